Background: an optimization exercise with open tools, aiming at small area. Do not read the settings as production practice.
Where RTL was checked, it was by simulation tests only, not by an equivalence proof against the original.
Runs are listed by start time; runs that overlapped did not see each other's results, and the first one shown may already differ from the original design.
The series may have gaps, and a smaller design here may also do less where the tests do not look.
For run 1, only the layout was checked, not whether the RTL still works.
Power and IR drop assume default switching activity.

<file path="flow/run.sh">
#!/bin/bash
# synth_recipe.tcl (not shown) runs the flow's synth.tcl, then flattens the netlist and writes it again
# the make line also repeats each setting of config.mk as NAME=value (left out here)
make -C /OpenROAD-flow-scripts/flow DESIGN_CONFIG=/design/flow/config.mk WORK_HOME=/design/flow/orfs CLKGATE_MAP_FILE= SYNTH_SCRIPT=/design/flow/synth_recipe.tcl finish
</file>
<file path="flow/design.v">
module reorder_buffer (
	input  logic                                  clock,
	input  logic                                  reset,
	input  logic [3-1:0]               dispatch_valid,
	input  logic [3*$clog2(32)-1:0]            dispatch_dest,
	input  logic [3*32-1:0]         dispatch_npc,
	output logic [$clog2(3+1)-1:0]                         dispatch_num,
	output logic [3*$clog2(8)-1:0]            dispatch_tag,
	input  logic [3-1:0]               cdb_valid,
	input  logic [3*$clog2(8)-1:0]            cdb_rob_tag,
	input  logic [3*32-1:0]         cdb_value,
	input  logic [3-1:0]               cdb_halt,
	output logic [3-1:0]               retire_valid,
	output logic [3*$clog2(32)-1:0]            retire_dest_reg,
	output logic [3*32-1:0]         retire_value,
	output logic [3*32-1:0]         retire_npc,
	output logic [3-1:0]               retire_halt
);
	localparam int TW = $clog2(8);
	localparam int RW = $clog2(32);
	localparam int CW = $clog2(3+1);
	localparam int OW = TW + 1;
	logic [TW-1:0] head;
	logic [TW-1:0] tail;
	logic [OW-1:0] count;
	logic stopped;
	logic [8-1:0] done_q;
	logic [8-1:0] halt_q;
	logic [RW-1:0]        dest_q [8];
	logic [32-1:0]     npc_q [8];
	logic [32-1:0]     value_q [8];
	logic [CW-1:0]            req_num;
	logic [OW-1:0]            free_num;
	logic [3-1:0]  alloc_en;
	logic [TW-1:0]            alloc_tag [3];
	logic [TW-1:0]            ret_idx [3];
	logic [CW-1:0]            retire_num;
	logic                     retire_go;
	logic                     halt_retire;
	always_comb begin
		req_num = '0;
		for (int i = 0; i < 3; i++) begin
			if (dispatch_valid[i])
				req_num = req_num + CW'(1);
		end
		free_num = OW'(8) - count;
		if (OW'(req_num) < free_num)
			dispatch_num = req_num;
		else
			dispatch_num = CW'(free_num);
		for (int i = 0; i < 3; i++) begin
			alloc_tag[i]            = tail + TW'(i);
			dispatch_tag[i*TW +: TW] = alloc_tag[i];
			alloc_en[i]             = i < int'(dispatch_num);
		end
	end
	always_comb begin
		retire_num  = '0;
		halt_retire = 1'b0;
		retire_go   = !stopped;
		for (int i = 0; i < 3; i++) begin
			ret_idx[i] = head + TW'(i);
			retire_go = retire_go && (i < int'(count)) && done_q[ret_idx[i]];
			retire_valid[i]               = retire_go;
			retire_dest_reg[i*RW +: RW]   = dest_q[ret_idx[i]];
			retire_value[i*32 +: 32] = value_q[ret_idx[i]];
			retire_npc[i*32 +: 32]   = npc_q[ret_idx[i]];
			retire_halt[i]                = halt_q[ret_idx[i]];
			if (retire_go) begin
				retire_num = retire_num + CW'(1);
				if (halt_q[ret_idx[i]]) begin
					halt_retire = 1'b1;
					retire_go   = 1'b0;
				end
			end
		end
	end
	always_ff @(posedge clock) begin
		if (reset) begin
			head    <= '0;
			tail    <= '0;
			count   <= '0;
			stopped <= 1'b0;
			done_q  <= '0;
		end else begin
			head  <= head + TW'(retire_num);
			tail  <= tail + TW'(dispatch_num);
			count <= count + OW'(dispatch_num) - OW'(retire_num);
			if (halt_retire)
				stopped <= 1'b1;
			for (int i = 0; i < 3; i++) begin
				if (alloc_en[i])
					done_q[alloc_tag[i]] <= 1'b0;
			end
			for (int i = 0; i < 3; i++) begin
				if (cdb_valid[i])
					done_q[cdb_rob_tag[i*TW +: TW]] <= 1'b1;
			end
		end
	end
	always_ff @(posedge clock) begin
		for (int i = 0; i < 3; i++) begin
			if (alloc_en[i]) begin
				dest_q[alloc_tag[i]] <= dispatch_dest[i*RW +: RW];
				npc_q[alloc_tag[i]]  <= dispatch_npc[i*32 +: 32];
			end
			if (cdb_valid[i]) begin
				value_q[cdb_rob_tag[i*TW +: TW]] <= cdb_value[i*32 +: 32];
				halt_q[cdb_rob_tag[i*TW +: TW]]  <= cdb_halt[i];
			end
		end
	end
endmodule
module retire_stage (
	input  logic                                   clock,
	input  logic                                   reset,
	input  logic [3-1:0]                retire_valid,
	input  logic [3*$clog2(32)-1:0] retire_dest_reg,
	input  logic [3*32-1:0]          retire_value,
	input  logic [3*32-1:0]          retire_npc,
	input  logic [3-1:0]                retire_halt,
	output logic [3-1:0]                commit_wr_en,
	output logic [3*$clog2(32)-1:0] commit_wr_idx,
	output logic [3*32-1:0]          commit_wr_data,
	output logic [3*32-1:0]          commit_npc,
	output logic [3-1:0]                commit_valid,
	output logic                                   error_status
);
	localparam int RW = $clog2(32);
	localparam logic NO_ERROR      = 1'b0;
	localparam logic HALTED_ON_WFI = 1'b1;
	logic [3-1:0] wr_en_next;
	logic                    halt_seen;
	always_comb begin
		for (int i = 0; i < 3; i++) begin
			wr_en_next[i] = retire_valid[i] && (retire_dest_reg[i*RW +: RW] != RW'(0));
			for (int j = i + 1; j < 3; j++) begin
				if (retire_valid[j] && (retire_dest_reg[j*RW +: RW] == retire_dest_reg[i*RW +: RW]))
					wr_en_next[i] = 1'b0;
			end
		end
		halt_seen = |(retire_valid & retire_halt);
	end
	always_ff @(posedge clock) begin
		if (reset) begin
			commit_wr_en <= '0;
			commit_valid <= '0;
			error_status <= NO_ERROR;
		end else begin
			commit_wr_en <= wr_en_next;
			commit_valid <= retire_valid;
			if (halt_seen)
				error_status <= HALTED_ON_WFI;
		end
	end
	always_ff @(posedge clock) begin
		commit_wr_idx  <= retire_dest_reg;
		commit_wr_data <= retire_value;
		commit_npc     <= retire_npc;
	end
endmodule
module commit_top (
	input  logic                                       clock,
	input  logic                                       reset,
	input  logic [3-1:0]                    dispatch_valid,
	input  logic [3*$clog2(32)-1:0] dispatch_dest,
	input  logic [3*32-1:0]              dispatch_npc,
	output logic [$clog2(3+1)-1:0]          dispatch_num,
	output logic [3*$clog2(8)-1:0]  dispatch_tag,
	input  logic [3-1:0]                    complete_valid,
	input  logic [3*$clog2(8)-1:0]  complete_tag,
	input  logic [3*32-1:0]              complete_value,
	input  logic [3-1:0]                    complete_halt,
	output logic [3-1:0]                    commit_wr_en,
	output logic [3*$clog2(32)-1:0] commit_wr_idx,
	output logic [3*32-1:0]              commit_wr_data,
	output logic [3*32-1:0]              commit_npc,
	output logic [3-1:0]                    commit_valid,
	output logic                                       error_status
);
	logic [3-1:0]                    rt_valid;
	logic [3*$clog2(32)-1:0] rt_dest_reg;
	logic [3*32-1:0]              rt_value;
	logic [3*32-1:0]              rt_npc;
	logic [3-1:0]                    rt_halt;
	reorder_buffer i_reorder_buffer (
		.clock           (clock),
		.reset           (reset),
		.dispatch_valid  (dispatch_valid),
		.dispatch_dest   (dispatch_dest),
		.dispatch_npc    (dispatch_npc),
		.dispatch_num    (dispatch_num),
		.dispatch_tag    (dispatch_tag),
		.cdb_valid       (complete_valid),
		.cdb_rob_tag     (complete_tag),
		.cdb_value       (complete_value),
		.cdb_halt        (complete_halt),
		.retire_valid    (rt_valid),
		.retire_dest_reg (rt_dest_reg),
		.retire_value    (rt_value),
		.retire_npc      (rt_npc),
		.retire_halt     (rt_halt)
	);
	retire_stage i_retire_stage (
		.clock           (clock),
		.reset           (reset),
		.retire_valid    (rt_valid),
		.retire_dest_reg (rt_dest_reg),
		.retire_value    (rt_value),
		.retire_npc      (rt_npc),
		.retire_halt     (rt_halt),
		.commit_wr_en    (commit_wr_en),
		.commit_wr_idx   (commit_wr_idx),
		.commit_wr_data  (commit_wr_data),
		.commit_npc      (commit_npc),
		.commit_valid    (commit_valid),
		.error_status    (error_status)
	);
endmodule
</file>
<file path="flow/constraint.sdc">
create_clock -name core_clock -period 8.0 [get_ports {clock}]
set_input_delay 1.6000 -clock core_clock [delete_from_list [all_inputs] [get_ports {clock}]]
set_output_delay 1.6000 -clock core_clock [all_outputs]
set_load 0.01 [all_outputs]
</file>
<file path="flow/config.mk">
export PLATFORM = sky130hd
export DESIGN_NAME = commit_top
export DESIGN_NICKNAME = commit_top
export VERILOG_FILES = /design/flow/design.v
export SDC_FILE = /design/flow/constraint.sdc
export NUM_CORES = 4
export LEC_CHECK = 0
export CAP_MARGIN = 20
export CORE_MARGIN = 2
export CORE_UTILIZATION = 40
export SLEW_MARGIN = 20
</file>
==> metrics.md, run 1 <==
| Metric | Value |
|---|---|
| Gp weighted congestion | 0.8488 |
| Num ports | 452 |
| Final Hold Vio Count | 0 |
| DR vias | 34,800 |
| Final cycle utilization of the critical path | 0.7689 |
| Number of max-cap violations | 0 |
| Setup Fix Bufs, Post-CTS | 0 |
| Post-Syn Area per Cell | between 10 and 15 um2 |
| Cell count after synthesis | about 4,300 |
| Worst-path fanout max | 21 |
| Fin Setup TNS | 0 ns |
| Critical path arrival | 4.55 ns |
| Global routing met3 resource utilization | 0.06003 |
| Final-report setup violation count | 0 |
| Reg-to-reg setup timing slack | 3.15 ns |
| Synthesized area | ~47,000 um2 |
| Reg clk slew, reported paths | 0.06 ns |
| Starting Density | 0.4023 |
| Busiest grt layer | met2 |
| Fin crit period | 6.151 ns |
| Clk_skew | 0.04527 ns |
| PostCTS Resize Cnt | 0 |
| Worst Hold Depth | 2 |
| Rows | 125 |
| Yosys warnings | 4 |
| H-Tree Depth | 3 |
| First-pass GRT wire length | ~230,000 um |
| Hold_sp | i_retire_stage.error_status |
| Worst min-delay path endpoint | i_retire_stage.error_status |
| Flip-flop and latch count after synthesis | 793 |
| Vias in the first global route | roughly 34,000 |
| PwrDens | 307.3 nW/um2 |
| RR Endpoint | i_retire_stage.commit_wr_en[0] |
| Critical Path RT | 6.40 ns |
| GRT met1 Usage | 0.3269 |
| Most used DFF post-synth | edfxtp_1 |
| Antenna-violating nets left | 0 |
| CP Class | primary input to output pin |
| Worst Setup SP | dispatch_valid[0] |
| Hold WS | 0.5176 ns |
| Die H | 345.6 um |
| Final Max Tran Viols | 0 |
| Core box area | 116,000 um2 |
| Status | timing/DRC/antenna clean |
| Post-synth top area share | 0.3550 |
| Achievable Freq | roughly 160 MHz |
| NumNets Final | around 4,600 |
| DRT Pass-1 Iters | 8 |
| Port bufs | around 450 |
| Vias per cell | 5.797 |
| TritonCTS clock tree | done |
| Worst r2r src | i_reorder_buffer.head[0] |
| CTS Sinks | 793 |
| Total GRT Usage | 0.2552 |
| Max transition margin | 0.1906 |
| Layout area overhead | 17.04% |
| Worst r2r path cells | 9 |
| Worst-Margin Slew | about 1.2 ns |
| Initial antenna violation count | 44 |
| Register area share after synthesis | 0.4584 |
| Worst setup SP type | primary input |
| Peak supply drop | roughly 0.29 mV |
| CTS Root Cell | clkbuf_16 |
| Synth cell types | 62 |
| Top cell type by total area after synthesis | edfxtp_1 |
| Leak | 18.37 nW |
| Worst hold path type | register to register |
| DR DRC count | 0 |
| RSZ-0062 raised after global routing | false |
| Post-synth EDFFs | 552 |
| GRT overflow | 0 |
| Cts hold-fix bufs | 0 |
| Worst setup EP type | output pin |
| Avg WL per Cell | between 20 and 30 um |
| Area post-placement | 51,380 um2 |
| Post-DP HPWL | 92,030 um |
| Clock Path Buffers | 3 |
| Die area | 119,500 um2 |
| Total CTS buffers | 95 |
| Initial DRC count | 3,368 |
| Final Cell Area | 54,640 um2 |
| Fraction of layout cells with a size suffix above 1 | 0.1556 |
| Final wirelength | 156,400 um |
| Async SR Flop Fraction | 0 |
| Syn_nets | 4,571 |
| Grt met2 use | 0.4234 |
| Die W | 345.6 um |
| Ranking of synthesized cells by area | edfxtp_1, mux2i_1, mux4_2, dfxtp_1, mux2_2 |
| Largest net degree at the start of global routing | 202 |
| Clock latency (worst-skew pair) | 0.71 ns |
## stage by stage
step | std cells | setup WS [ns] | total power [W] | utilization
after floorplan | 4300 | 2.930 | 0.009905 | -
after global placement | 5805 | 1.832 | 0.01235 | 0.4427
after detailed placement | 5805 | 1.851 | 0.01242 | 0.4427
after CTS | 5985 | 1.842 | 0.01688 | 0.4705
after global routing | 5992 | 1.701 | 0.01752 | 0.4706
final | 6003 | 1.849 | 0.01679 | 0.4709
## worst max-delay path: stages
cell             delay, ns
clkdlybuf4s50_1       0.51
inv_1                 0.07
ha_1                  0.19
a21oi_1               0.15
ha_1                  0.24
or2_2                 0.31
a31o_1                0.24
nand2_1               0.56
clkdlybuf4s50_1       0.67
## Yosys cell counts, types with 3 or more instances
| cell type | count |
|---|---|
| nand3b_1 | 5 |
| clkbuf_1 | 275 |
| nor4_1 | 6 |
| and2_1 | 6 |
| o32ai_1 | 3 |
| xor2_1 | 6 |
| o211ai_1 | 7 |
| inv_1 | 42 |
| a21oi_1 | 334 |
| nor2b_1 | 8 |
| a211oi_1 | 3 |
| a211o_1 | 3 |
| o2bb2ai_1 | 4 |
| o21ai_0 | 356 |
| buf_6 | 11 |
| edfxtp_1 | 552 |
| mux2_2 | 206 |
| nor3b_1 | 8 |
| a21o_1 | 4 |
| nor3_1 | 16 |
| buf_2 | 161 |
| buf_4 | 11 |
| o21ai_1 | 104 |
| nand4_1 | 13 |
| ha_1 | 40 |
| nand2_1 | 489 |
| buf_8 | 5 |
| nor3_4 | 5 |
| or2_2 | 3 |
| buf_1 | 69 |
| fa_1 | 4 |
| mux4_2 | 216 |
| nor2_1 | 346 |
| a41oi_1 | 4 |
| xnor2_1 | 23 |
| mux2i_1 | 637 |
| nand2b_1 | 7 |
| dfxtp_1 | 241 |
| or3_1 | 6 |
| a311o_1 | 5 |
| o2111ai_1 | 4 |
| nand3_1 | 25 |
## cell usage in the layout, fill, tap and decap left out, drive strengths merged, types with 4 or more instances in the layout
cell type	n
o211ai	7
nor3	23
nand4	13
nor4	6
buf	63
nand3b	5
clkdlybuf4s50	451
nor2	346
xor2	7
diode	18
a21o	4
a41oi	4
ha	40
dfxtp	241
o2111ai	4
mux2	206
xnor2	24
a21oi	334
nand2b	7
fa	4
or3	6
mux4	216
nor2b	8
nor3b	8
clkbuf	136
mux2i	637
clkinv	34
a311o	5
and2	6
o21ai	460
o2bb2ai	4
edfxtp	552
nand3	25
inv	49
nand2	489
## worst max path at each step
stage	end	slack [ns]
CTS	dispatch_num[1]	1.84
global route	dispatch_num[1]	1.70
detailed placement	dispatch_num[1]	1.85
finish	dispatch_num[1]	1.85
global placement	dispatch_num[1]	1.83
floorplan	i_reorder_buffer.dest_q[3][0]	2.93
## flip-flops by register name, summed over array words and instances (netlist names)
register / flops
i_reorder_buffer.npc_q: 256
i_reorder_buffer.value_q: 256
i_retire_stage.commit_npc: 96
i_retire_stage.commit_wr_data: 96
i_reorder_buffer.dest_q: 40
i_retire_stage.commit_wr_idx: 15
i_reorder_buffer.done_q: 8
i_reorder_buffer.halt_q: 8
i_reorder_buffer.count: 4
i_reorder_buffer.head: 3
i_reorder_buffer.tail: 3
i_retire_stage.commit_valid: 3
i_retire_stage.commit_wr_en: 3
i_reorder_buffer.stopped: 1
i_retire_stage.error_status: 1
## power breakdown
part | internal (W) | switching, W
combinational | 0.00255 | 0.00333
sequential | 0.00592 | 0.000557
clock | 0.00254 | 0.00189
## kinds of logic (layout without fill, tap and decap cells)
kind of cell,after synthesis,in the layout,synth area share
XOR/XNOR,31,31,0.006137
AND/OR/NAND/NOR,949,949,0.08297
AO/OA/AOI/OAI,848,848,0.09476
flip-flops,793,793,0.4584
multiplexers,1059,1059,0.2904
buffers and inverters,576,737,0.05488
other,0,18,0
adder cells (fa/ha/maj),44,44,0.01243
## layout make-up
| type | instances | area, um2 |
|---|---|---|
| Multi-Input combinational cell | 2931 | 22880 |
| Tap cell | 1524 | 1907 |
| Sequential cell | 793 | 21410 |
| Fill cell | 10430 | 61400 |
| Antenna cell | 18 | 45.04 |
| Timing Repair Buffer | 514 | 5012 |
| Clock inverter | 44 | 375.4 |
| Inverter | 43 | 168.9 |
| Clock buffer | 136 | 2849 |
## per-layer routing
layer / vias to the layer above / routed length [um]
li1: 15810 / -
met1: 17010 / 62080
met2: 1580 / 74990
met3: 342 / 14080
met4: 60 / 4910
met5: - / 384
==> run 2: changes to the inputs <==
==> flow/design.v (replaced) <==
module commit_top (
	input  logic                                       clock,
	input  logic                                       reset,
	input  logic [3-1:0]                    dispatch_valid,
	input  logic [3*$clog2(32)-1:0] dispatch_dest,
	input  logic [3*32-1:0]              dispatch_npc,
	output logic [$clog2(3+1)-1:0]          dispatch_num,
	output logic [3*$clog2(8)-1:0]  dispatch_tag,
	input  logic [3-1:0]                    complete_valid,
	input  logic [3*$clog2(8)-1:0]  complete_tag,
	input  logic [3*32-1:0]              complete_value,
	input  logic [3-1:0]                    complete_halt,
	output logic [3-1:0]                    commit_wr_en,
	output logic [3*$clog2(32)-1:0] commit_wr_idx,
	output logic [3*32-1:0]              commit_wr_data,
	output logic [3*32-1:0]              commit_npc,
	output logic [3-1:0]                    commit_valid,
	output logic                                       error_status
);
	localparam int W  = 3;
	localparam int N  = 8;
	localparam int XL = 32;
	localparam int TW = $clog2(8);
	localparam int RW = $clog2(32);
	localparam int CW = $clog2(3+1);
	localparam int OW = TW + 1;
	logic [TW-1:0] head;
	logic [TW-1:0] tail;
	logic [OW-1:0] count;
	logic          stopped;
	logic [TW-1:0] out_head;
	logic [N-1:0]  done_q;
	logic [N-1:0]  halt_q;
	logic [RW-1:0] dest_q  [N];
	logic [XL-1:0] npc_q   [N];
	logic [XL-1:0] value_q [N];
	logic [N-1:0]  halt_nq;
	logic [RW-1:0] dest_nq  [N];
	logic [XL-1:0] npc_nq   [N];
	logic [XL-1:0] value_nq [N];
	logic [CW-1:0] req_num;
	logic [OW-1:0] free_num;
	logic [W-1:0]  alloc_en;
	always_comb begin
		req_num  = CW'(dispatch_valid[0]) + CW'(dispatch_valid[1]) + CW'(dispatch_valid[2]);
		free_num = OW'(N) - count;
		if (OW'(req_num) < free_num)
			dispatch_num = req_num;
		else
			dispatch_num = CW'(free_num);
		for (int i = 0; i < W; i++) begin
			dispatch_tag[i*TW +: TW] = tail + TW'(i);
			alloc_en[i]              = i < int'(dispatch_num);
		end
	end
	logic [W-1:0]  ret;
	logic [CW-1:0] retire_num;
	logic          halt_retire;
	always_comb begin
		logic go;
		logic [TW-1:0] idx;
		go          = !stopped;
		halt_retire = 1'b0;
		retire_num  = '0;
		for (int i = 0; i < W; i++) begin
			idx    = head + TW'(i);
			go     = go && (i < int'(count)) && done_q[idx];
			ret[i] = go;
			if (go) begin
				retire_num = retire_num + CW'(1);
				if (halt_q[idx]) begin
					halt_retire = 1'b1;
					go          = 1'b0;
				end
			end
		end
	end
	always_ff @(posedge clock) begin
		if (reset) begin
			head         <= '0;
			tail         <= '0;
			count        <= '0;
			stopped      <= 1'b0;
			done_q       <= '0;
			commit_valid <= '0;
			error_status <= 1'b0;
		end else begin
			head         <= head + TW'(retire_num);
			tail         <= tail + TW'(dispatch_num);
			count        <= count + OW'(dispatch_num) - OW'(retire_num);
			commit_valid <= ret;
			if (halt_retire) begin
				stopped      <= 1'b1;
				error_status <= 1'b1;
			end
			for (int e = 0; e < N; e++) begin
				if ((alloc_en[0] && tail == TW'(e)) ||
				    (alloc_en[1] && tail + TW'(1) == TW'(e)) ||
				    (alloc_en[2] && tail + TW'(2) == TW'(e)))
					done_q[e] <= 1'b0;
				if ((complete_valid[0] && complete_tag[0*TW +: TW] == TW'(e)) ||
				    (complete_valid[1] && complete_tag[1*TW +: TW] == TW'(e)) ||
				    (complete_valid[2] && complete_tag[2*TW +: TW] == TW'(e)))
					done_q[e] <= 1'b1;
			end
		end
	end
	always_ff @(posedge clock)
		out_head <= head;
	always_ff @(posedge clock) begin
		for (int e = 0; e < N; e++) begin
			logic [W-1:0] da, cw;
			logic [RW-1:0] nd;
			logic [XL-1:0] nn, nv;
			logic nh;
			logic wa, wc;
			nd = '0; nn = '0; nv = '0; nh = 1'b0;
			for (int i = 0; i < W; i++) begin
				da[i] = alloc_en[i] && (tail + TW'(i) == TW'(e));
				cw[i] = complete_valid[i] && (complete_tag[i*TW +: TW] == TW'(e));
				nd = nd | ({RW{da[i]}} & dispatch_dest[i*RW +: RW]);
				nn = nn | ({XL{da[i]}} & dispatch_npc[i*XL +: XL]);
				nv = nv | ({XL{cw[i]}} & complete_value[i*XL +: XL]);
				nh = nh | (cw[i] & complete_halt[i]);
			end
			wa = |da;
			wc = |cw;
			dest_nq[e]  <= ~nd & ({RW{wa}} | dest_nq[e]);
			npc_nq[e]   <= ~nn & ({XL{wa}} | npc_nq[e]);
			value_nq[e] <= ~nv & ({XL{wc}} | value_nq[e]);
			halt_nq[e]  <= ~nh & (wc | halt_nq[e]);
		end
	end
	always_comb begin
		for (int e = 0; e < N; e++) begin
			dest_q[e]  = ~dest_nq[e];
			npc_q[e]   = ~npc_nq[e];
			value_q[e] = ~value_nq[e];
			halt_q[e]  = ~halt_nq[e];
		end
	end
	logic [N-1:0]  osel;
	logic [RW-1:0] o_dest [W];
	always_comb begin
		for (int e = 0; e < N; e++)
			osel[e] = out_head == TW'(e);
		commit_wr_idx  = '0;
		commit_wr_data = '0;
		commit_npc     = '0;
		for (int i = 0; i < W; i++) begin
			for (int e = 0; e < N; e++) begin
				if (osel[(e - i + N) % N]) begin
					commit_wr_idx[i*RW +: RW]  = commit_wr_idx[i*RW +: RW]  | dest_q[e];
					commit_wr_data[i*XL +: XL] = commit_wr_data[i*XL +: XL] | value_q[e];
					commit_npc[i*XL +: XL]     = commit_npc[i*XL +: XL]     | npc_q[e];
				end
			end
			o_dest[i] = commit_wr_idx[i*RW +: RW];
		end
		for (int i = 0; i < W; i++) begin
			commit_wr_en[i] = commit_valid[i] && (o_dest[i] != RW'(0));
			for (int j = i + 1; j < W; j++)
				if (commit_valid[j] && (o_dest[j] == o_dest[i]))
					commit_wr_en[i] = 1'b0;
		end
	end
endmodule
==> metrics.md, run 2 <==
| Metric | Value |
|---|---|
| Comb pwr share | 0.475 (was 0.351) |
| Reg-to-reg setup timing slack | 3.60 ns (was 3.15 ns) |
| Busiest grt layer | met2 (unchanged) |
| Yosys warnings | 8 (was 4) |
| NumNets Final | 4,204 (was 4,649) |
| Grt met2 use | 0.5425 (was 0.4234) |
| Crit path buffers/inverters | 3 (unchanged) |
| DR DRC count | 0 (unchanged) |
| Synthesized area | 35,020 um2 (was 46,690 um2) |
| Clk_skew | 0.02142 ns (was 0.04527 ns) |
| Fin crit period | 6.196 ns (was 6.151 ns) |
| Clock latency (worst-skew pair) | 0.64 ns (was 0.71 ns) |
| RSZ-0062 raised after global routing | false (unchanged) |
| Top cell type by total area after synthesis | dfxtp_1 (was edfxtp_1) |
| Count leader, synth | o22ai_1 (was mux2i_1) |
| Fraction of layout cells with a size suffix above 1 | 0.08115 (was 0.1556) |
| Status | timing/DRC/antenna clean (unchanged) |
| Sequential share of power | 0.321 (was 0.386) |
| Clock Path Buffers | 3 (unchanged) |
| DRT Pass-1 Iters | 12 (was 8) |
| Internal | 0.009325 W (was 0.01101 W) |
| Final wirelength | 165,200 um (was 156,400 um) |
| Largest net degree at the start of global routing | 193 (was 202) |
| Xor/xnor share of the synthesized area | 0.005502 (was 0.006137) |
| Worst min-delay path endpoint | done_q[1] (was i_retire_stage.error_status) |
| Initial antenna violation count | 31 (was 44) |
| Setup Fix Bufs, Post-CTS | 0 (unchanged) |
| Port bufs | 451 (unchanged) |
| Worst r2r src | tail[1] (was i_reorder_buffer.head[0]) |
| Die W | 299.9 um (was 345.6 um) |
| Async SR Flop Fraction | 0 (unchanged) |
| Global routing met3 resource utilization | 0.09112 (was 0.06003) |
| CTS Sinks | 585 (was 793) |
| Adder-Cell Fraction of Synth Area | 0.009646 (was 0.01243) |
| Synth cell types | 65 (was 62) |
| Gp weighted congestion | 0.8810 (was 0.8488) |
| Psw | 0.006793 W (was 0.005781 W) |
| Worst-Margin Slew | 1.226 ns (was 1.214 ns) |
| Core box area | 86,750 um2 (was 116,000 um2) |
| Total CTS buffers | 71 (was 95) |
| Worst setup SP type | register (was primary input) |
| PostCTS Resize Cnt | 0 (unchanged) |
| Simple-Gate Fraction of Synth Area | 0.08599 (was 0.08297) |
| Achievable Freq | 161.4 MHz (was 162.6 MHz) |
| Max transition margin | 0.1824 (was 0.1906) |
| Clock power frac | 0.203 (was 0.264) |
| Critical Path RT | 6.40 ns (about the same) |
| Worst-path fanout max | 153 (was 21) |
| Cell count after synthesis | 3,968 (was 4,300) |
| Final Hold Vio Count | 0 (unchanged) |
| CP Class | register to output pin (was primary input to output pin) |
| H-Tree Depth | 3 (unchanged) |
| Post-DP HPWL | 93,390 um (was 92,030 um) |
| Fin Setup TNS | 0 ns (unchanged) |
| CTS Root Cell | clkbuf_16 (unchanged) |
| Final cycle utilization of the critical path | 0.7745 (was 0.7689) |
| Avg WL per Cell | 31.93 um (was 26.06 um) |
| CP max stage delay | 0.82 ns (was 0.67 ns) |
| Antenna-violating nets left | 0 (unchanged) |
| Post-synth top area share | 0.3344 (was 0.3550) |
| Worst Hold Depth | 2 (unchanged) |
| Register area share after synthesis | 0.3344 (was 0.4584) |
| Initial DRC count | 6,524 (was 3,368) |
| Final Cell Area | 41,940 um2 (was 54,640 um2) |
| Num ports | 452 (unchanged) |
| Ranking of synthesized cells by area | dfxtp_1, o22ai_1, a222oi_1, o21a_1, a221oi_1 (was edfxtp_1, mux2i_1, mux4_2, dfxtp_1, mux2_2) |
| Most frequent cells after synthesis | o22ai_1, dfxtp_1, clkbuf_1 (was mux2i_1, edfxtp_1, nand2_1) |
| Final Max Tran Viols | 0 (unchanged) |
| PwrDens | 384.3 nW/um2 (was 307.3 nW/um2) |
| Worst hold path type | register to register (unchanged) |
| Main combinational cell family by area after synthesis | compound AO/OA/AOI/OAI gates (was multiplexers) |
| Vias per cell | 7.540 (was 5.797) |
| Vias in the first global route | 36,570 (was 33,820) |
| RR Endpoint | npc_nq[5][28] (was i_retire_stage.commit_wr_en[0]) |
| Cts hold-fix bufs | 0 (unchanged) |
| Flip-flop and latch count after synthesis | 585 (was 793) |
| Complex-gate fraction of the synthesized area | 0.4407 (was 0.09476) |
| CP cell instances | inv_1 > nand2b_4 > buf_12 > o22ai_1 > or4_1 > clkdlybuf4s50_1 (was clkdlybuf4s50_1 > inv_1 > ha_1 > a21oi_1 > ha_1 > or2_2 > a31o_1 > nand2_1 > clkdlybuf4s50_1) |
| Hold_sp | done_q[1] (was i_retire_stage.error_status) |
| Number of fill cells | 8,378 (was 10,430) |
| Starting Density | 0.4037 (was 0.4023) |
| DR vias | 39,020 (was 34,800) |
| GRT overflow | 0 (unchanged) |
| Reg clk slew, reported paths | 0.06 ns (about the same) |
| Peak supply drop | 0.2931 mV (was 0.2896 mV) |
| Number of max-cap violations | 0 (unchanged) |
| Most used DFF post-synth | dfxtp_1 (was edfxtp_1) |
| Worst r2r path cells | 7 (was 9) |
| Worst setup EP type | output pin (unchanged) |
| Leak | 15.44 nW (was 18.37 nW) |
| Rows | 108 (was 125) |
| Most frequent cells in the layout | o22ai_1, dfxtp_1, clkdlybuf4s50_1, o21a_1, a222oi_1 (was mux2i_1, edfxtp_1, nand2_1, clkdlybuf4s50_1, o21ai_0) |
| Layout area overhead | 19.75% (was 17.04%) |
| First-pass GRT wire length | 240,700 um (was 228,500 um) |
| Die area | 89,940 um2 (was 119,500 um2) |
| Commonest non-fill, non-tap cell in the layout | o22ai_1 (was mux2i_1) |
| Delay-heaviest family, CP | buffers and inverters (unchanged) |
| Post-Syn Area per Cell | 8.826 um2 (was 10.86 um2) |
| Total GRT Usage | 0.3473 (was 0.2552) |
| Critical path arrival | 4.60 ns (was 4.55 ns) |
| Syn_nets | 4,219 (was 4,571) |
| GRT met1 Usage | 0.4344 (was 0.3269) |
| TritonCTS clock tree | done (unchanged) |
| Slowest CP cell | dfxtp_1 (was clkdlybuf4s50_1) |
| Switching share of power | 0.4214 (was 0.3443) |
| Area post-placement | 39,530 um2 (was 51,380 um2) |
| Post-synth EDFFs | 0 (was 552) |
| Post-synthesis mux area share | 0.02726 (was 0.2904) |
| Final-report setup violation count | 0 (unchanged) |
| Die H | 299.9 um (was 345.6 um) |
-- run 2: cell count changes in the layout (fill, tap and decap cells not counted), moves of 199 or more --
cell	delta
nor2_1	-336
edfxtp_1	-552
o21ai_0	-354
a222oi_1	+264
dfxtp_1	+345
o21a_1	+270
mux2i_1	-617
a21oi_1	-321
mux2_2	-199
o22ai_1	+767
nand2_1	-468
-- run 2: layer usage --
metal | part of all wire | vias up | routed length, um
met5 | 0.0010 | - | 172
met4 | 0.055 | 28 | 9072
met3 | 0.13 | 624 | 21150
met2 | 0.45 | 3094 | 74460
met1 | 0.37 | 18810 | 60380
li1 | - | 16460 | -
-- run 2: worst max path at each step --
stage	from	endpoint	depth (start not counted)
floorplan	dispatch_valid[0]	dispatch_num[1]	6
global route	out_head[2]	commit_npc[32]	6
finish	out_head[2]	commit_npc[10]	6
detailed placement	dispatch_valid[0]	dispatch_num[1]	8
global placement	dispatch_valid[0]	dispatch_num[1]	8
CTS	out_head[2]	commit_npc[30]	6
-- run 2: worst min-delay path: cells and delay by family, from the launching register on --
family / cells / cell delay, ns
AOI/OAI and AO/OA: 1 / 0.05
and+or+nand+nor: 1 / 0.06
DFF: 1 / 0.33
-- run 2: cell type report --
| type | instances | area [um2] | share of cell area |
|---|---|---|---|
| antenna | 15 | 37.54 | 0.0008950 |
| clock buffer | 106 | 2100 | 0.05006 |
| clock inverter | 19 | 202.7 | 0.004833 |
| inverter | 209 | 784.5 | 0.01871 |
| multi-input combinational | 2544 | 20300 | 0.4841 |
| sequential | 585 | 11710 | 0.2793 |
| tap | 1155 | 1445 | 0.03446 |
| timing repair buffer | 542 | 5353 | 0.1276 |
-- run 2: logic make-up after synthesis --
group,count (synthesis)
buffers and inverters,839
xor gates and xnor gates,22
muxes,57
and+or+nand+nor,479
AOI/OAI and AO/OA,1962
DFF,585
adders and majority gates,24
-- run 2: metrics by stage --
step / utilization / instances / power (W) / setup WS (ns) / hold WS, ns
final: 0.4834 / 5175 / 0.01612 / 1.804 / 0.4801
after global routing: 0.4834 / 5174 / 0.01680 / 1.662 / 0.4953
after CTS: 0.4822 / 5157 / 0.01591 / 1.853 / 0.4778
after detailed placement: 0.4557 / 5032 / 0.01263 / 2.054 / 0.4697
after global placement: 0.4553 / 5031 / 0.01252 / 2.073 / 0.4627
after floorplan: - / 3968 / 0.009439 / 3.325 / 0.3258
-- run 2: power by group through the flow --
stage	sequential, W	clock (W)	combinational [W]
2_1_floorplan	0.00485	0	0.00459
3_3_place_gp	0.00513	0	0.00739
3_5_place_dp	0.00516	0	0.00746
4_1_cts	0.00511	0.00330	0.00750
5_1_grt	0.00532	0.00342	0.00806
6_report	0.00518	0.00327	0.00766
==> run 3: changes to the inputs <==
==> flow/design.v (replaced) <==
module rob_wcell #(
	parameter int WIDTH = 1
) (
	input  logic [2:0]       sel,
	input  logic             we,
	input  logic [WIDTH-1:0] d0,
	input  logic [WIDTH-1:0] d1,
	input  logic [WIDTH-1:0] d2,
	input  logic [WIDTH-1:0] q_n,
	output logic [WIDTH-1:0] q_n_next
);
	assign q_n_next = ~(({WIDTH{sel[0]}} & d0) | ({WIDTH{sel[1]}} & d1) | ({WIDTH{sel[2]}} & d2))
	                & ({WIDTH{we}} | q_n);
endmodule
module rob_lane #(
	parameter int WIDTH = 1
) (
	input  logic [2:0]       sel,
	input  logic [WIDTH-1:0] d0,
	input  logic [WIDTH-1:0] d1,
	input  logic [WIDTH-1:0] d2,
	output logic [WIDTH-1:0] lane_n
);
	assign lane_n = ~(({WIDTH{sel[0]}} & d0) | ({WIDTH{sel[1]}} & d1) | ({WIDTH{sel[2]}} & d2));
endmodule
module rob_load #(
	parameter int WIDTH = 1
) (
	input  logic             we,
	input  logic             we_n,
	input  logic [WIDTH-1:0] lane_n,
	input  logic [WIDTH-1:0] q_n,
	output logic [WIDTH-1:0] q_n_next
);
	assign q_n_next = ({WIDTH{we_n}} | lane_n) & ({WIDTH{we}} | q_n);
endmodule
module rob_bank #(
	parameter int WIDTH = 1
) (
	input  logic             row,
	input  logic [WIDTH-1:0] q_n0,
	input  logic [WIDTH-1:0] q_n1,
	output logic [WIDTH-1:0] q
);
	assign q = row ? ~q_n1 : ~q_n0;
endmodule
module rob_pick #(
	parameter int WIDTH = 1
) (
	input  logic [3:0]       sel,
	input  logic [WIDTH-1:0] b0,
	input  logic [WIDTH-1:0] b1,
	input  logic [WIDTH-1:0] b2,
	input  logic [WIDTH-1:0] b3,
	output logic [WIDTH-1:0] q
);
	assign q = ({WIDTH{sel[0]}} & b0) | ({WIDTH{sel[1]}} & b1)
	         | ({WIDTH{sel[2]}} & b2) | ({WIDTH{sel[3]}} & b3);
endmodule
module commit_top (
	input  logic                                       clock,
	input  logic                                       reset,
	input  logic [3-1:0]                    dispatch_valid,
	input  logic [3*$clog2(32)-1:0] dispatch_dest,
	input  logic [3*32-1:0]              dispatch_npc,
	output logic [$clog2(3+1)-1:0]          dispatch_num,
	output logic [3*$clog2(8)-1:0]  dispatch_tag,
	input  logic [3-1:0]                    complete_valid,
	input  logic [3*$clog2(8)-1:0]  complete_tag,
	input  logic [3*32-1:0]              complete_value,
	input  logic [3-1:0]                    complete_halt,
	output logic [3-1:0]                    commit_wr_en,
	output logic [3*$clog2(32)-1:0] commit_wr_idx,
	output logic [3*32-1:0]              commit_wr_data,
	output logic [3*32-1:0]              commit_npc,
	output logic [3-1:0]                    commit_valid,
	output logic                                       error_status
);
	localparam int W  = 3;
	localparam int N  = 8;
	localparam int XL = 32;
	localparam int TW = $clog2(8);
	localparam int RW = $clog2(32);
	localparam int CW = $clog2(3+1);
	localparam int OW = TW + 1;
	logic [TW-1:0] head;
	logic [TW-1:0] tail;
	logic [OW-1:0] count;
	logic [TW-1:0] out_head;
	logic [N-1:0]  done_q;
	logic [N-1:0]  halt_nq;
	logic [RW-1:0] dest_nq  [N];
	logic [XL-1:0] npc_nq   [N];
	logic [XL-1:0] value_nq [N];
	logic [N-1:0] head_oh, tail_oh;
	always_comb begin
		tail = head + count[TW-1:0];
		for (int e = 0; e < N; e++) begin
			head_oh[e] = head == TW'(e);
			tail_oh[e] = tail == TW'(e);
		end
	end
	logic [CW-1:0] req_num;
	logic [OW-1:0] free_num;
	logic [W-1:0]  alloc_en;
	always_comb begin
		req_num  = CW'(dispatch_valid[0]) + CW'(dispatch_valid[1]) + CW'(dispatch_valid[2]);
		free_num = OW'(N) - count;
		if (OW'(req_num) < free_num)
			dispatch_num = req_num;
		else
			dispatch_num = CW'(free_num);
		for (int i = 0; i < W; i++) begin
			dispatch_tag[i*TW +: TW] = tail + TW'(i);
			alloc_en[i]              = i < int'(dispatch_num);
		end
	end
	logic [W-1:0]  ret;
	logic [W-1:0]  h_done, h_halt;
	logic [CW-1:0] retire_num;
	logic          halt_retire;
	always_comb begin
		for (int i = 0; i < W; i++) begin
			h_done[i] = 1'b0;
			h_halt[i] = 1'b0;
			for (int e = 0; e < N; e++) begin
				h_done[i] = h_done[i] | (head_oh[(e - i + N) % N] & done_q[e]);
				h_halt[i] = h_halt[i] | (head_oh[(e - i + N) % N] & ~halt_nq[e]);
			end
		end
		ret[0] = !error_status && (count != '0) && h_done[0];
		ret[1] = ret[0] && !h_halt[0] && (count > OW'(1)) && h_done[1];
		ret[2] = ret[1] && !h_halt[1] && (count > OW'(2)) && h_done[2];
		halt_retire = |(ret & h_halt);
		retire_num  = {ret[1], ret[0] & ~ret[1] | ret[2]};
	end
	logic [W-1:0] da [N];
	logic [W-1:0] cw [N];
	logic [N-1:0] wa, wc;
	always_comb begin
		for (int e = 0; e < N; e++) begin
			for (int i = 0; i < W; i++) begin
				da[e][i] = alloc_en[i] && tail_oh[(e - i + N) % N];
				cw[e][i] = complete_valid[i] && (complete_tag[i*TW +: TW] == TW'(e));
			end
			wa[e] = |da[e];
			wc[e] = |cw[e];
		end
	end
	always_ff @(posedge clock) begin
		if (reset) begin
			head         <= '0;
			count        <= '0;
			done_q       <= '0;
			commit_valid <= '0;
			error_status <= 1'b0;
		end else begin
			head         <= head + TW'(retire_num);
			count        <= count + OW'(dispatch_num) - OW'(retire_num);
			commit_valid <= ret;
			if (halt_retire)
				error_status <= 1'b1;
			done_q <= (done_q & ~wa) | wc;
		end
	end
	always_ff @(posedge clock)
		out_head <= head;
	logic [N-1:0]  halt_nd;
	logic [RW-1:0] dest_nd  [N];
	logic [XL-1:0] npc_nd   [N];
	logic [XL-1:0] value_nd [N];
	localparam int NB = N / 2;
	localparam int BW = TW - 1;
	logic [W-1:0]  lsel [NB];
	logic [RW-1:0] l_dest_n [NB];
	logic [XL-1:0] l_npc_n  [NB];
	always_comb
		for (int k = 0; k < NB; k++)
			for (int i = 0; i < W; i++)
				lsel[k][i] = tail[BW-1:0] + BW'(i) == BW'(k);
	for (genvar k = 0; k < NB; k++) begin : g_lane
		rob_lane #(.WIDTH(RW)) i_dest (
			.sel(lsel[k]),
			.d0(dispatch_dest[0*RW +: RW]), .d1(dispatch_dest[1*RW +: RW]), .d2(dispatch_dest[2*RW +: RW]),
			.lane_n(l_dest_n[k]));
		rob_lane #(.WIDTH(XL)) i_npc (
			.sel(lsel[k]),
			.d0(dispatch_npc[0*XL +: XL]), .d1(dispatch_npc[1*XL +: XL]), .d2(dispatch_npc[2*XL +: XL]),
			.lane_n(l_npc_n[k]));
	end
	for (genvar e = 0; e < N; e++) begin : g_entry
		rob_load #(.WIDTH(RW)) i_dest (
			.we(wa[e]), .we_n(~wa[e]), .lane_n(l_dest_n[e % NB]),
			.q_n(dest_nq[e]), .q_n_next(dest_nd[e]));
		rob_load #(.WIDTH(XL)) i_npc (
			.we(wa[e]), .we_n(~wa[e]), .lane_n(l_npc_n[e % NB]),
			.q_n(npc_nq[e]), .q_n_next(npc_nd[e]));
		rob_wcell #(.WIDTH(XL)) i_value (
			.sel(cw[e]), .we(wc[e]),
			.d0(complete_value[0*XL +: XL]), .d1(complete_value[1*XL +: XL]), .d2(complete_value[2*XL +: XL]),
			.q_n(value_nq[e]), .q_n_next(value_nd[e]));
		rob_wcell #(.WIDTH(1)) i_halt (
			.sel(cw[e]), .we(wc[e]),
			.d0(complete_halt[0]), .d1(complete_halt[1]), .d2(complete_halt[2]),
			.q_n(halt_nq[e]), .q_n_next(halt_nd[e]));
	end
	always_ff @(posedge clock) begin
		for (int e = 0; e < N; e++) begin
			dest_nq[e]  <= dest_nd[e];
			npc_nq[e]   <= npc_nd[e];
			value_nq[e] <= value_nd[e];
			halt_nq[e]  <= halt_nd[e];
		end
	end
	logic [NB-1:0] brow;
	logic [NB-1:0] bsel [W];
	logic [RW-1:0] b_dest  [NB];
	logic [XL-1:0] b_value [NB];
	logic [XL-1:0] b_npc   [NB];
	logic [RW-1:0] o_dest  [W];
	always_comb begin
		for (int k = 0; k < NB; k++)
			brow[k] = out_head[BW] ^ (BW'(k) < out_head[BW-1:0]);
		for (int i = 0; i < W; i++)
			for (int k = 0; k < NB; k++)
				bsel[i][k] = out_head[BW-1:0] + BW'(i) == BW'(k);
	end
	for (genvar k = 0; k < NB; k++) begin : g_bank
		rob_bank #(.WIDTH(RW)) i_dest (
			.row(brow[k]), .q_n0(dest_nq[k]), .q_n1(dest_nq[k + NB]), .q(b_dest[k]));
		rob_bank #(.WIDTH(XL)) i_value (
			.row(brow[k]), .q_n0(value_nq[k]), .q_n1(value_nq[k + NB]), .q(b_value[k]));
		rob_bank #(.WIDTH(XL)) i_npc (
			.row(brow[k]), .q_n0(npc_nq[k]), .q_n1(npc_nq[k + NB]), .q(b_npc[k]));
	end
	for (genvar i = 0; i < W; i++) begin : g_slot
		rob_pick #(.WIDTH(RW)) i_dest (
			.sel(bsel[i]), .b0(b_dest[0]), .b1(b_dest[1]), .b2(b_dest[2]), .b3(b_dest[3]),
			.q(o_dest[i]));
		rob_pick #(.WIDTH(XL)) i_value (
			.sel(bsel[i]), .b0(b_value[0]), .b1(b_value[1]), .b2(b_value[2]), .b3(b_value[3]),
			.q(commit_wr_data[i*XL +: XL]));
		rob_pick #(.WIDTH(XL)) i_npc (
			.sel(bsel[i]), .b0(b_npc[0]), .b1(b_npc[1]), .b2(b_npc[2]), .b3(b_npc[3]),
			.q(commit_npc[i*XL +: XL]));
		assign commit_wr_idx[i*RW +: RW] = o_dest[i];
	end
	always_comb begin
		for (int i = 0; i < W; i++) begin
			commit_wr_en[i] = commit_valid[i] && (o_dest[i] != RW'(0));
			for (int j = i + 1; j < W; j++)
				if (commit_valid[j] && (o_dest[j] == o_dest[i]))
					commit_wr_en[i] = 1'b0;
		end
	end
endmodule
==> flow/flow/run.sh (new file) <==
#!/bin/bash
# Own layout flow: the standard layout (standard.sh) with these changes.
#  1. Synthesis is synth_recipe.tcl unchanged except that the final ABC mapping
#     to library cells runs flow/area.abc, an area-oriented script, in place of
#     the script ORFS picks. Every other step, the flip-flop mapping, the
#     flattening and the renaming are the standard ones, so the registers keep
#     their names and cell types.
#  2. The port buffers that global placement inserts are buf_1 cells.
#  3. The largest buffers are added to the platform's don't-use list, so the
#     repair of high-fanout nets builds its trees from smaller buffers.
# Each tool's full output stays in orfs/logs/; make's own output goes to
# orfs_make.log in the work folder.
set -euo pipefail
W=$PWD
{
	echo "set ::own_abc_script {$W/flow/area.abc}"
	echo "source {$W/flow/own_abc.tcl}"
	cat "$W/synth_recipe.tcl"
} > "$W/own_synth.tcl"
# the platform's config.mk appends its own list to this one
export DONT_USE_CELLS="sky130_fd_sc_hd__buf_8 sky130_fd_sc_hd__buf_12 sky130_fd_sc_hd__buf_16"
bash "$W/standard.sh" \
	"SYNTH_SCRIPT=$W/own_synth.tcl" \
	"BUFFER_PORTS_ARGS=-buffer_cell sky130_fd_sc_hd__buf_1" \
	${OWN_TARGETS:-finish} > "$W/orfs_make.log" 2>&1
==> flow/flow/area.abc (new file) <==
strash
&get -n
&nf -a
&put
==> flow/flow/own_abc.tcl (new file) <==
# Route the technology-mapping abc call of ORFS's synth.tcl through our own
# ABC script; all its other arguments (liberty, dont_use, constraints) stay.
proc abc {args} {
	set i [lsearch -exact $args -script]
	if {$i >= 0} {
		lset args [expr {$i + 1}] $::own_abc_script
	}
	yosys abc {*}$args
}
==> flow/standard.sh (new file) <==
#!/bin/bash
# synth_recipe.tcl (not shown) runs the flow's synth.tcl, then flattens the netlist and writes it again
# the make line also repeats each setting of config.mk as NAME=value (left out here)
make -C /OpenROAD-flow-scripts/flow DESIGN_CONFIG=/design/flow/config.mk WORK_HOME=/design/flow/orfs CLKGATE_MAP_FILE= SYNTH_SCRIPT=/design/flow/synth_recipe.tcl "${@:-finish}"
--- a/flow/config.mk
+++ b/flow/config.mk
@@ -9,3 +9,7 @@
 export CORE_MARGIN = 2
-export CORE_UTILIZATION = 40
+export CORE_UTILIZATION = 50
+export CTS_BUF_LIST = sky130_fd_sc_hd__clkbuf_8
+export CTS_CLUSTER_DIAMETER = 60
+export CTS_CLUSTER_SIZE = 11
 export SLEW_MARGIN = 20
+export SYNTH_HIERARCHICAL = 1
removed: flow/run.sh
==> metrics.md, run 3 <==
| Metric | Value |
|---|---|
| Status | timing/DRC/antenna clean (unchanged) |
| Worst hold path type | register to register (unchanged) |
| Clk_skew | 0.02885 ns (was 0.02142 ns) |
| Antenna-violating nets left | 0 (unchanged) |
| Total CTS buffers | 61 (was 71) |
| TritonCTS clock tree | done (unchanged) |
| Critical path arrival | 4.38 ns (was 4.60 ns) |
| Commonest non-fill, non-tap cell in the layout | a222oi_1 (was o22ai_1) |
| Peak supply drop | 0.3523 mV (was 0.2931 mV) |
| Gp weighted congestion | 0.8728 (was 0.8810) |
| Final Hold Vio Count | 0 (unchanged) |
| Placed cell count | 3,969 (was 5,032) |
| Rows | 87 (was 108) |
| Post-DP HPWL | 69,420 um (was 93,390 um) |
| Post-Syn Area per Cell | 10.56 um2 (was 8.826 um2) |
| Fin Setup TNS | 0 ns (unchanged) |
| Worst-path fanout max | 65 (was 153) |
| Achievable Freq | 167.3 MHz (was 161.4 MHz) |
| Setup Fix Bufs, Post-CTS | 0 (unchanged) |
| Vias in the first global route | 28,980 (was 36,570) |
| Worst setup SP type | register (unchanged) |
| Initial DRC count | 6,905 (was 6,524) |
| Tot Pwr | 0.01324 W (was 0.01612 W) |
| Initial antenna violation count | 12 (was 31) |
| Max transition margin | 0.2576 (was 0.1824) |
| Setup ws final | 2.024 ns (was 1.804 ns) |
| Final Max Tran Viols | 0 (unchanged) |
| Final cycle utilization of the critical path | 0.7471 (was 0.7745) |
| Post-synth top area share | 0.4091 (was 0.3344) |
| PwrDens | 403.7 nW/um2 (was 384.3 nW/um2) |
| Leak | 11.09 nW (was 15.44 nW) |
| Synth cell types | 44 (was 65) |
| Flip-flop and latch count after synthesis | 582 (was 585) |
| Fraction of layout cells with a size suffix above 1 | 0.04656 (was 0.08115) |
| PostCTS Resize Cnt | 0 (unchanged) |
| First-pass GRT wire length | 174,400 um (was 240,700 um) |
| CTS Root Cell | clkbuf_8 (was clkbuf_16) |
| Reg-to-reg setup timing slack | 3.12 ns (was 3.60 ns) |
| Ranking of synthesized cells by area | dfxtp_1, a222oi_1, mux2i_1, o22a_1, o21a_1 (was dfxtp_1, o22ai_1, a222oi_1, o21a_1, a221oi_1) |
| Critical Path RT | 6.40 ns (about the same) |
| Most frequent cells after synthesis | a222oi_1, dfxtp_1, nand2_1 (was o22ai_1, dfxtp_1, clkbuf_1) |
| Most frequent cells in the layout | a222oi_1, dfxtp_1, buf_1, nand2_1, o22a_1 (was o22ai_1, dfxtp_1, clkdlybuf4s50_1, o21a_1, a222oi_1) |
| Clock Path Buffers | 3 (unchanged) |
| CP Class | register to output pin (unchanged) |
| NumNets Final | 3,525 (was 4,204) |
| Die H | 242.7 um (was 299.9 um) |
| Count leader, synth | a222oi_1 (was o22ai_1) |
| Num ports | 452 (unchanged) |
| Top cell type by total area after synthesis | dfxtp_1 (unchanged) |
| Most used DFF post-synth | dfxtp_1 (unchanged) |
| H-Tree Depth | 2 (was 3) |
| Final wirelength | 119,300 um (was 165,200 um) |
| Worst-Margin Slew | 1.114 ns (was 1.226 ns) |
| Clock latency (worst-skew pair) | 0.71 ns (was 0.64 ns) |
| RSZ-0062 raised after global routing | false (unchanged) |
| Number of max-cap violations | 0 (unchanged) |
| DRT Pass-1 Iters | 17 (was 12) |
| Port bufs | 451 (unchanged) |
| Starting Density | 0.5051 (was 0.4037) |
| Layout area overhead | 15.12% (was 19.75%) |
| DR DRC count | 0 (unchanged) |
| GRT overflow | 0 (unchanged) |
| Reg clk slew, reported paths | 0.08 ns (was 0.06 ns) |
| Core box area | 56,390 um2 (was 86,750 um2) |
| Util after Layout | 0.5815 (was 0.4834) |
| Synthesized area | 28,480 um2 (was 35,020 um2) |
| Largest net degree at the start of global routing | 208 (was 193) |
| DR vias | 31,110 (was 39,020) |
| Post-synth EDFFs | 0 (unchanged) |
| Final non-filler cell total | 4,047 (was 5,175) |
| Avg WL per Cell | 29.47 um (was 31.93 um) |
| Yosys warnings | 30 (was 8) |
| Die area | 58,890 um2 (was 89,940 um2) |
| Worst r2r path cells | 10 (was 7) |
| Total GRT Usage | 0.3768 (was 0.3473) |
| Vias per cell | 7.688 (was 7.540) |
| Cell count after synthesis | 2,698 (was 3,968) |
| Async SR Flop Fraction | 0 (unchanged) |
| Syn_nets | 2,947 (was 4,219) |
| CTS Sinks | 582 (was 585) |
| Register area share after synthesis | 0.4091 (was 0.3344) |
| Worst setup EP type | output pin (unchanged) |
| Fin crit period | 5.976 ns (was 6.196 ns) |
| Final-report setup violation count | 0 (unchanged) |
| Place WS | 2.225 ns (was 2.054 ns) |
| Worst Hold Depth | 1 (was 2) |
| Die W | 242.7 um (was 299.9 um) |
| Cts hold-fix bufs | 0 (unchanged) |
[run 3: critical path, cell delays in order, from the launching register on]
cell,delay (ns)
dfxtp_2,0.45
and2_4,0.81
xor2_4,0.32
buf_4,0.45
mux2i_1,0.21
a222oi_1,0.30
nand2_1,0.19
or4_1,0.54
o211ai_1,0.18
a31oi_1,0.06
buf_1,0.15
[run 3: worst paths after layout]
kind / from / to
min reg2reg: value_nq[1][17] / value_nq[1][17]
max: out_head[1] / commit_wr_en[0]
min: value_nq[1][17] / value_nq[1][17]
max reg2reg: head[0] / npc_nq[7][18]
[run 3: through the flow]
| stage | hold WS [ns] | cell area [um2] |
|---|---|---|
| finish | 0.4541 | 32790 |
| global route | 0.4662 | 32780 |
| CTS | 0.4561 | 32780 |
| detailed placement | 0.4400 | 31830 |
| global placement | 0.4335 | 31830 |
| floorplan | 0.4270 | 28500 |
[run 3: logic make-up (layout without fill, tap and decap cells)]
| family | after synthesis | count (layout) | share of synthesized area |
|---|---|---|---|
| AOI/OAI and AO/OA | 1221 | 1221 | 0.3892 |
| xor gates and xnor gates | 26 | 26 | 0.007995 |
| adders and majority gates | 22 | 22 | 0.01098 |
| buffers and inverters | 28 | 616 | 0.003822 |
| DFF | 582 | 582 | 0.4091 |
| muxes | 278 | 278 | 0.09770 |
| other | 0 | 5 | 0 |
| and+or+nand+nor | 541 | 541 | 0.08123 |
[run 3: power breakdown]
part | total [W] | switching, W | internal, W
clock | 0.00178 | 0.00104 | 0.000738
sequential | 0.00448 | 0.000532 | 0.00394
combinational | 0.00698 | 0.00438 | 0.00260
[run 3: area by class of cell]
type                       count  area (um2)
sequential                   582       11660
antenna                        5       12.51
timing repair buffer         516        2218
tap                          756       945.9
inverter                      27       101.3
clock inverter                10       78.83
fill                        5025       23600
clock buffer                  63       867.1
multi-input combinational   2088       16910
[run 3: layer usage]
metal / global-route usage / vias to the layer above / share of wire
met5: 0 / - / 0.00085
met4: 0.1837 / 16 / 0.047
met3: 0.09011 / 377 / 0.13
met2: 0.6040 / 2377 / 0.45
met1: 0.4764 / 15210 / 0.37
li1: - / 13130 / -
==> run 4: changes to the inputs <==
--- a/flow/design.v
+++ b/flow/design.v
@@ -97,2 +97,3 @@
 		tail = head + count[TW-1:0];
+		out_head = head - TW'({commit_valid[1], commit_valid[0] & ~commit_valid[1] | commit_valid[2]});
 		for (int e = 0; e < N; e++) begin
@@ -165,4 +166,2 @@
 	end
-	always_ff @(posedge clock)
-		out_head <= head;
 	logic [N-1:0]  halt_nd;
--- a/flow/config.mk
+++ b/flow/config.mk
@@ -9,3 +9,3 @@
 export CORE_MARGIN = 2
-export CORE_UTILIZATION = 50
+export CORE_UTILIZATION = 38
 export CTS_BUF_LIST = sky130_fd_sc_hd__clkbuf_8
==> metrics.md, run 4 <==
| Metric | Value |
|---|---|
| Status | timing/DRC/antenna clean (unchanged) |
| RR Endpoint | npc_nq[6][20] (was npc_nq[7][18]) |
| Hold WS | 0.4535 ns (was 0.4541 ns) |
| Core box area | 74,320 um2 (was 56,390 um2) |
| Hold_sp | value_nq[5][26] (was value_nq[1][17]) |
| Worst min-delay path endpoint | value_nq[5][26] (was value_nq[1][17]) |
| CTS Sinks | 579 (was 582) |
| CP max stage delay | 0.80 ns (was 0.81 ns) |
| Final wirelength | 119,400 um (was 119,300 um) |
| Reg-to-reg setup timing slack | 3.41 ns (was 3.12 ns) |
| Final Max Tran Viols | 0 (unchanged) |
| Commonest non-fill, non-tap cell in the layout | a222oi_1 (unchanged) |
| NumNets Final | 3,531 (was 3,525) |
| Slowest CP cell | xnor2_4 (was and2_4) |
| RSZ-0062 raised after global routing | false (unchanged) |
| Leak | 11.27 nW (was 11.09 nW) |
| DRT Pass-1 Iters | 17 (unchanged) |
| Fraction of layout cells with a size suffix above 1 | 0.05041 (was 0.04656) |
| Place WS | 1.546 ns (was 2.225 ns) |
| Final cycle utilization of the critical path | 0.8938 (was 0.7471) |
| Post-DP HPWL | 68,010 um (was 69,420 um) |
| Most used DFF post-synth | dfxtp_1 (unchanged) |
| Worst r2r src | head[0] (unchanged) |
| TritonCTS clock tree | done (unchanged) |
| Final Cell Area | 33,180 um2 (was 32,790 um2) |
| Largest net degree at the start of global routing | 208 (unchanged) |
| Peak supply drop | 0.4104 mV (was 0.3523 mV) |
| Main combinational cell family by area after synthesis | compound AO/OA/AOI/OAI gates (unchanged) |
| CP cell instances | clkinv_2 > a21o_1 > ha_1 > clkinv_2 > fa_2 > xnor2_4 > xor2_4 > buf_4 > mux2i_1 > a222oi_1 > nand2_1 > or4_1 > o21ai_0 > a31oi_1 > buf_1 (was and2_4 > xor2_4 > buf_4 > mux2i_1 > a222oi_1 > nand2_1 > or4_1 > o211ai_1 > a31oi_1 > buf_1) |
| Worst hold path type | register to register (unchanged) |
| Async SR Flop Fraction | 0 (unchanged) |
| Syn_nets | 2,952 (was 2,947) |
| Max transition margin | 0.2304 (was 0.2576) |
| Worst-path fanout max | 27 (was 65) |
| Clk_skew | 0.05184 ns (was 0.02885 ns) |
| Worst Hold Depth | 1 (unchanged) |
| Post-synthesis mux area share | 0.09776 (was 0.09770) |
| Post-Syn Area per Cell | 10.54 um2 (was 10.56 um2) |
| Vias per cell | 7.085 (was 7.688) |
| Synthesized area | 28,460 um2 (was 28,480 um2) |
| DR vias | 30,280 (was 31,110) |
| Die area | 77,110 um2 (was 58,890 um2) |
| CTS Root Cell | clkbuf_8 (unchanged) |
| First-pass GRT wire length | 175,200 um (was 174,400 um) |
| CP Class | register to output pin (unchanged) |
| Initial DRC count | 6,763 (was 6,905) |
| Worst setup SP type | register (unchanged) |
| Port bufs | 451 (unchanged) |
| Achievable Freq | 139.9 MHz (was 167.3 MHz) |
| Die H | 277.7 um (was 242.7 um) |
| Setup Fix Bufs, Post-CTS | 0 (unchanged) |
| Complex-gate fraction of the synthesized area | 0.3897 (was 0.3892) |
| Worst setup EP type | output pin (unchanged) |
| Critical Path RT | 6.40 ns (about the same) |
| Most frequent CP cell | clkinv_2 |
| PostCTS Resize Cnt | 0 (unchanged) |
| Clock latency (worst-skew pair) | 0.72 ns (was 0.71 ns) |
| Most frequent cells in the layout | a222oi_1, dfxtp_1, buf_1, nand2_1, o22a_1 (unchanged) |
| Number of max-cap violations | 0 (unchanged) |
| Layout area overhead | 16.57% (was 15.12%) |
| Vias in the first global route | 28,120 (was 28,980) |
| Ranking of synthesized cells by area | dfxtp_1, a222oi_1, mux2i_1, o22a_1, o21a_1 (unchanged) |
| Post-synth top area share | 0.4072 (was 0.4091) |
| Xor/xnor share of the synthesized area | 0.008308 (was 0.007995) |
| Most frequent cells after synthesis | a222oi_1, dfxtp_1, nand2_1 (unchanged) |
| Synth cell types | 43 (was 44) |
| Rows | 100 (was 87) |
| Cell count after synthesis | 2,701 (was 2,698) |
| Yosys warnings | 30 (unchanged) |
| Simple-Gate Fraction of Synth Area | 0.08062 (was 0.08122) |
| Avg WL per Cell | 27.95 um (was 29.47 um) |
| Final Hold Vio Count | 0 (unchanged) |
| Clock Path Buffers | 3 (unchanged) |
| Reg clk slew, reported paths | 0.07 ns (was 0.08 ns) |
| Cts hold-fix bufs | 0 (unchanged) |
| Adder-Cell Fraction of Synth Area | 0.01213 (was 0.01098) |
| Worst r2r path cells | 11 (was 10) |
| Setup ws final | 0.8497 ns (was 2.024 ns) |
| Antenna-violating nets left | 0 (unchanged) |
| Starting Density | 0.3830 (was 0.5051) |
| Total CTS buffers | 61 (unchanged) |
| Top cell type by total area after synthesis | dfxtp_1 (unchanged) |
| PwrDens | 441.8 nW/um2 (was 403.7 nW/um2) |
| H-Tree Depth | 2 (unchanged) |
| Final-report setup violation count | 0 (unchanged) |
| Die W | 277.7 um (was 242.7 um) |
| Register area share after synthesis | 0.4072 (was 0.4091) |
| GRT overflow | 0 (unchanged) |
| Flip-flop and latch count after synthesis | 579 (was 582) |
| Count leader, synth | a222oi_1 (unchanged) |
| Post-synth EDFFs | 0 (unchanged) |
| Area post-placement | 32,130 um2 (was 31,830 um2) |
| Worst-Margin Slew | 1.154 ns (was 1.114 ns) |
| Initial antenna violation count | 13 (was 12) |
| DR DRC count | 0 (unchanged) |
| Fin crit period | 7.150 ns (was 5.976 ns) |
| Critical path arrival | 5.55 ns (was 4.38 ns) |
| Num ports | 452 (unchanged) |
| Total GRT Usage | 0.2899 (was 0.3768) |
| Gp weighted congestion | 0.8483 (was 0.8728) |
[run 4: cell types whose count changed after synthesis, moves of 2 or more]
cell      delta
and3b_1      -2
xnor2_1      +4
or3_1        +3
clkinv_1     +3
and3_1       +2
nand3_1      +2
nand3b_1     -3
dfxtp_1      -3
xor2_1       -3
or3b_1       -2
[run 4: cell families after synthesis]
group	Yosys count
compound gates	1222
flops	579
simple gates	540
mux	278
buf+inv	31
xor+xnor	27
fa+ha+maj	24
[run 4: where the power goes]
group / switching (W) / internal (W) / total, W
combinational: 0.00526 / 0.00309 / 0.00835
sequential: 0.000502 / 0.00393 / 0.00443
clock: 0.00107 / 0.000811 / 0.00188
total: 0.00683 / 0.00783 / 0.0147
[run 4: per-stage QoR]
stage / instances / utilization / total power (W) / TNS (ns)
detailed placement: 4186 / 0.4323 / 0.01270 / 0
finish: 4273 / 0.4464 / 0.01466 / 0
CTS: 4262 / 0.4461 / 0.01457 / 0
global placement: 4186 / 0.4321 / 0.01258 / 0
floorplan: 2701 / - / 0.01001 / -621.84
global route: 4265 / 0.4462 / 0.01550 / 0
[run 4: routing by layer]
layer  track usage  part of all wire
met1        0.3859              0.40
met2        0.4621              0.45
met3       0.06342              0.12
met4        0.1016             0.031
met5             0           0.00062
[run 4: worst max path at each step]
stage / from / end / slack (ns) / cells after the start
floorplan: commit_valid[1] / commit_wr_en[0] / -3.84 / 13
global placement: commit_valid[1] / commit_wr_en[1] / 1.68 / 15
detailed placement: commit_valid[1] / commit_wr_en[1] / 1.55 / 15
CTS: commit_valid[1] / commit_wr_en[1] / 0.78 / 15
global route: commit_valid[1] / commit_wr_en[1] / 0.58 / 15
finish: commit_valid[1] / commit_wr_en[1] / 0.85 / 15
[run 4: critical path: cells and delay by family (launching register included)]
kind / cells / cell delay (ns)
fa+ha+maj: 2 / 0.58
xor+xnor: 2 / 1.31
simple gates: 2 / 0.77
flops: 1 / 0.34
compound gates: 4 / 0.70
buf+inv: 4 / 0.87
mux: 1 / 0.28
[run 4: layout make-up]
| cell class | instances | area [um2] |
|---|---|---|
| antenna | 11 | 27.53 |
| clock buffer | 67 | 922.1 |
| clock inverter | 9 | 103.9 |
| fill | 7400 | 41140 |
| inverter | 30 | 116.4 |
| multi-input combinational | 2091 | 16980 |
| sequential | 579 | 11600 |
| tap | 969 | 1212 |
| timing repair buffer | 517 | 2226 |
==> run 5: changes to the inputs <==
==> flow/config.mk (replaced) <==
export PLATFORM = sky130hd
export DESIGN_NAME = commit_top
export DESIGN_NICKNAME = commit_top
export VERILOG_FILES = /design/flow/design.v
export SDC_FILE = /design/flow/constraint.sdc
export NUM_CORES = 4
export LEC_CHECK = 0
export CAP_MARGIN = 10
export CORE_MARGIN = 2
export CORE_UTILIZATION = 45
export CTS_BUF_LIST = sky130_fd_sc_hd__clkbuf_8
export CTS_CLUSTER_DIAMETER = 70
export CTS_CLUSTER_SIZE = 14
export SLEW_MARGIN = 10
export SYNTH_HIERARCHICAL = 1
==> metrics.md, run 5 <==
| Metric | Value |
|---|---|
| Fin crit period | 6.932 ns (was 7.150 ns) |
| Commonest non-fill, non-tap cell in the layout | a222oi_1 (unchanged) |
| Initial antenna violation count | 9 (was 13) |
| Leak | 11.18 nW (was 11.27 nW) |
| Worst setup EP type | output pin (unchanged) |
| NumNets Final | 3,518 (was 3,531) |
| Setup Fix Bufs, Post-CTS | 0 (unchanged) |
| Cell count after synthesis | 2,701 (unchanged) |
| Layout area overhead | 15.45% (was 16.57%) |
| Die H | 255.5 um (was 277.7 um) |
| Synth cell types | 43 (unchanged) |
| Most frequent CP cell | clkinv_2 (unchanged) |
| Final Hold Vio Count | 0 (unchanged) |
| PostCTS Resize Cnt | 0 (unchanged) |
| GRT overflow | 0 (unchanged) |
| Worst-path fanout max | 17 (was 27) |
| Max layer used | met5 (unchanged) |
| Largest net degree at the start of global routing | 208 (unchanged) |
| Total GRT Usage | 0.3528 (was 0.2899) |
| Slowest CP cell | xor2_4 (was xnor2_4) |
| Clk_skew | 0.01861 ns (was 0.05184 ns) |
| Worst setup SP type | register (unchanged) |
| Vias in the first global route | 30,090 (was 28,120) |
| Die area | 65,280 um2 (was 77,110 um2) |
| DR vias | 30,930 (was 30,280) |
| Metal1 wirelength | 45,740 um (was 47,430 um) |
| Fin Setup TNS | 0 ns (unchanged) |
| Final Max Tran Viols | 0 (unchanged) |
| Fraction of layout cells with a size suffix above 1 | 0.04666 (was 0.05041) |
| Num ports | 452 (unchanged) |
| Initial DRC count | 7,145 (was 6,763) |
| CP Class | register to output pin (unchanged) |
| Core box area | 62,850 um2 (was 74,320 um2) |
| RSZ-0062 raised after global routing | false (unchanged) |
| Final cycle utilization of the critical path | 0.8665 (was 0.8938) |
| Vias per cell | 7.488 (was 7.085) |
| CP cell instances | clkinv_2 > ha_1 > clkinv_2 > fa_2 > xnor2_4 > xor2_4 > mux2i_1 > a222oi_1 > nand2_1 > xor2_1 > nor4_1 > a311oi_2 > buf_1 (was clkinv_2 > a21o_1 > ha_1 > clkinv_2 > fa_2 > xnor2_4 > xor2_4 > buf_4 > mux2i_1 > a222oi_1 > nand2_1 > or4_1 > o21ai_0 > a31oi_1 > buf_1) |
| CTS Sinks | 579 (unchanged) |
| Clock latency (worst-skew pair) | 0.68 ns (was 0.72 ns) |
| Critical path arrival | 5.33 ns (was 5.55 ns) |
| Worst hold path type | register to register (unchanged) |
| Avg WL per Cell | 29.67 um (was 27.95 um) |
| Status | timing/DRC/antenna clean (unchanged) |
| Peak supply drop | 0.5410 mV (was 0.4104 mV) |
| Max transition margin | 0.1825 (was 0.2304) |
| CTS Root Cell | clkbuf_8 (unchanged) |
| Async SR Flop Fraction | 0 (unchanged) |
| Gp weighted congestion | 0.9110 (was 0.8483) |
| DR DRC count | 0 (unchanged) |
| Die W | 255.5 um (was 277.7 um) |
| Total CTS buffers | 49 (was 61) |
| Post-Syn Area per Cell | 10.54 um2 (unchanged) |
| Register area share after synthesis | 0.4072 (unchanged) |
| Port bufs | 451 (unchanged) |
| Achievable Freq | 144.3 MHz (was 139.9 MHz) |
| Top cell type by total area after synthesis | dfxtp_1 (unchanged) |
| Placed cell count | 4,062 (was 4,186) |
| Final non-filler cell total | 4,130 (was 4,273) |
| Reg clk slew, reported paths | 0.09 ns (was 0.07 ns) |
| DRT Pass-1 Iters | 15 (was 17) |
| Met3 WL | 13,910 um (was 14,510 um) |
| Most used DFF post-synth | dfxtp_1 (unchanged) |
| H-Tree Depth | 2 (unchanged) |
| Flip-flop and latch count after synthesis | 579 (unchanged) |
| PwrDens | 444.8 nW/um2 (was 441.8 nW/um2) |
| Post-synth top area share | 0.4072 (unchanged) |
| Worst-Margin Slew | 1.226 ns (was 1.154 ns) |
| Final-report setup violation count | 0 (unchanged) |
| First-pass GRT wire length | 182,300 um (was 175,200 um) |
| Cts hold-fix bufs | 0 (unchanged) |
| TritonCTS clock tree | done (unchanged) |
| Clock Path Buffers | 3 (unchanged) |
| Number of max-cap violations | 0 (unchanged) |
| Ranking of synthesized cells by area | dfxtp_1, a222oi_1, mux2i_1, o22a_1, o21a_1 (unchanged) |
| Antenna-violating nets left | 0 (unchanged) |
| DR WL met2 | 56,780 um (was 53,690 um) |
| Final wirelength | 122,500 um (was 119,400 um) |
| Most frequent cells after synthesis | a222oi_1, dfxtp_1, nand2_1 (unchanged) |
| Count leader, synth | a222oi_1 (unchanged) |
| CP max stage delay | 0.87 ns (was 0.80 ns) |
| Synthesized area | 28,460 um2 (unchanged) |
| Post-DP HPWL | 72,310 um (was 68,010 um) |
| Most frequent cells in the layout | a222oi_1, dfxtp_1, buf_1, nand2_1, o22a_1 (unchanged) |
| Rows | 92 (was 100) |
| Yosys warnings | 30 (unchanged) |
| Post-synth EDFFs | 0 (unchanged) |
| Syn_nets | 2,952 (unchanged) |
| Critical Path RT | 6.40 ns (about the same) |
| Starting Density | 0.4529 (was 0.3830) |
==> run 5: cell type report <==
class | count | area, um2
repair buffers | 516 | 2256
multi-input cells | 2091 | 16960
diodes | 5 | 12.51
flip-flops and latches | 579 | 11600
fillers | 5802 | 29990
clock inverters | 8 | 100.1
well taps | 846 | 1059
inverters | 30 | 116.4
clock buffers | 55 | 757.0
==> run 5: cells by family (layout without fill, tap and decap cells) <==
group | count (synthesis) | in the layout | synth area share
AOI/OAI and AO/OA | 1222 | 1222 | 0.3897
muxes | 278 | 278 | 0.09776
adders and majority gates | 24 | 24 | 0.01213
and+or+nand+nor | 540 | 540 | 0.08062
DFF | 579 | 579 | 0.4072
xor gates and xnor gates | 27 | 27 | 0.008308
buffers and inverters | 31 | 609 | 0.004220
other | 0 | 5 | 0
==> run 5: power breakdown <==
part	internal, W	total, W	switching (W)
clock	0.000684	0.00169	0.00101
sequential	0.00393	0.00445	0.000527
combinational	0.00310	0.00847	0.00537
==> run 5: per-layer routing <==
| metal | GRT usage | up-vias |
|---|---|---|
| li1 | - | 13100 |
| met1 | 0.4312 | 15130 |
| met2 | 0.5777 | 2278 |
| met3 | 0.08170 | 410 |
| met4 | 0.1878 | 8 |
| met5 | 0.002193 | - |
==> run 5: worst max-delay path, delay by kind of cell (launching register included) <==
kind / cells / cell delay, ns
simple gates: 2 / 0.62
xor+xnor: 3 / 1.92
compound gates: 2 / 0.53
flops: 1 / 0.40
mux: 1 / 0.26
buf+inv: 3 / 0.33
fa+ha+maj: 2 / 0.60
==> run 5: worst paths after layout <==
path              startpoint               to  slack (ns)  depth (start not counted)
min reg2reg  value_nq[7][16]  value_nq[7][16]        0.46                          1
min          value_nq[7][16]  value_nq[7][16]        0.46                          1
max                  head[0]  commit_wr_en[0]        1.07                         13
max reg2reg          head[0]    npc_nq[5][14]        3.32                         10
==> run 5: metrics by stage <==
stage,worst slack [ns],power [W],hold WS [ns],cell area [um2],util
2_1_floorplan,-3.840,0.01001,0.4270,28510,-
3_3_place_gp,1.953,0.01249,0.4332,31990,0.5090
3_5_place_dp,1.873,0.01277,0.4400,31990,0.5090
4_1_cts,1.137,0.01445,0.4605,32850,0.5226
5_1_grt,0.7607,0.01538,0.4720,32860,0.5228
6_report,1.068,0.01462,0.4578,32860,0.5228

-- port drivers added, routing unchanged --
In the flow no input, the clock included, has a driving cell. The finished layouts below were timed again as built, in two steps. Step 1 (the two cells are an assumption about what drives the block):
set clk [get_ports {clock}]
set_driving_cell -lib_cell sky130_fd_sc_hd__clkbuf_16 $clk
set_driving_cell -lib_cell sky130_fd_sc_hd__buf_2 [delete_from_list [all_inputs] $clk]
Step 2 times the ports against the registers' clock, not the clock port: input delays grow and output delays shrink by t, the midpoint of the rising clock arrivals with the driver on. Slacks: ideal ports / drivers / drivers and shift; pairs: ideal ports / drivers.
| run | t (ns) | setup slack, ns | latest minus earliest clock arrival (ns) | worst data-port slew with drivers (ns) |
|---|---|---|---|---|
| run 1 | 0.757 | 1.849 / 1.827 / 1.827 | 0.048 / 0.048 | 0.19 |
| run 2 | 0.683 | 1.804 / 1.742 / 2.043 | 0.039 / 0.039 | 0.14 |
| run 3 | 0.758 | 2.024 / 1.963 / 2.076 | 0.031 / 0.031 | 0.12 |
| run 4 | 0.762 | 0.850 / 0.790 / 1.552 | 0.063 / 0.062 | 0.13 |
| run 5 | 0.733 | 1.068 / 1.008 / 1.741 | 0.025 / 0.026 | 0.16 |
After both steps setup and hold are still met in every run listed. For run 1, which loses most, drivers alone change the setup slack by -0.022 ns; drivers and shift together by -0.022 ns.
